Background: an optimization exercise with open tools, aiming at small area. Do not read the settings as production practice. Only simulation tests tie the RTL to the original design; equivalence was not proved. Order is by start time. A run may have started before the one above it ended, and the first run may already hold edits. Not every run is shown, and edits may drop behaviour that the tests do not exercise. Power and IR drop assume default switching activity.

<file path="flow/design.v">
module mac_ram_output #(
  parameter int unsigned IN_W  = 8,
  parameter int unsigned ACC_W = 19,
  parameter int unsigned DEPTH = 64,
  parameter int unsigned AW    = 6
) (
  input  logic                    clk,
  input  logic                    reset,
  input  logic signed [IN_W-1:0]  inA,
  input  logic signed [IN_W-1:0]  inB,
  input  logic                    clr,
  output logic signed [ACC_W-1:0] out,
  input  logic signed [ACC_W-1:0] wr_data,
  input  logic                    write_enable,
  input  logic [AW-1:0]           rd_addr,
  output logic signed [ACC_W-1:0] rd_data,
  output logic [AW:0]             wr_count,
  output logic                    full
);
  localparam int unsigned LW = AW / 2;           
  localparam int unsigned HW = AW - LW;          
  localparam int unsigned NL = 1 << LW;
  localparam int unsigned NH = 1 << HW;
  localparam int unsigned NG = (DEPTH + 2) / 3;  
  logic [ACC_W-1:0] w_acc_d;
  logic             w_wr_accept;
  logic [ACC_W-1:0] r_acc;
  logic [AW:0]      r_count;
  logic [ACC_W-1:0] r_mem [DEPTH];
  wire pp_0_0 = (inA[0] & inB[0]);
  wire pp_0_1 = (inA[0] & inB[1]);
  wire pp_0_2 = (inA[0] & inB[2]);
  wire pp_0_3 = (inA[0] & inB[3]);
  wire pp_0_4 = (inA[0] & inB[4]);
  wire pp_0_5 = (inA[0] & inB[5]);
  wire pp_0_6 = (inA[0] & inB[6]);
  wire pp_0_7 = ~(inA[0] & inB[7]);
  wire pp_1_0 = (inA[1] & inB[0]);
  wire pp_1_1 = (inA[1] & inB[1]);
  wire pp_1_2 = (inA[1] & inB[2]);
  wire pp_1_3 = (inA[1] & inB[3]);
  wire pp_1_4 = (inA[1] & inB[4]);
  wire pp_1_5 = (inA[1] & inB[5]);
  wire pp_1_6 = (inA[1] & inB[6]);
  wire pp_1_7 = ~(inA[1] & inB[7]);
  wire pp_2_0 = (inA[2] & inB[0]);
  wire pp_2_1 = (inA[2] & inB[1]);
  wire pp_2_2 = (inA[2] & inB[2]);
  wire pp_2_3 = (inA[2] & inB[3]);
  wire pp_2_4 = (inA[2] & inB[4]);
  wire pp_2_5 = (inA[2] & inB[5]);
  wire pp_2_6 = (inA[2] & inB[6]);
  wire pp_2_7 = ~(inA[2] & inB[7]);
  wire pp_3_0 = (inA[3] & inB[0]);
  wire pp_3_1 = (inA[3] & inB[1]);
  wire pp_3_2 = (inA[3] & inB[2]);
  wire pp_3_3 = (inA[3] & inB[3]);
  wire pp_3_4 = (inA[3] & inB[4]);
  wire pp_3_5 = (inA[3] & inB[5]);
  wire pp_3_6 = (inA[3] & inB[6]);
  wire pp_3_7 = ~(inA[3] & inB[7]);
  wire pp_4_0 = (inA[4] & inB[0]);
  wire pp_4_1 = (inA[4] & inB[1]);
  wire pp_4_2 = (inA[4] & inB[2]);
  wire pp_4_3 = (inA[4] & inB[3]);
  wire pp_4_4 = (inA[4] & inB[4]);
  wire pp_4_5 = (inA[4] & inB[5]);
  wire pp_4_6 = (inA[4] & inB[6]);
  wire pp_4_7 = ~(inA[4] & inB[7]);
  wire pp_5_0 = (inA[5] & inB[0]);
  wire pp_5_1 = (inA[5] & inB[1]);
  wire pp_5_2 = (inA[5] & inB[2]);
  wire pp_5_3 = (inA[5] & inB[3]);
  wire pp_5_4 = (inA[5] & inB[4]);
  wire pp_5_5 = (inA[5] & inB[5]);
  wire pp_5_6 = (inA[5] & inB[6]);
  wire pp_5_7 = ~(inA[5] & inB[7]);
  wire pp_6_0 = (inA[6] & inB[0]);
  wire pp_6_1 = (inA[6] & inB[1]);
  wire pp_6_2 = (inA[6] & inB[2]);
  wire pp_6_3 = (inA[6] & inB[3]);
  wire pp_6_4 = (inA[6] & inB[4]);
  wire pp_6_5 = (inA[6] & inB[5]);
  wire pp_6_6 = (inA[6] & inB[6]);
  wire pp_6_7 = ~(inA[6] & inB[7]);
  wire pp_7_0 = ~(inA[7] & inB[0]);
  wire pp_7_1 = ~(inA[7] & inB[1]);
  wire pp_7_2 = ~(inA[7] & inB[2]);
  wire pp_7_3 = ~(inA[7] & inB[3]);
  wire pp_7_4 = ~(inA[7] & inB[4]);
  wire pp_7_5 = ~(inA[7] & inB[5]);
  wire pp_7_6 = ~(inA[7] & inB[6]);
  wire pp_7_7 = (inA[7] & inB[7]);
  wire ag_0 = r_acc[0] & ~clr;
  wire ag_1 = r_acc[1] & ~clr;
  wire ag_2 = r_acc[2] & ~clr;
  wire ag_3 = r_acc[3] & ~clr;
  wire ag_4 = r_acc[4] & ~clr;
  wire ag_5 = r_acc[5] & ~clr;
  wire ag_6 = r_acc[6] & ~clr;
  wire ag_7 = r_acc[7] & ~clr;
  wire ag_8 = r_acc[8] & ~clr;
  wire ag_9 = r_acc[9] & ~clr;
  wire ag_10 = r_acc[10] & ~clr;
  wire ag_11 = r_acc[11] & ~clr;
  wire ag_12 = r_acc[12] & ~clr;
  wire ag_13 = r_acc[13] & ~clr;
  wire ag_14 = r_acc[14] & ~clr;
  wire ag_15 = r_acc[15] & ~clr;
  wire ag_16 = r_acc[16] & ~clr;
  wire ag_17 = r_acc[17] & ~clr;
  wire ag_18 = r_acc[18] & ~clr;
  wire s1 = pp_0_5 ^ pp_1_4;
  wire c2 = pp_0_5 & pp_1_4;
  wire s3 = pp_0_6 ^ pp_1_5 ^ pp_2_4;
  wire c4 = (pp_0_6 & pp_1_5) | (pp_0_6 & pp_2_4) | (pp_1_5 & pp_2_4);
  wire s5 = pp_3_3 ^ pp_4_2;
  wire c6 = pp_3_3 & pp_4_2;
  wire s7 = pp_0_7 ^ pp_1_6 ^ pp_2_5;
  wire c8 = (pp_0_7 & pp_1_6) | (pp_0_7 & pp_2_5) | (pp_1_6 & pp_2_5);
  wire s9 = pp_3_4 ^ pp_4_3 ^ pp_5_2;
  wire c10 = (pp_3_4 & pp_4_3) | (pp_3_4 & pp_5_2) | (pp_4_3 & pp_5_2);
  wire s11 = pp_6_1 ^ pp_7_0;
  wire c12 = pp_6_1 & pp_7_0;
  wire s13 = pp_1_7 ^ pp_2_6 ^ pp_3_5;
  wire c14 = (pp_1_7 & pp_2_6) | (pp_1_7 & pp_3_5) | (pp_2_6 & pp_3_5);
  wire s15 = pp_4_4 ^ pp_5_3 ^ pp_6_2;
  wire c16 = (pp_4_4 & pp_5_3) | (pp_4_4 & pp_6_2) | (pp_5_3 & pp_6_2);
  wire s17 = pp_7_1 ^ ag_8 ^ 1'b1;
  wire c18 = (pp_7_1 & ag_8) | (pp_7_1 & 1'b1) | (ag_8 & 1'b1);
  wire s19 = pp_2_7 ^ pp_3_6 ^ pp_4_5;
  wire c20 = (pp_2_7 & pp_3_6) | (pp_2_7 & pp_4_5) | (pp_3_6 & pp_4_5);
  wire s21 = pp_5_4 ^ pp_6_3 ^ pp_7_2;
  wire c22 = (pp_5_4 & pp_6_3) | (pp_5_4 & pp_7_2) | (pp_6_3 & pp_7_2);
  wire s23 = pp_3_7 ^ pp_4_6 ^ pp_5_5;
  wire c24 = (pp_3_7 & pp_4_6) | (pp_3_7 & pp_5_5) | (pp_4_6 & pp_5_5);
  wire s25 = pp_0_3 ^ pp_1_2;
  wire c26 = pp_0_3 & pp_1_2;
  wire s27 = pp_0_4 ^ pp_1_3 ^ pp_2_2;
  wire c28 = (pp_0_4 & pp_1_3) | (pp_0_4 & pp_2_2) | (pp_1_3 & pp_2_2);
  wire s29 = pp_3_1 ^ pp_4_0;
  wire c30 = pp_3_1 & pp_4_0;
  wire s31 = s1 ^ pp_2_3 ^ pp_3_2;
  wire c32 = (s1 & pp_2_3) | (s1 & pp_3_2) | (pp_2_3 & pp_3_2);
  wire s33 = pp_4_1 ^ pp_5_0 ^ ag_5;
  wire c34 = (pp_4_1 & pp_5_0) | (pp_4_1 & ag_5) | (pp_5_0 & ag_5);
  wire s35 = s3 ^ s5 ^ pp_5_1;
  wire c36 = (s3 & s5) | (s3 & pp_5_1) | (s5 & pp_5_1);
  wire s37 = pp_6_0 ^ ag_6 ^ c2;
  wire c38 = (pp_6_0 & ag_6) | (pp_6_0 & c2) | (ag_6 & c2);
  wire s39 = s7 ^ s9 ^ s11;
  wire c40 = (s7 & s9) | (s7 & s11) | (s9 & s11);
  wire s41 = ag_7 ^ c4 ^ c6;
  wire c42 = (ag_7 & c4) | (ag_7 & c6) | (c4 & c6);
  wire s43 = s13 ^ s15 ^ s17;
  wire c44 = (s13 & s15) | (s13 & s17) | (s15 & s17);
  wire s45 = c8 ^ c10 ^ c12;
  wire c46 = (c8 & c10) | (c8 & c12) | (c10 & c12);
  wire s47 = s19 ^ s21 ^ ag_9;
  wire c48 = (s19 & s21) | (s19 & ag_9) | (s21 & ag_9);
  wire s49 = c14 ^ c16 ^ c18;
  wire c50 = (c14 & c16) | (c14 & c18) | (c16 & c18);
  wire s51 = s23 ^ pp_6_4 ^ pp_7_3;
  wire c52 = (s23 & pp_6_4) | (s23 & pp_7_3) | (pp_6_4 & pp_7_3);
  wire s53 = ag_10 ^ c20 ^ c22;
  wire c54 = (ag_10 & c20) | (ag_10 & c22) | (c20 & c22);
  wire s55 = pp_4_7 ^ pp_5_6 ^ pp_6_5;
  wire c56 = (pp_4_7 & pp_5_6) | (pp_4_7 & pp_6_5) | (pp_5_6 & pp_6_5);
  wire s57 = pp_7_4 ^ ag_11 ^ c24;
  wire c58 = (pp_7_4 & ag_11) | (pp_7_4 & c24) | (ag_11 & c24);
  wire s59 = pp_5_7 ^ pp_6_6 ^ pp_7_5;
  wire c60 = (pp_5_7 & pp_6_6) | (pp_5_7 & pp_7_5) | (pp_6_6 & pp_7_5);
  wire s61 = pp_0_2 ^ pp_1_1;
  wire c62 = pp_0_2 & pp_1_1;
  wire s63 = s25 ^ pp_2_1 ^ pp_3_0;
  wire c64 = (s25 & pp_2_1) | (s25 & pp_3_0) | (pp_2_1 & pp_3_0);
  wire s65 = s27 ^ s29 ^ ag_4;
  wire c66 = (s27 & s29) | (s27 & ag_4) | (s29 & ag_4);
  wire s67 = s31 ^ s33 ^ c28;
  wire c68 = (s31 & s33) | (s31 & c28) | (s33 & c28);
  wire s69 = s35 ^ s37 ^ c32;
  wire c70 = (s35 & s37) | (s35 & c32) | (s37 & c32);
  wire s71 = s39 ^ s41 ^ c36;
  wire c72 = (s39 & s41) | (s39 & c36) | (s41 & c36);
  wire s73 = s43 ^ s45 ^ c40;
  wire c74 = (s43 & s45) | (s43 & c40) | (s45 & c40);
  wire s75 = s47 ^ s49 ^ c44;
  wire c76 = (s47 & s49) | (s47 & c44) | (s49 & c44);
  wire s77 = s51 ^ s53 ^ c48;
  wire c78 = (s51 & s53) | (s51 & c48) | (s53 & c48);
  wire s79 = s55 ^ s57 ^ c52;
  wire c80 = (s55 & s57) | (s55 & c52) | (s57 & c52);
  wire s81 = s59 ^ ag_12 ^ c56;
  wire c82 = (s59 & ag_12) | (s59 & c56) | (ag_12 & c56);
  wire s83 = pp_6_7 ^ pp_7_6 ^ ag_13;
  wire c84 = (pp_6_7 & pp_7_6) | (pp_6_7 & ag_13) | (pp_7_6 & ag_13);
  wire s85 = pp_0_1 ^ pp_1_0;
  wire c86 = pp_0_1 & pp_1_0;
  wire s87 = s61 ^ pp_2_0 ^ ag_2;
  wire c88 = (s61 & pp_2_0) | (s61 & ag_2) | (pp_2_0 & ag_2);
  wire s89 = s63 ^ ag_3 ^ c62;
  wire c90 = (s63 & ag_3) | (s63 & c62) | (ag_3 & c62);
  wire s91 = s65 ^ c26 ^ c64;
  wire c92 = (s65 & c26) | (s65 & c64) | (c26 & c64);
  wire s93 = s67 ^ c30 ^ c66;
  wire c94 = (s67 & c30) | (s67 & c66) | (c30 & c66);
  wire s95 = s69 ^ c34 ^ c68;
  wire c96 = (s69 & c34) | (s69 & c68) | (c34 & c68);
  wire s97 = s71 ^ c38 ^ c70;
  wire c98 = (s71 & c38) | (s71 & c70) | (c38 & c70);
  wire s99 = s73 ^ c42 ^ c72;
  wire c100 = (s73 & c42) | (s73 & c72) | (c42 & c72);
  wire s101 = s75 ^ c46 ^ c74;
  wire c102 = (s75 & c46) | (s75 & c74) | (c46 & c74);
  wire s103 = s77 ^ c50 ^ c76;
  wire c104 = (s77 & c50) | (s77 & c76) | (c50 & c76);
  wire s105 = s79 ^ c54 ^ c78;
  wire c106 = (s79 & c54) | (s79 & c78) | (c54 & c78);
  wire s107 = s81 ^ c58 ^ c80;
  wire c108 = (s81 & c58) | (s81 & c80) | (c58 & c80);
  wire s109 = s83 ^ c60 ^ c82;
  wire c110 = (s83 & c60) | (s83 & c82) | (c60 & c82);
  wire s111 = pp_7_7 ^ ag_14 ^ c84;
  wire c112 = (pp_7_7 & ag_14) | (pp_7_7 & c84) | (ag_14 & c84);
  wire s113 = ag_15 ^ 1'b1;
  wire c114 = ag_15 & 1'b1;
  wire s115 = ag_16 ^ 1'b1;
  wire c116 = ag_16 & 1'b1;
  wire s117 = ag_17 ^ 1'b1;
  wire c118 = ag_17 & 1'b1;
  wire s119 = ag_18 ^ 1'b1;
  wire c120 = ag_18 & 1'b1;
  wire s121 = pp_0_0 ^ ag_0 ^ 1'b0;
  wire c122 = (pp_0_0 & ag_0) | (pp_0_0 & 1'b0) | (ag_0 & 1'b0);
  wire s123 = s85 ^ ag_1 ^ c122;
  wire c124 = (s85 & ag_1) | (s85 & c122) | (ag_1 & c122);
  wire s125 = s87 ^ c86 ^ c124;
  wire c126 = (s87 & c86) | (s87 & c124) | (c86 & c124);
  wire s127 = s89 ^ c88 ^ c126;
  wire c128 = (s89 & c88) | (s89 & c126) | (c88 & c126);
  wire s129 = s91 ^ c90 ^ c128;
  wire c130 = (s91 & c90) | (s91 & c128) | (c90 & c128);
  wire s131 = s93 ^ c92 ^ c130;
  wire c132 = (s93 & c92) | (s93 & c130) | (c92 & c130);
  wire s133 = s95 ^ c94 ^ c132;
  wire c134 = (s95 & c94) | (s95 & c132) | (c94 & c132);
  wire s135 = s97 ^ c96 ^ c134;
  wire c136 = (s97 & c96) | (s97 & c134) | (c96 & c134);
  wire [10:0] hia = {s119, s117, s115, s113, s111, s109, s107, s105, s103, s101, s99};
  wire [10:0] hib = {c118, c116, c114, c112, c110, c108, c106, c104, c102, c100, c98};
  wire [10:0] hisum = hia + hib + c136;
  assign w_acc_d = {hisum, s135, s133, s131, s129, s127, s125, s123, s121};
  always_ff @(posedge clk or posedge reset) begin
    if (reset) r_acc <= '0;
    else       r_acc <= w_acc_d;
  end
  assign w_wr_accept = write_enable && !r_count[AW];
  always_ff @(posedge clk or posedge reset) begin
    if (reset)            r_count <= '0;
    else if (w_wr_accept) r_count <= r_count + 1'b1;
  end
  logic [NH-1:0]    w_whi;
  logic [NL-1:0]    w_wlo;
  logic [DEPTH-1:0] w_load, w_hold;
  for (genvar g = 0; g < int'(NH); g++) begin : g_whi
    assign w_whi[g] = w_wr_accept && (r_count[AW-1:LW] == HW'(g));
  end
  for (genvar l = 0; l < int'(NL); l++) begin : g_wlo
    assign w_wlo[l] = (r_count[LW-1:0] == LW'(l));
  end
  for (genvar k = 0; k < int'(DEPTH); k++) begin : g_row
    logic [ACC_W-1:0] w_next;
    assign w_load[k] = w_whi[k / NL] && w_wlo[k % NL];
    assign w_hold[k] = !w_load[k];
    for (genvar b = 0; b < int'(ACC_W); b++) begin : g_bit
      mac_ram_output_ao22 u_next (
        .a1(r_mem[k][b]), .a2(w_hold[k]), .b1(wr_data[b]), .b2(w_load[k]), .y(w_next[b])
      );
    end
    always_ff @(posedge clk) begin
      r_mem[k] <= w_next;
    end
  end
  logic             w_rd_valid;
  logic [NH-1:0]    w_rhi;
  logic [NL-1:0]    w_rlo;
  logic [3*NG-1:0]  w_rsel;
  logic [ACC_W-1:0] w_rd;
  assign w_rd_valid = ({1'b0, rd_addr} < r_count);
  for (genvar g = 0; g < int'(NH); g++) begin : g_rhi
    assign w_rhi[g] = (rd_addr[AW-1:LW] == HW'(g));
  end
  for (genvar l = 0; l < int'(NL); l++) begin : g_rlo
    assign w_rlo[l] = (rd_addr[LW-1:0] == LW'(l));
  end
  for (genvar k = 0; k < int'(3 * NG); k++) begin : g_rsel
    if (k < int'(DEPTH)) begin : g_on
      assign w_rsel[k] = w_rhi[k / NL] && w_rlo[k % NL];
    end else begin : g_off
      assign w_rsel[k] = 1'b0;
    end
  end
  for (genvar b = 0; b < int'(ACC_W); b++) begin : g_rbit
    logic [3*NG-1:0] col;
    logic [NG-1:0]   grp_n;      
    for (genvar k = 0; k < int'(3 * NG); k++) begin : g_col
      if (k < int'(DEPTH)) begin : g_on
        assign col[k] = r_mem[k][b];
      end else begin : g_off
        assign col[k] = 1'b0;
      end
    end
    for (genvar j = 0; j < int'(NG); j++) begin : g_grp
      if (3 * j + 2 < int'(DEPTH)) begin : g_3
        mac_ram_output_aoi222 u_aoi (
          .a1(col[3*j]),   .a2(w_rsel[3*j]),
          .b1(col[3*j+1]), .b2(w_rsel[3*j+1]),
          .c1(col[3*j+2]), .c2(w_rsel[3*j+2]),
          .y(grp_n[j])
        );
      end else if (3 * j + 1 < int'(DEPTH)) begin : g_2
        mac_ram_output_aoi22 u_aoi (
          .a1(col[3*j]),   .a2(w_rsel[3*j]),
          .b1(col[3*j+1]), .b2(w_rsel[3*j+1]),
          .y(grp_n[j])
        );
      end else begin : g_1
        assign grp_n[j] = !(col[3*j] && w_rsel[3*j]);
      end
    end
    assign w_rd[b] = !(&grp_n);
  end
  assign out      = r_acc;
  assign wr_count = r_count;
  assign full     = r_count[AW];
  assign rd_data  = w_rd & {ACC_W{w_rd_valid}};
endmodule
module mac_ram_output_ao22 (
  input  logic a1, a2, b1, b2,
  output logic y
);
  assign y = (a1 & a2) | (b1 & b2);
endmodule
module mac_ram_output_aoi222 (
  input  logic a1, a2, b1, b2, c1, c2,
  output logic y
);
  assign y = ~((a1 & a2) | (b1 & b2) | (c1 & c2));
endmodule
module mac_ram_output_aoi22 (
  input  logic a1, a2, b1, b2,
  output logic y
);
  assign y = ~((a1 & a2) | (b1 & b2));
endmodule
</file>
<file path="flow/constraint.sdc">
create_clock -name core_clock -period 7.0 [get_ports {clk}]
set_input_delay 1.4000 -clock core_clock [delete_from_list [all_inputs] [get_ports {clk}]]
set_output_delay 1.4000 -clock core_clock [all_outputs]
set_load 0.01 [all_outputs]
</file>
<file path="flow/config.mk">
export PLATFORM = sky130hd
export DESIGN_NAME = mac_ram_output
export DESIGN_NICKNAME = mac_ram_output
export VERILOG_FILES = /design/flow/design.v
export SDC_FILE = /design/flow/constraint.sdc
export NUM_CORES = 4
export LEC_CHECK = 0
export CAP_MARGIN = 20
export CORE_MARGIN = 2
export CORE_UTILIZATION = 60
export CTS_CLUSTER_DIAMETER = 100
export CTS_CLUSTER_SIZE = 30
export GPL_TIMING_DRIVEN = 0
export PLACE_DENSITY = 0.7
export SETUP_SLACK_MARGIN = 0.2
export SLEW_MARGIN = 20
export SYNTH_HIERARCHICAL = 1
export SYNTH_MINIMUM_KEEP_SIZE = 0
</file>
<file path="flow/flow/run.sh">
#!/bin/bash
# The standard layout (standard.sh, unchanged synthesis), except that the
# port buffers are buf_1 cells instead of the default delay-buffer choice.
export BUFFER_PORTS_ARGS="-buffer_cell sky130_fd_sc_hd__buf_1"
bash standard.sh > standard.log 2>&1
</file>
<file path="flow/standard.sh">
#!/bin/bash
# synth_recipe.tcl (not shown) runs the flow's synth.tcl, then flattens the netlist and writes it again
# the make line also repeats each setting of config.mk as NAME=value (left out here)
make -C /OpenROAD-flow-scripts/flow DESIGN_CONFIG=/design/flow/config.mk WORK_HOME=/design/flow/orfs CLKGATE_MAP_FILE= SYNTH_SCRIPT=/design/flow/synth_recipe.tcl "${@:-finish}"
</file>
==> reports/metrics.cfg, run 1 <==
[finish]
num-nets-final=3942
synthToLayoutAreaGrowth_pct=9.90
postLayoutCoreUtil_pct=66.2
drive_above_1_share_pct=7.86
finalInstanceArea_sq_um=49100
final_cells=4790

[die]
die_x_microns=277
start_util_pct=60.3
io_pins=91
core_sq_um=74100
dieArea_sq_um=76600
die_h_microns=277
rows=100

[sta]
relSlewSlack_pct=18.3
slew_viol_final=0
finalHoldViolCount=0
setup_tns_ns=0
period_share_pct=98.8
fmax_mhz=145
skew_ns=0.0210
worst_slack_ns=0.0843
max_slew.worst_pin.slew_ns=1.23
finalCriticalPeriod_ns=6.92
setup_violations=0
rsz0062_at_grt=yes

[critical_path]
cp-startpoint=rd_addr[2]
path_class=input pin to output port
rr_worst_depth=15
arrival_ns=5.52
reg2reg_to=r_acc[16]
crit_path_end_kind=output port
regToRegStartpoint=r_acc[5]
cp_max_fo=19
start_kind=input pin
rrSetupSlack_ns=1.74
crit_required_ns=5.60

[flow_run]
drv_cap=0

[synth]
netlist_area_sq_um=44600
synth-edff-count=0
ys_warn_count=9
yosysUniqueCellTypes=48
yosys-top-cells-area=dfxtp_1 55%, a22o_1 24%, a222oi_1 8.9%, fa_1 2.6%, dfrtp_1 1.5%
ys.flop_type=dfxtp_1
syn_avg_cell_area_sq_um=12.4
synth_top_area_share_pct=54.5
async_flop_share_pct=2.09
synthCells=3600
yosys.area.top_type=dfxtp_1
ys_ff_latch=1242
ys_seq_area_share_pct=56.0

[global_route]
grt_overflow=0
antenna_found_initial=2
grtUsageTotal_pct=39.0
grt_max_degree=35
grt_pass1_vias=35300
grt_pass1_wl_microns=230000

[min_path]
hold_path.class=register to register
holdPathStages=1
min_from=r_mem[29][3]
min_to=r_mem[29][3]

[route]
drtPass1Iterations=14
routed_via_density=7.80
drc=0
ant_nets=0
first_iter_violations=6530
wire_per_inst_microns=32.7
vias=37400
routed_wl_microns=157000

[cts]
cts_made_buffers=47
clkTransAtPathRegs_ns=0.11
htreeDepth=2
cts_hold_buf=0
max-clock-path-buffers=3
clock-sinks=1242
cts_tree=built
insertion_delay_ns=0.65
cts_root_buf=clkbuf_16

[place]
place.gp.congestion=0.991
place_inst=4720
port_buffers=89
dpl.hpwl_microns=105000
post-place-ws_ns=-0.396
dpl_cell_area_sq_um=47600

[run_status]
status=complete, no violations

[power]
power_density_nw_per_um2=371
total_leakage_power_nw=18.8
vdd_drop_max_mv=0.496

[layout by cell type, fill, tap and decap left out, types with 35 or more instances in the layout]
| master | synthesis | routed |
|---|---|---|
| nand4_1 | 79 | 79 |
| a22o_1 | 1216 | 1216 |
| buf_1 | 4 | 73 |
| fa_1 | 57 | 57 |
| and2_1 | 52 | 52 |
| dfxtp_1 | 1216 | 1216 |
| clkbuf_16 | 0 | 49 |
| nand2_1 | 110 | 108 |
| buf_12 | 0 | 35 |
| nor2_2 | 2 | 95 |
| a222oi_1 | 399 | 399 |
| inv_1 | 93 | 92 |
[Yosys stat by module, one instance, submodules excluded]
module                 times used  area [sq um]  cells
mac_ram_output_ao22          1216          8.76      1
mac_ram_output_aoi222         399          10.0      1
mac_ram_output                  1         30000   1985
[worst max-delay path by stage]
stage                 end  slack, ns  cells past startpoint
6_report       rd_data[0]       0.08                     11
5_1_grt        rd_data[0]        0.1                     11
4_1_cts        rd_data[5]       0.15                     11
3_5_place_dp   rd_data[5]      -0.40                     11
3_3_place_gp   rd_data[5]      -0.69                     11
2_1_floorplan   r_acc[16]       0.64                     19
[critical path, cell delays in order]
cell       delay [ns]
buf_1            0.18
buf_2            0.25
or3b_2           0.15
clkbuf_4         0.34
nor2_2           0.25
a222oi_1         0.90
nand3_1          0.43
or4_1            0.81
a2111oi_0        0.49
a21oi_1          0.14
buf_1            0.17
[per-stage QoR]
stage,power (mW),hold WS (ns)
after floorplan,13.2,0.451
after global routing,19.0,0.505
after global placement,14.3,0.462
after detailed placement,14.8,0.467
final,18.2,0.495
after CTS,18.1,0.495
[metal layers]
| metal | up-vias | track usage (%) | share of wire [%] | routed length (microns) |
|---|---|---|---|---|
| met2 | 2504 | 59.6 | 44 | 69300 |
| met1 | 18900 | 53.0 | 39 | 60400 |
| met3 | 378 | 9.34 | 12 | 18900 |
| li1 | 15600 | - | - | - |
| met5 | - | 0 | 0.0083 | 13 |
| met4 | 2 | 17.0 | 5.2 | 8150 |
[area by class of cell]
cell class	instances	area, sq um
Fill cell	5563	25000
Sequential cell	1242	25000
Multi-Input combinational cell	2231	19400
Timing Repair Buffer	164	1650
Clock buffer	55	1250
Tap cell	969	1210
Inverter	99	372
Buffer	26	163
Clock inverter	2	21.3
Antenna cell	2	5.00
[cells in the mapped netlist, types with 7 or more instances]
master        n
ha_1         29
clkbuf_1      8
inv_1        93
nand4_1      79
or4_1        19
dfxtp_1    1216
fa_1         57
a21oi_1      25
buf_2         8
nand2b_1     12
xnor2_1      11
dfrtp_1      26
nor2b_1      12
a222oi_1    399
and2_1       52
a2111oi_0    15
nand3_1      29
a22o_1     1216
nor2_4        7
nor2_1      105
nand2_1     110
[registers in the layout (all words and copies together) (netlist names)]
register and count:
r_acc 19, r_count 7, r_mem 1216
[kinds of logic (layout without fill, tap and decap cells)]
group                      Yosys count  count (layout)  share of synthesized area, %
other                                0               2                             0
and+or+nand+nor                    455             455                          5.37
xor gates and xnor gates            14              14                         0.275
buffers and inverters              127             346                          1.20
adders and majority gates           86              86                          3.37
DFF                               1242            1242                          56.0
AOI/OAI and AO/OA                 1676            1676                          33.8
[what timing repair did]
item / CTS / global route
setup endpoints to repair: 18 / 12
resized for setup: 8 / 12
pin swaps: 2 / 5
setup buffers: 11 / 2
endpoints found under the hold margin: 0 / 0
[report_power, final]
| part | switching (mW) | leakage [nW] | total (mW) | internal (mW) |
|---|---|---|---|---|
| Combinational | 2.15 | 7.91 | 4.50 | 2.35 |
| Clock | 2.14 | 0.622 | 3.42 | 1.28 |
| Sequential | 1.17 | 10.3 | 10.3 | 9.12 |
| Total | 5.46 | 18.8 | 18.2 | 12.8 |
==> inputs of run 2 (changes only) <==
==> flow/design.v (replaced) <==
module mac_ram_output #(
  parameter int unsigned IN_W  = 8,
  parameter int unsigned ACC_W = 19,
  parameter int unsigned DEPTH = 64,
  parameter int unsigned AW    = 6
) (
  input  logic                    clk,
  input  logic                    reset,
  input  logic signed [IN_W-1:0]  inA,
  input  logic signed [IN_W-1:0]  inB,
  input  logic                    clr,
  output logic signed [ACC_W-1:0] out,
  input  logic signed [ACC_W-1:0] wr_data,
  input  logic                    write_enable,
  input  logic [AW-1:0]           rd_addr,
  output logic signed [ACC_W-1:0] rd_data,
  output logic [AW:0]             wr_count,
  output logic                    full
);
  localparam int unsigned LW = AW / 2;           
  localparam int unsigned HW = AW - LW;          
  localparam int unsigned NL = 1 << LW;
  localparam int unsigned NH = 1 << HW;
  localparam int unsigned NG = (DEPTH + 2) / 3;  
  logic [ACC_W-1:0] w_acc_d;
  logic             w_wr_accept;
  logic [ACC_W-1:0] r_acc;
  logic [AW:0]      r_count;
  logic [ACC_W-1:0] r_mem [DEPTH];
  wire pp0_0_1 = inA[0] & inB[0];
  wire pp0_1_2 = inA[0] & inB[1];
  wire pp0_2_3 = inA[0] & inB[2];
  wire pp0_3_4 = inA[0] & inB[3];
  wire pp0_4_5 = inA[0] & inB[4];
  wire pp0_5_6 = inA[0] & inB[5];
  wire pp0_6_7 = inA[0] & inB[6];
  wire pp0_7_8 = ~(inA[0] & inB[7]);
  wire pp1_0_9 = inA[1] & inB[0];
  wire pp1_1_10 = inA[1] & inB[1];
  wire pp1_2_11 = inA[1] & inB[2];
  wire pp1_3_12 = inA[1] & inB[3];
  wire pp1_4_13 = inA[1] & inB[4];
  wire pp1_5_14 = inA[1] & inB[5];
  wire pp1_6_15 = inA[1] & inB[6];
  wire pp1_7_16 = ~(inA[1] & inB[7]);
  wire pp2_0_17 = inA[2] & inB[0];
  wire pp2_1_18 = inA[2] & inB[1];
  wire pp2_2_19 = inA[2] & inB[2];
  wire pp2_3_20 = inA[2] & inB[3];
  wire pp2_4_21 = inA[2] & inB[4];
  wire pp2_5_22 = inA[2] & inB[5];
  wire pp2_6_23 = inA[2] & inB[6];
  wire pp2_7_24 = ~(inA[2] & inB[7]);
  wire pp3_0_25 = inA[3] & inB[0];
  wire pp3_1_26 = inA[3] & inB[1];
  wire pp3_2_27 = inA[3] & inB[2];
  wire pp3_3_28 = inA[3] & inB[3];
  wire pp3_4_29 = inA[3] & inB[4];
  wire pp3_5_30 = inA[3] & inB[5];
  wire pp3_6_31 = inA[3] & inB[6];
  wire pp3_7_32 = ~(inA[3] & inB[7]);
  wire pp4_0_33 = inA[4] & inB[0];
  wire pp4_1_34 = inA[4] & inB[1];
  wire pp4_2_35 = inA[4] & inB[2];
  wire pp4_3_36 = inA[4] & inB[3];
  wire pp4_4_37 = inA[4] & inB[4];
  wire pp4_5_38 = inA[4] & inB[5];
  wire pp4_6_39 = inA[4] & inB[6];
  wire pp4_7_40 = ~(inA[4] & inB[7]);
  wire pp5_0_41 = inA[5] & inB[0];
  wire pp5_1_42 = inA[5] & inB[1];
  wire pp5_2_43 = inA[5] & inB[2];
  wire pp5_3_44 = inA[5] & inB[3];
  wire pp5_4_45 = inA[5] & inB[4];
  wire pp5_5_46 = inA[5] & inB[5];
  wire pp5_6_47 = inA[5] & inB[6];
  wire pp5_7_48 = ~(inA[5] & inB[7]);
  wire pp6_0_49 = inA[6] & inB[0];
  wire pp6_1_50 = inA[6] & inB[1];
  wire pp6_2_51 = inA[6] & inB[2];
  wire pp6_3_52 = inA[6] & inB[3];
  wire pp6_4_53 = inA[6] & inB[4];
  wire pp6_5_54 = inA[6] & inB[5];
  wire pp6_6_55 = inA[6] & inB[6];
  wire pp6_7_56 = ~(inA[6] & inB[7]);
  wire pp7_0_57 = ~(inA[7] & inB[0]);
  wire pp7_1_58 = ~(inA[7] & inB[1]);
  wire pp7_2_59 = ~(inA[7] & inB[2]);
  wire pp7_3_60 = ~(inA[7] & inB[3]);
  wire pp7_4_61 = ~(inA[7] & inB[4]);
  wire pp7_5_62 = ~(inA[7] & inB[5]);
  wire pp7_6_63 = ~(inA[7] & inB[6]);
  wire pp7_7_64 = inA[7] & inB[7];
  wire ag65 = r_acc[0] & ~clr;
  wire ag66 = r_acc[1] & ~clr;
  wire ag67 = r_acc[2] & ~clr;
  wire ag68 = r_acc[3] & ~clr;
  wire ag69 = r_acc[4] & ~clr;
  wire ag70 = r_acc[5] & ~clr;
  wire ag71 = r_acc[6] & ~clr;
  wire ag72 = r_acc[7] & ~clr;
  wire ag73 = r_acc[8] & ~clr;
  wire ag74 = r_acc[9] & ~clr;
  wire ag75 = r_acc[10] & ~clr;
  wire ag76 = r_acc[11] & ~clr;
  wire ag77 = r_acc[12] & ~clr;
  wire ag78 = r_acc[13] & ~clr;
  wire ag79 = r_acc[14] & ~clr;
  wire ag80 = r_acc[15] & ~clr;
  wire ag81 = r_acc[16] & ~clr;
  wire ag82 = r_acc[17] & ~clr;
  wire ag83 = r_acc[18] & ~clr;
  wire hs1, hc1;
  mac_ram_output_ha u_ha1 (.a(pp0_5_6), .b(pp1_4_13), .s(hs1), .co(hc1));
  wire fs1, fc1;
  mac_ram_output_fa u_fa1 (.a(pp0_6_7), .b(pp1_5_14), .ci(pp2_4_21), .s(fs1), .co(fc1));
  wire hs2, hc2;
  mac_ram_output_ha u_ha2 (.a(pp3_3_28), .b(pp4_2_35), .s(hs2), .co(hc2));
  wire fs2, fc2;
  mac_ram_output_fa u_fa2 (.a(pp0_7_8), .b(pp1_6_15), .ci(pp2_5_22), .s(fs2), .co(fc2));
  wire fs3, fc3;
  mac_ram_output_fa u_fa3 (.a(pp3_4_29), .b(pp4_3_36), .ci(pp5_2_43), .s(fs3), .co(fc3));
  wire hs3, hc3;
  mac_ram_output_ha u_ha3 (.a(pp6_1_50), .b(pp7_0_57), .s(hs3), .co(hc3));
  wire fs4, fc4;
  mac_ram_output_fa u_fa4 (.a(pp1_7_16), .b(pp2_6_23), .ci(pp3_5_30), .s(fs4), .co(fc4));
  wire fs5, fc5;
  mac_ram_output_fa u_fa5 (.a(pp4_4_37), .b(pp5_3_44), .ci(pp6_2_51), .s(fs5), .co(fc5));
  wire s84 = ~(pp7_1_58 ^ ag73);
  wire c85 = pp7_1_58 | ag73;
  wire fs6, fc6;
  mac_ram_output_fa u_fa6 (.a(pp2_7_24), .b(pp3_6_31), .ci(pp4_5_38), .s(fs6), .co(fc6));
  wire fs7, fc7;
  mac_ram_output_fa u_fa7 (.a(pp5_4_45), .b(pp6_3_52), .ci(pp7_2_59), .s(fs7), .co(fc7));
  wire fs8, fc8;
  mac_ram_output_fa u_fa8 (.a(pp3_7_32), .b(pp4_6_39), .ci(pp5_5_46), .s(fs8), .co(fc8));
  wire hs4, hc4;
  mac_ram_output_ha u_ha4 (.a(pp0_3_4), .b(pp1_2_11), .s(hs4), .co(hc4));
  wire fs9, fc9;
  mac_ram_output_fa u_fa9 (.a(pp0_4_5), .b(pp1_3_12), .ci(pp2_2_19), .s(fs9), .co(fc9));
  wire hs5, hc5;
  mac_ram_output_ha u_ha5 (.a(pp3_1_26), .b(pp4_0_33), .s(hs5), .co(hc5));
  wire fs10, fc10;
  mac_ram_output_fa u_fa10 (.a(hs1), .b(pp2_3_20), .ci(pp3_2_27), .s(fs10), .co(fc10));
  wire fs11, fc11;
  mac_ram_output_fa u_fa11 (.a(pp4_1_34), .b(pp5_0_41), .ci(ag70), .s(fs11), .co(fc11));
  wire fs12, fc12;
  mac_ram_output_fa u_fa12 (.a(fs1), .b(hs2), .ci(pp5_1_42), .s(fs12), .co(fc12));
  wire fs13, fc13;
  mac_ram_output_fa u_fa13 (.a(pp6_0_49), .b(ag71), .ci(hc1), .s(fs13), .co(fc13));
  wire fs14, fc14;
  mac_ram_output_fa u_fa14 (.a(fs2), .b(fs3), .ci(hs3), .s(fs14), .co(fc14));
  wire fs15, fc15;
  mac_ram_output_fa u_fa15 (.a(ag72), .b(fc1), .ci(hc2), .s(fs15), .co(fc15));
  wire fs16, fc16;
  mac_ram_output_fa u_fa16 (.a(fs4), .b(fs5), .ci(s84), .s(fs16), .co(fc16));
  wire fs17, fc17;
  mac_ram_output_fa u_fa17 (.a(fc2), .b(fc3), .ci(hc3), .s(fs17), .co(fc17));
  wire fs18, fc18;
  mac_ram_output_fa u_fa18 (.a(fs6), .b(fs7), .ci(ag74), .s(fs18), .co(fc18));
  wire fs19, fc19;
  mac_ram_output_fa u_fa19 (.a(fc4), .b(fc5), .ci(c85), .s(fs19), .co(fc19));
  wire fs20, fc20;
  mac_ram_output_fa u_fa20 (.a(fs8), .b(pp6_4_53), .ci(pp7_3_60), .s(fs20), .co(fc20));
  wire fs21, fc21;
  mac_ram_output_fa u_fa21 (.a(ag75), .b(fc6), .ci(fc7), .s(fs21), .co(fc21));
  wire fs22, fc22;
  mac_ram_output_fa u_fa22 (.a(pp4_7_40), .b(pp5_6_47), .ci(pp6_5_54), .s(fs22), .co(fc22));
  wire fs23, fc23;
  mac_ram_output_fa u_fa23 (.a(pp7_4_61), .b(ag76), .ci(fc8), .s(fs23), .co(fc23));
  wire fs24, fc24;
  mac_ram_output_fa u_fa24 (.a(pp5_7_48), .b(pp6_6_55), .ci(pp7_5_62), .s(fs24), .co(fc24));
  wire hs6, hc6;
  mac_ram_output_ha u_ha6 (.a(pp0_2_3), .b(pp1_1_10), .s(hs6), .co(hc6));
  wire fs25, fc25;
  mac_ram_output_fa u_fa25 (.a(hs4), .b(pp2_1_18), .ci(pp3_0_25), .s(fs25), .co(fc25));
  wire fs26, fc26;
  mac_ram_output_fa u_fa26 (.a(fs9), .b(hs5), .ci(ag69), .s(fs26), .co(fc26));
  wire fs27, fc27;
  mac_ram_output_fa u_fa27 (.a(fs10), .b(fs11), .ci(fc9), .s(fs27), .co(fc27));
  wire fs28, fc28;
  mac_ram_output_fa u_fa28 (.a(fs12), .b(fs13), .ci(fc10), .s(fs28), .co(fc28));
  wire fs29, fc29;
  mac_ram_output_fa u_fa29 (.a(fs14), .b(fs15), .ci(fc12), .s(fs29), .co(fc29));
  wire fs30, fc30;
  mac_ram_output_fa u_fa30 (.a(fs16), .b(fs17), .ci(fc14), .s(fs30), .co(fc30));
  wire fs31, fc31;
  mac_ram_output_fa u_fa31 (.a(fs18), .b(fs19), .ci(fc16), .s(fs31), .co(fc31));
  wire fs32, fc32;
  mac_ram_output_fa u_fa32 (.a(fs20), .b(fs21), .ci(fc18), .s(fs32), .co(fc32));
  wire fs33, fc33;
  mac_ram_output_fa u_fa33 (.a(fs22), .b(fs23), .ci(fc20), .s(fs33), .co(fc33));
  wire fs34, fc34;
  mac_ram_output_fa u_fa34 (.a(fs24), .b(ag77), .ci(fc22), .s(fs34), .co(fc34));
  wire fs35, fc35;
  mac_ram_output_fa u_fa35 (.a(pp6_7_56), .b(pp7_6_63), .ci(ag78), .s(fs35), .co(fc35));
  wire hs7, hc7;
  mac_ram_output_ha u_ha7 (.a(pp0_1_2), .b(pp1_0_9), .s(hs7), .co(hc7));
  wire fs36, fc36;
  mac_ram_output_fa u_fa36 (.a(hs6), .b(pp2_0_17), .ci(ag67), .s(fs36), .co(fc36));
  wire fs37, fc37;
  mac_ram_output_fa u_fa37 (.a(fs25), .b(ag68), .ci(hc6), .s(fs37), .co(fc37));
  wire fs38, fc38;
  mac_ram_output_fa u_fa38 (.a(fs26), .b(hc4), .ci(fc25), .s(fs38), .co(fc38));
  wire fs39, fc39;
  mac_ram_output_fa u_fa39 (.a(fs27), .b(hc5), .ci(fc26), .s(fs39), .co(fc39));
  wire fs40, fc40;
  mac_ram_output_fa u_fa40 (.a(fs28), .b(fc11), .ci(fc27), .s(fs40), .co(fc40));
  wire fs41, fc41;
  mac_ram_output_fa u_fa41 (.a(fs29), .b(fc13), .ci(fc28), .s(fs41), .co(fc41));
  wire fs42, fc42;
  mac_ram_output_fa u_fa42 (.a(fs30), .b(fc15), .ci(fc29), .s(fs42), .co(fc42));
  wire fs43, fc43;
  mac_ram_output_fa u_fa43 (.a(fs31), .b(fc17), .ci(fc30), .s(fs43), .co(fc43));
  wire fs44, fc44;
  mac_ram_output_fa u_fa44 (.a(fs32), .b(fc19), .ci(fc31), .s(fs44), .co(fc44));
  wire fs45, fc45;
  mac_ram_output_fa u_fa45 (.a(fs33), .b(fc21), .ci(fc32), .s(fs45), .co(fc45));
  wire fs46, fc46;
  mac_ram_output_fa u_fa46 (.a(fs34), .b(fc23), .ci(fc33), .s(fs46), .co(fc46));
  wire fs47, fc47;
  mac_ram_output_fa u_fa47 (.a(fs35), .b(fc24), .ci(fc34), .s(fs47), .co(fc47));
  wire fs48, fc48;
  mac_ram_output_fa u_fa48 (.a(pp7_7_64), .b(ag79), .ci(fc35), .s(fs48), .co(fc48));
  wire s86 = ~ag80;
  wire s87 = ~ag81;
  wire s88 = ~ag82;
  wire s89 = ~ag83;
  wire hs8, hc8;
  mac_ram_output_ha u_ha8 (.a(pp0_0_1), .b(ag65), .s(hs8), .co(hc8));
  wire fs49, fc49;
  mac_ram_output_fa u_fa49 (.a(hs7), .b(ag66), .ci(hc8), .s(fs49), .co(fc49));
  wire fs50, fc50;
  mac_ram_output_fa u_fa50 (.a(fs36), .b(hc7), .ci(fc49), .s(fs50), .co(fc50));
  wire fs51, fc51;
  mac_ram_output_fa u_fa51 (.a(fs37), .b(fc36), .ci(fc50), .s(fs51), .co(fc51));
  wire fs52, fc52;
  mac_ram_output_fa u_fa52 (.a(fs38), .b(fc37), .ci(fc51), .s(fs52), .co(fc52));
  wire fs53, fc53;
  mac_ram_output_fa u_fa53 (.a(fs39), .b(fc38), .ci(fc52), .s(fs53), .co(fc53));
  wire fs54, fc54;
  mac_ram_output_fa u_fa54 (.a(fs40), .b(fc39), .ci(fc53), .s(fs54), .co(fc54));
  wire hs9, hc9;
  mac_ram_output_ha u_ha9 (.a(fs41), .b(fc40), .s(hs9), .co(hc9));
  wire fs55, fc55;
  mac_ram_output_fa u_fa55 (.a(fs42), .b(fc41), .ci(hc9), .s(fs55), .co(fc55));
  wire fs56, fc56;
  mac_ram_output_fa u_fa56 (.a(fs43), .b(fc42), .ci(fc55), .s(fs56), .co(fc56));
  wire fs57, fc57;
  mac_ram_output_fa u_fa57 (.a(fs44), .b(fc43), .ci(fc56), .s(fs57), .co(fc57));
  wire r90 = hs9 ^ fc54;
  wire g91 = fc54 & hs9;
  wire r92 = fs55 ^ g91;
  wire p93 = hs9 & fs55;
  wire g94 = fc54 & p93;
  wire r95 = fs56 ^ g94;
  wire p96 = p93 & fs56;
  wire g97 = fc54 & p96;
  wire r98 = fs57 ^ g97;
  wire p99 = p96 & fs57;
  wire k100 = fc57 | (fc54 & p99);
  wire hs10, hc10;
  mac_ram_output_ha u_ha10 (.a(fs45), .b(fc44), .s(hs10), .co(hc10));
  wire fs58, fc58;
  mac_ram_output_fa u_fa58 (.a(fs46), .b(fc45), .ci(hc10), .s(fs58), .co(fc58));
  wire fs59, fc59;
  mac_ram_output_fa u_fa59 (.a(fs47), .b(fc46), .ci(fc58), .s(fs59), .co(fc59));
  wire fs60, fc60;
  mac_ram_output_fa u_fa60 (.a(fs48), .b(fc47), .ci(fc59), .s(fs60), .co(fc60));
  wire r101 = hs10 ^ k100;
  wire g102 = k100 & hs10;
  wire r103 = fs58 ^ g102;
  wire p104 = hs10 & fs58;
  wire g105 = k100 & p104;
  wire r106 = fs59 ^ g105;
  wire p107 = p104 & fs59;
  wire g108 = k100 & p107;
  wire r109 = fs60 ^ g108;
  wire p110 = p107 & fs60;
  wire k111 = fc60 | (k100 & p110);
  wire hs11, hc11;
  mac_ram_output_ha u_ha11 (.a(s86), .b(fc48), .s(hs11), .co(hc11));
  wire fs61, fc61;
  mac_ram_output_fa u_fa61 (.a(s87), .b(ag80), .ci(hc11), .s(fs61), .co(fc61));
  wire fs62, fc62;
  mac_ram_output_fa u_fa62 (.a(s88), .b(ag81), .ci(fc61), .s(fs62), .co(fc62));
  wire fs63, fc63;
  mac_ram_output_fa u_fa63 (.a(s89), .b(ag82), .ci(fc62), .s(fs63), .co(fc63));
  wire r112 = hs11 ^ k111;
  wire g113 = k111 & hs11;
  wire r114 = fs61 ^ g113;
  wire p115 = hs11 & fs61;
  wire g116 = k111 & p115;
  wire r117 = fs62 ^ g116;
  wire p118 = p115 & fs62;
  wire g119 = k111 & p118;
  wire r120 = fs63 ^ g119;
  wire p121 = p118 & fs63;
  assign w_acc_d = {r120, r117, r114, r112, r109, r106, r103, r101, r98, r95, r92, r90, fs54, fs53, fs52, fs51, fs50, fs49, hs8};
  always_ff @(posedge clk or posedge reset) begin
    if (reset) r_acc <= '0;
    else       r_acc <= w_acc_d;
  end
  assign w_wr_accept = write_enable && !r_count[AW];
  always_ff @(posedge clk or posedge reset) begin
    if (reset)            r_count <= '0;
    else if (w_wr_accept) r_count <= r_count + 1'b1;
  end
  logic [NH-1:0]    w_whi;
  logic [NL-1:0]    w_wlo;
  logic [DEPTH-1:0] w_load, w_hold;
  for (genvar g = 0; g < int'(NH); g++) begin : g_whi
    assign w_whi[g] = w_wr_accept && (r_count[AW-1:LW] == HW'(g));
  end
  for (genvar l = 0; l < int'(NL); l++) begin : g_wlo
    assign w_wlo[l] = (r_count[LW-1:0] == LW'(l));
  end
  for (genvar k = 0; k < int'(DEPTH); k++) begin : g_row
    logic [ACC_W-1:0] w_next;
    assign w_load[k] = w_whi[k / NL] && w_wlo[k % NL];
    assign w_hold[k] = !w_load[k];
    for (genvar b = 0; b < int'(ACC_W); b++) begin : g_bit
      mac_ram_output_ao22 u_next (
        .a1(r_mem[k][b]), .a2(w_hold[k]), .b1(wr_data[b]), .b2(w_load[k]), .y(w_next[b])
      );
    end
    always_ff @(posedge clk) begin
      r_mem[k] <= w_next;
    end
  end
  logic             w_rd_valid;
  logic [NH-1:0]    w_rhi;
  logic [NL-1:0]    w_rlo;
  logic [3*NG-1:0]  w_rsel;
  logic             w_rd_invalid;
  assign w_rd_valid   = ({1'b0, rd_addr} < r_count);
  assign w_rd_invalid = !w_rd_valid;
  for (genvar g = 0; g < int'(NH); g++) begin : g_rhi
    assign w_rhi[g] = (rd_addr[AW-1:LW] == HW'(g));
  end
  for (genvar l = 0; l < int'(NL); l++) begin : g_rlo
    assign w_rlo[l] = (rd_addr[LW-1:0] == LW'(l));
  end
  for (genvar k = 0; k < int'(3 * NG); k++) begin : g_rsel
    if (k < int'(DEPTH)) begin : g_on
      assign w_rsel[k] = w_rhi[k / NL] && w_rlo[k % NL];
    end else begin : g_off
      assign w_rsel[k] = 1'b0;
    end
  end
  for (genvar b = 0; b < int'(ACC_W); b++) begin : g_rbit
    logic [3*NG-1:0] col;
    logic [NG-1:0]   grp_n;      
    for (genvar k = 0; k < int'(3 * NG); k++) begin : g_col
      if (k < int'(DEPTH)) begin : g_on
        assign col[k] = r_mem[k][b];
      end else begin : g_off
        assign col[k] = 1'b0;
      end
    end
    for (genvar j = 0; j < int'(NG); j++) begin : g_grp
      if (3 * j + 2 < int'(DEPTH)) begin : g_3
        mac_ram_output_aoi222 u_aoi (
          .a1(col[3*j]),   .a2(w_rsel[3*j]),
          .b1(col[3*j+1]), .b2(w_rsel[3*j+1]),
          .c1(col[3*j+2]), .c2(w_rsel[3*j+2]),
          .y(grp_n[j])
        );
      end else if (3 * j + 1 < int'(DEPTH)) begin : g_2
        mac_ram_output_aoi22 u_aoi (
          .a1(col[3*j]),   .a2(w_rsel[3*j]),
          .b1(col[3*j+1]), .b2(w_rsel[3*j+1]),
          .y(grp_n[j])
        );
      end else begin : g_1
        assign grp_n[j] = !(col[3*j] && w_rsel[3*j]);
      end
    end
    localparam int unsigned NQ = (NG + 3) / 4;
    logic [NQ-1:0] quad;         
    localparam int unsigned NP = (NQ + 1) / 2;
    logic [NP-1:0] pair_n;       
    for (genvar q = 0; q < int'(NQ); q++) begin : g_quad
      if (4 * q + 3 < int'(NG)) begin : g_4
        mac_ram_output_nand4 u_nand (
          .a(grp_n[4*q]), .b(grp_n[4*q+1]), .c(grp_n[4*q+2]), .d(grp_n[4*q+3]), .y(quad[q])
        );
      end else if (4 * q + 2 < int'(NG)) begin : g_3
        assign quad[q] = !(grp_n[4*q] && grp_n[4*q+1] && grp_n[4*q+2]);
      end else if (4 * q + 1 < int'(NG)) begin : g_2
        assign quad[q] = !(grp_n[4*q] && grp_n[4*q+1]);
      end else begin : g_1
        assign quad[q] = !grp_n[4*q];
      end
    end
    for (genvar p = 0; p < int'(NP); p++) begin : g_pair
      if (2 * p + 1 < int'(NQ)) begin : g_2
        mac_ram_output_nor2 u_nor (.a(quad[2*p]), .b(quad[2*p+1]), .y(pair_n[p]));
      end else begin : g_1
        assign pair_n[p] = !quad[2*p];
      end
    end
    if (NP == 3) begin : g_mask3
      mac_ram_output_a31oi u_mask (
        .a1(pair_n[0]), .a2(pair_n[1]), .a3(pair_n[2]), .b1(w_rd_invalid), .y(rd_data[b])
      );
    end else begin : g_maskn
      assign rd_data[b] = !((&pair_n) || w_rd_invalid);
    end
  end
  assign out      = r_acc;
  assign wr_count = r_count;
  assign full     = r_count[AW];
endmodule
module mac_ram_output_ao22 (
  input  logic a1, a2, b1, b2,
  output logic y
);
  assign y = (a1 & a2) | (b1 & b2);
endmodule
module mac_ram_output_aoi222 (
  input  logic a1, a2, b1, b2, c1, c2,
  output logic y
);
  assign y = ~((a1 & a2) | (b1 & b2) | (c1 & c2));
endmodule
module mac_ram_output_aoi22 (
  input  logic a1, a2, b1, b2,
  output logic y
);
  assign y = ~((a1 & a2) | (b1 & b2));
endmodule
module mac_ram_output_fa (
  input  logic a, b, ci,
  output logic s, co
);
  assign s  = a ^ b ^ ci;
  assign co = (a & b) | (a & ci) | (b & ci);
endmodule
module mac_ram_output_ha (
  input  logic a, b,
  output logic s, co
);
  assign s  = a ^ b;
  assign co = a & b;
endmodule
module mac_ram_output_nand4 (
  input  logic a, b, c, d,
  output logic y
);
  assign y = ~(a & b & c & d);
endmodule
module mac_ram_output_nor2 (
  input  logic a, b,
  output logic y
);
  assign y = ~(a | b);
endmodule
module mac_ram_output_a31oi (
  input  logic a1, a2, a3, b1,
  output logic y
);
  assign y = ~((a1 & a2 & a3) | b1);
endmodule
==> run 2 against run 1 <==
  * The layout now fails its checks (negative setup slack)
  * Combinational power is essentially flat
  * Critical endpoint is now rd_data[14]
  * Total power down 0.15%
  * First-iteration DRC count rose by 3.3%
  * Wire length decreased by 2.0%
==> reports/metrics.cfg, run 2 <==
[cts]
clkTransAtPathRegs_ns=0.11  ; about the same
htreeDepth=2  ; unchanged
cts_tree=built
clock-sinks=1242  ; unchanged
insertion_delay_ns=0.66  ; about the same
max-clock-path-buffers=3  ; unchanged
cts_hold_buf=0  ; unchanged
cts_made_buffers=47  ; unchanged
cts_root_buf=clkbuf_16

[synth]
synthCells=3571  ; -0.81%
synth-edff-count=0  ; unchanged
synth_top_area_share_pct=54.8  ; +0.24 points
ys_warn_count=9  ; unchanged
synth_common_cells=1216 x a22o_1, 1216 x dfxtp_1, 399 x a222oi_1, 157 x nor2_1, 118 x nand2_1
async_flop_share_pct=2.09  ; unchanged
netlist_area_sq_um=44400  ; -0.44%
yosysUniqueCellTypes=49  ; +2.1%
syn_avg_cell_area_sq_um=12.4  ; +0.37%
yosys.area.top_type=dfxtp_1
yosys-top-cells-area=dfxtp_1 55%, a22o_1 24%, a222oi_1 9.0%, fa_1 2.8%, dfrtp_1 1.5%
ys_ff_latch=1242  ; unchanged
ys_seq_area_share_pct=56.2  ; +0.25 points
ys.flop_type=dfxtp_1

[power]
vdd_drop_max_mv=0.411  ; -17%
total_leakage_power_nw=18.2  ; -3.1%
p_total_mw=18.2  ; -0.15%
power_density_nw_per_um2=376  ; +1.3%

[global_route]
antenna_found_initial=3  ; +1
grtUsageTotal_pct=38.3  ; -0.70 points
grt_pass1_vias=34700  ; -1.7%
grt_pass1_wl_microns=226000  ; -1.7%
grt_overflow=0  ; unchanged
grt_max_degree=36  ; +2.9%

[critical_path]
crit_required_ns=5.60  ; about the same
crit_top_cell=buf_1
critPathTopFamily=simple AND/OR/NAND/NOR gates
crit_chain=buf_1 -> buf_2 -> nand3b_1 -> nor2_2 -> a222oi_1 -> nand4_1 -> nor2_1 -> a31oi_1 -> buf_1
path_buf_inv=3  ; -1
cp_slowest_stage_delay_ns=1.17  ; +0.27 ns
crit_path_end_kind=output port
cp_max_fo=19  ; unchanged
crit_slowest_cell=nor2_2
arrival_ns=5.62  ; +0.10 ns
path_class=input pin to output port
start_kind=input pin

[route]
wire_per_inst_microns=32.6  ; -0.53%
routed_wl_microns=154000  ; -2.0%
ant_nets=0  ; unchanged
first_iter_violations=6744  ; +3.3%
vias=36900  ; -1.2%
drtPass1Iterations=14  ; unchanged
routed_via_density=7.82  ; +0.30%
drc=0  ; unchanged

[finish]
reg_top3=r_mem: 1216 flops, r_acc: 19 flops, r_count: 7 flops
num-nets-final=3885  ; -1.4%
regMostFlops=r_mem
n_fill_cell=5456  ; -1.9%
final_cells=4717  ; -1.5%
synthToLayoutAreaGrowth_pct=8.78
finalInstanceArea_sq_um=48400  ; -1.5%
postLayoutCoreUtil_pct=66.0  ; -0.19 points
drive_above_1_share_pct=6.74  ; -1.1 points
final_cell_mix=1216 x a22o_1, 1216 x dfxtp_1, 399 x a222oi_1, 118 x nand2_1, 100 x nand4_1
largest_reg_flops=1216  ; unchanged

[sta]
holdWs_ns=0.496  ; +0.000840 ns
setup_violations=1  ; +1
worst_slack_ns=-0.0169  ; -0.101 ns
max_slew.worst_pin.slew_ns=1.37  ; +0.146 ns
fmax_mhz=143  ; -1.4%
slew_viol_final=0  ; unchanged
rsz0062_at_grt=yes
relSlewSlack_pct=8.26  ; -10 points
finalHoldViolCount=0  ; unchanged
period_share_pct=100  ; +1.4 points
setup_tns_ns=-0.0169  ; -0.0169 ns
skew_ns=0.0239  ; +0.00287 ns
finalCriticalPeriod_ns=7.02  ; +0.101 ns

[place]
place_inst=4664  ; -1.2%
dpl.hpwl_microns=101000  ; -3.7%
port_buffers=88  ; -1.1%
dpl_cell_area_sq_um=47100  ; -1.1%
post-place-ws_ns=0.251  ; +0.647 ns
place.gp.congestion=0.944  ; -4.7%

[die]
die_x_microns=276  ; -0.21%
io_pins=91  ; unchanged
rows=99  ; -1.0%
core_sq_um=73200  ; -1.2%
start_util_pct=60.7  ; +0.45 points
dieArea_sq_um=76300  ; -0.43%
die_h_microns=276  ; -0.21%

[run_status]
violations=negative setup slack
status=complete, but fails checks

[flow_run]
drv_cap=0  ; unchanged

[min_path]
hold_path.class=register to register

==> run 2: cell types whose count changed after synthesis, moves of 8 or more <==
| cell | before | now |
|---|---|---|
| a2111oi_0 | 15 | 0 |
| a21oi_1 | 25 | 4 |
| a31oi_1 | 2 | 19 |
| and2_1 | 52 | 62 |
| inv_1 | 93 | 40 |
| nand2_1 | 110 | 118 |
| nand3_1 | 29 | 6 |
| nand4_1 | 79 | 100 |
| nor2_1 | 105 | 157 |
| or4_1 | 19 | 0 |
==> run 2: worst paths after layout <==
check / start / endpoint / slack, ns / depth (start not counted)
worst max-delay path: rd_addr[2] / rd_data[14] / -0.02 / 9
worst min-delay path: r_mem[37][11] / r_mem[37][11] / 0.50 / 1
worst max register to register: r_acc[8] / r_acc[16] / 2.19 / 14
worst min register to register: r_mem[37][11] / r_mem[37][11] / 0.50 / 1
max in group asynchronous: reset / r_acc[7] / 5.72 / 2
min in group asynchronous: reset / r_count[3] / 0.82 / 2
==> run 2: where the power goes <==
part           switching (mW)  internal (mW)
logic                    2.12           2.35
clock network            2.15           1.28
registers                1.16           9.12
total                    5.43           12.8
==> run 2: cells by family (layout without fill, tap and decap cells) <==
kind of cell / Yosys count / in the layout / synth area share, %
flops: 1242 / 1242 / 56.2
buf+inv: 74 / 259 / 0.749
fa+ha+maj: 89 / 89 / 3.57
xor+xnor: 12 / 12 / 0.236
compound gates: 1650 / 1650 / 33.4
other cells: 0 / 2 / 0
simple gates: 504 / 504 / 5.77
==> run 2: routing by layer <==
| metal | global-route usage (%) | up-vias | routed length [microns] | share of wire (%) |
|---|---|---|---|---|
| li1 | - | 15400 | - | - |
| met1 | 52.5 | 18700 | 59800 | 39 |
| met2 | 57.6 | 2404 | 67500 | 44 |
| met3 | 8.53 | 368 | 17800 | 12 |
| met4 | 18.6 | 0 | 8450 | 5.5 |
| met5 | 0 | - | 0 | 0 |
==> run 2: modules after synthesis, one instance, submodules excluded <==
module,flip-flops and latches,cells,area [sq um]
mac_ram_output,1242,1711,27500
mac_ram_output_a31oi,0,1,6.26
mac_ram_output_ao22,0,1,8.76
mac_ram_output_aoi222,0,1,10.0
mac_ram_output_fa,0,1,20.0
mac_ram_output_ha,0,1,12.5
mac_ram_output_nand4,0,1,6.26
mac_ram_output_nor2,0,1,3.75
==> run 2: cell type report <==
cell class                      count  area, sq um  share of cell area (%)
Antenna cell                        2         5.00                  0.0104
Sequential cell                  1242        25000                    51.7
Tap cell                          959         1200                    2.48
Multi-Input combinational cell   2255        19400                    40.1
Timing Repair Buffer              134         1200                    2.48
Inverter                           46          173                   0.357
Clock buffer                       52         1240                    2.56
Clock inverter                      2         21.3                  0.0440
Buffer                             25          149                   0.308
==> run 2: what timing repair did <==
action,in CTS,in global routing
gates resized for setup,0,4
setup buffers,0,0
endpoints found under the setup margin,0,8
==> inputs of run 3 (changes only) <==
==> flow/config.mk (replaced) <==
export PLATFORM = sky130hd
export DESIGN_NAME = mac_ram_output
export DESIGN_NICKNAME = mac_ram_output
export VERILOG_FILES = /design/flow/design.v
export SDC_FILE = /design/flow/constraint.sdc
export NUM_CORES = 4
export LEC_CHECK = 0
export CAP_MARGIN = 0
export CORE_MARGIN = 2
export CORE_UTILIZATION = 60
export CTS_CLUSTER_DIAMETER = 100
export CTS_CLUSTER_SIZE = 30
export GPL_TIMING_DRIVEN = 0
export PLACE_DENSITY = 0.7
export SETUP_SLACK_MARGIN = 0.3
export SLEW_MARGIN = 0
export SYNTH_HIERARCHICAL = 1
export SYNTH_MINIMUM_KEEP_SIZE = 0
==> run 3 against run 2 <==
  * The layout fails its checks (max-capacitance violations, max-slew violations)
  * Register-to-register slack worse by 0.02 ns
  * Hold slack better by 0.0011 ns
  * Wire length is 0.68% lower
  * Cell area down 0.47%
  * Non-clock buffer count decreased by 7
  * Core utilization is 0.31 points lower
  * Cell count fell by 0.17%
  * Flip-flop and latch count unchanged
  * Global-route usage fell by 0.36 points
  * Critical path type unchanged
  * Largest cell class unchanged
  * Largest power group unchanged
==> reports/metrics.cfg, run 3 <==
[cts]
insertion_delay_ns=0.64  ; -0.02 ns
clock-sinks=1242  ; unchanged
cts_root_buf=clkbuf_16
cts_hold_buf=0  ; unchanged
cts_tree=built
htreeDepth=2  ; unchanged
cts_made_buffers=47  ; unchanged
max-clock-path-buffers=3  ; unchanged
clkTransAtPathRegs_ns=0.11  ; about the same

[synth]
yosys.area.top_type=dfxtp_1
ys.flop_type=dfxtp_1
synth-edff-count=0  ; unchanged
async_flop_share_pct=2.09  ; unchanged
netlist_area_sq_um=44400  ; unchanged
synth_top_area_share_pct=54.8  ; unchanged
ys_seq_area_share_pct=56.2  ; unchanged
synth_common_cells=1216 x a22o_1, 1216 x dfxtp_1, 399 x a222oi_1, 157 x nor2_1, 118 x nand2_1
yosys-top-cells-area=dfxtp_1 55%, a22o_1 24%, a222oi_1 9.0%, fa_1 2.8%, dfrtp_1 1.5%
ys_ff_latch=1242  ; unchanged
syn_avg_cell_area_sq_um=12.4  ; unchanged
yosysUniqueCellTypes=49  ; unchanged
ys_warn_count=9  ; unchanged
synthCells=3571  ; unchanged

[finish]
synthToLayoutAreaGrowth_pct=8.28
reg_top3=r_mem: 1216 flops, r_acc: 19 flops, r_count: 7 flops
largest_reg_flops=1216  ; unchanged
regMostFlops=r_mem
finalInstanceArea_sq_um=48100  ; -0.47%
postLayoutCoreUtil_pct=65.7  ; -0.31 points
drive_above_1_share_pct=6.27  ; -0.47 points
num-nets-final=3878  ; -0.18%
final_cell_mix=1216 x a22o_1, 1216 x dfxtp_1, 399 x a222oi_1, 117 x nand2_1, 100 x nand4_1
n_fill_cell=5559  ; +1.9%

[power]
switchingPower_mw=5.39  ; -0.76%
power_frac_clock_pct=18.8  ; about the same
p_total_mw=18.1  ; -0.30%
switching_share_pct=29.7  ; -0.14 points
combinationalPowerShare_pct=24.5  ; about the same
p_seq_share_pct=56.7  ; +0.2 points
total_leakage_power_nw=18.1  ; -0.55%
p_int_mw=12.7  ; -0.10%
power_density_nw_per_um2=377  ; +0.17%
vdd_drop_max_mv=0.378  ; -8.2%

[global_route]
grtUsageTotal_pct=38.0  ; -0.36 points
grt_pass1_wl_microns=224000  ; -0.90%
grt_pass1_vias=34600  ; -0.43%
grt_overflow=0  ; unchanged
grt_max_degree=40  ; +11%
antenna_found_initial=3  ; unchanged

[sta]
setup_tns_ns=0  ; +0.0169 ns
setup_violations=0  ; -1
finalHoldViolCount=0  ; unchanged
slew_viol_final=40  ; +40
max_slew.worst_pin.slew_ns=1.51  ; +0.139 ns
finalCriticalPeriod_ns=6.85  ; -0.170 ns
fmax_mhz=146  ; +2.5%
period_share_pct=97.8  ; -2.4 points
relSlewSlack_pct=-1.13  ; -9.4 points
skew_ns=0.0209  ; -0.00292 ns
rsz0062_at_grt=no

[flow_run]
drv_cap=2  ; +2

[critical_path]
arrival_ns=5.45  ; -0.17 ns
reg2reg_to=r_acc[16]
rr_worst_depth=14  ; unchanged
crit_path_end_kind=output port
cp_max_fo=19  ; unchanged
path_class=input pin to output port
crit_top_cell=buf_1
crit_slowest_cell=clkbuf_1
crit_chain=buf_1 -> buf_2 -> or3_1 -> clkbuf_1 -> nor2_2 -> a222oi_1 -> nand4_1 -> nor2_1 -> a31oi_1 -> buf_1
cp_slowest_stage_delay_ns=0.97  ; -0.20 ns
rrSetupSlack_ns=2.17  ; -0.02 ns
regToRegStartpoint=r_acc[8]
start_kind=input pin
crit_required_ns=5.60  ; about the same

[route]
ant_nets=0  ; unchanged
routed_via_density=7.84  ; +0.23%
routed_wl_microns=153000  ; -0.68%
drc=0  ; unchanged
vias=36900  ; +0.057%
wire_per_inst_microns=32.4  ; -0.51%
drtPass1Iterations=12  ; -2
first_iter_violations=6551  ; -2.9%

[run_status]
violations=max-capacitance violations, max-slew violations
status=complete, but fails checks

[place]
dpl_cell_area_sq_um=46500  ; -1.2%
dpl.hpwl_microns=99800  ; -1.2%
place.gp.congestion=0.944  ; unchanged
port_buffers=88  ; unchanged

[min_path]
hold_path.class=register to register
min_to=r_mem[60][4]
min_from=r_mem[60][4]
holdPathStages=1  ; unchanged

[die]
io_pins=91  ; unchanged
start_util_pct=60.7  ; unchanged
dieArea_sq_um=76300  ; unchanged
die_h_microns=276  ; unchanged
die_x_microns=276  ; unchanged
rows=99  ; unchanged
core_sq_um=73200  ; unchanged

## run 3: cell counts after synthesis
Identical to the previous run, type by type.
## run 3: worst max path at each step
stage                     slack [ns]        from           to  cells after the start
after global routing            0.30  rd_addr[4]  rd_data[16]                     10
after global placement         -0.03  rd_addr[2]  rd_data[18]                      9
after detailed placement       -0.08  rd_addr[2]  rd_data[18]                      9
final                           0.15  rd_addr[2]  rd_data[18]                     10
after floorplan                 0.91      inB[7]    r_acc[16]                     15
after CTS                       0.26  rd_addr[2]  rd_data[18]                      9
## run 3: repair_timing
action | in CTS | in global routing
setup buffers | 0 | 8
resized for setup | 20 | 22
endpoints found under the setup margin | 19 | 19
pin swaps | 0 | 3
## run 3: final cells by class
cell class | count | area [sq um] | area share (%)
antenna | 1 | 2.50 | 0.00520
buffer | 25 | 149 | 0.309
clock buffer | 52 | 1240 | 2.57
clock inverter | 2 | 25.0 | 0.0520
inverter | 46 | 173 | 0.359
multi-input combinational | 2255 | 19400 | 40.3
sequential | 1242 | 25000 | 51.9
tap | 959 | 1200 | 2.49
timing repair buffer | 127 | 947 | 1.97
## run 3: kinds of logic (layout without fill, tap and decap cells)
group	after synthesis	in the layout	share of synthesized area (%)
AO/OA/AOI/OAI	1650	1650	33.4
XOR/XNOR	12	12	0.236
adder cells (fa/ha/maj)	89	89	3.57
buffers and inverters	74	252	0.749
flip-flops	1242	1242	56.2
other	0	1	0
AND/OR/NAND/NOR	504	504	5.77
## run 3: per-layer routing
layer  share of wire (%)  vias up  track usage [%]  wire, microns
met5                   0        -                0              0
met4                 5.2        0             18.1           7960
met3                  12      347             7.84          18100
met1                  39    18600             52.4          59300
met2                  44     2537             57.2          67100
li1                    -    15400                -              -
## run 3: worst max-delay path, delay by kind of cell
family / cells / cell delay (ns)
and+or+nand+nor: 4 / 1.56
buffers and inverters: 4 / 1.71
AOI/OAI and AO/OA: 2 / 0.75
## run 3: per-module statistics from Yosys (local to each module, per instance)
module                 cells inside  flops+latches  cell area [sq um]
mac_ram_output_fa                 1              0               20.0
mac_ram_output_aoi222             1              0               10.0
mac_ram_output_a31oi              1              0               6.26
mac_ram_output_ha                 1              0               12.5
mac_ram_output                 1711           1242              27500
mac_ram_output_nand4              1              0               6.26
mac_ram_output_ao22               1              0               8.76
mac_ram_output_nor2               1              0               3.75
## run 3: stage by stage
stage | std cells | hold WS, ns | worst slack [ns]
3_3_place_gp | 4618 | 0.465 | -0.0282
2_1_floorplan | 3571 | 0.455 | 0.906
4_1_cts | 4700 | 0.498 | 0.257
6_report | 4709 | 0.497 | 0.153
5_1_grt | 4708 | 0.510 | 0.302
3_5_place_dp | 4646 | 0.470 | -0.0821
## run 3: power by group through the flow
stage / registers (mW) / logic [mW] / clock network, mW
finish: 10.3 / 4.45 / 3.41
CTS: 10.2 / 4.36 / 3.42
detailed placement: 10.4 / 4.33 / 0
global placement: 10.2 / 4.10 / 0
floorplan: 10.1 / 3.16 / 0
global route: 10.5 / 4.78 / 3.68
==> inputs of run 4 (changes only) <==
==> flow/flow/run.sh (replaced) <==
#!/bin/bash
# The standard layout (standard.sh, unchanged synthesis), except that the
# port buffers are buf_1 cells instead of the default delay-buffer choice, and
# the buffers ABC inserted are removed at floorplan (the resizer re-buffers).
export BUFFER_PORTS_ARGS="-buffer_cell sky130_fd_sc_hd__buf_1"
export REMOVE_ABC_BUFFERS=1
bash standard.sh > standard.log 2>&1
==> flow/config.mk (replaced) <==
export PLATFORM = sky130hd
export DESIGN_NAME = mac_ram_output
export DESIGN_NICKNAME = mac_ram_output
export VERILOG_FILES = /design/flow/design.v
export SDC_FILE = /design/flow/constraint.sdc
export NUM_CORES = 4
export LEC_CHECK = 0
export CAP_MARGIN = 10
export CORE_MARGIN = 2
export CORE_UTILIZATION = 70
export CTS_CLUSTER_DIAMETER = 100
export CTS_CLUSTER_SIZE = 30
export GPL_TIMING_DRIVEN = 0
export PLACE_DENSITY = 0.8
export SETUP_SLACK_MARGIN = 0.3
export SLEW_MARGIN = 10
export SYNTH_HIERARCHICAL = 1
export SYNTH_MINIMUM_KEEP_SIZE = 0
==> run 4 against run 3 <==
  * The run now finishes clean
  * Area after synthesis is the same
  * Global-route usage grew 6.2 points
  * Die area shrank 14%
  * Critical endpoint is now rd_data[5]
  * Largest cell class unchanged
==> reports/metrics.cfg, run 4 <==
[run_status]
status=complete, no violations

[route]
wire_per_inst_microns=33.1  ; +2.2%
routed_wl_microns=152000  ; -0.55%
ant_nets=0  ; unchanged
drc=0  ; unchanged
first_iter_violations=7980  ; +22%
drtPass1Iterations=13  ; +1
vias=37700  ; +2.1%
routed_via_density=8.23  ; +5.0%

[cts]
clkTransAtPathRegs_ns=0.10  ; about the same
cts_resized=0  ; -100%
cts_tree=built
max-clock-path-buffers=3  ; unchanged
cts_made_buffers=47  ; unchanged
clock-sinks=1242  ; unchanged
cts_root_buf=clkbuf_16
cts_hold_buf=0  ; unchanged
post_cts_buffers=0  ; unchanged
htreeDepth=2  ; unchanged
insertion_delay_ns=0.66  ; +0.02 ns

[die]
dieArea_sq_um=65500  ; -14%
rows=92  ; -7.1%
core_sq_um=63000  ; -14%
start_util_pct=70.6  ; +9.9 points
die_h_microns=256  ; -7.3%
io_pins=91  ; unchanged
die_x_microns=256  ; -7.3%

[synth]
ys.flop_type=dfxtp_1
yosys-top-cells-area=dfxtp_1 55%, a22o_1 24%, a222oi_1 9.0%, fa_1 2.8%, dfrtp_1 1.5%
synthCells=3571  ; unchanged
synth-edff-count=0  ; unchanged
netlist_area_sq_um=44400  ; unchanged
ys_ff_latch=1242  ; unchanged
async_flop_share_pct=2.09  ; unchanged
ys_warn_count=9  ; unchanged
syn_avg_cell_area_sq_um=12.4  ; unchanged
ys_seq_area_share_pct=56.2  ; unchanged
yosysUniqueCellTypes=49  ; unchanged
yosys.area.top_type=dfxtp_1
synth_top_area_share_pct=54.8  ; unchanged
synth_common_cells=1216 x a22o_1, 1216 x dfxtp_1, 399 x a222oi_1, 157 x nor2_1, 118 x nand2_1

[finish]
synthToLayoutAreaGrowth_pct=7.84
finalInstanceArea_sq_um=47900  ; -0.40%
final_cell_mix=1216 x a22o_1, 1216 x dfxtp_1, 399 x a222oi_1, 118 x nand2_1, 100 x nand4_1
largest_reg_flops=1216  ; unchanged
n_fill_cell=4125  ; -26%
regMostFlops=r_mem
reg_top3=r_mem: 1216 flops, r_acc: 19 flops, r_count: 7 flops
num-nets-final=3860  ; -0.46%
drive_above_1_share_pct=6.19  ; -0.079 points

[sta]
rsz0062_at_grt=no
finalCriticalPeriod_ns=6.78  ; -0.0676 ns
setup_tns_ns=0  ; unchanged
slew_viol_final=0  ; -100%
relSlewSlack_pct=2.81  ; +3.9 points
finalHoldViolCount=0  ; unchanged
max_slew.worst_pin.slew_ns=1.45  ; -0.0565 ns
skew_ns=0.0328  ; +0.0119 ns
setup_violations=0  ; unchanged
fmax_mhz=148  ; +1.0%
period_share_pct=96.8  ; -0.97 points

[place]
place.gp.congestion=0.972  ; +3.0%
dpl_cell_area_sq_um=46600  ; +0.10%
dpl.hpwl_microns=98100  ; -1.7%
port_buffers=90  ; +2.3%

[global_route]
grt_pass1_vias=35600  ; +3.1%
grt_pass1_wl_microns=225000  ; +0.47%
grt_max_degree=41  ; +2.5%
antenna_found_initial=9  ; +6
grtUsageTotal_pct=44.2  ; +6.2 points
grt_overflow=0  ; unchanged

[critical_path]
start_kind=input pin
cp-startpoint=rd_addr[1]
rrSetupSlack_ns=2.14  ; -0.03 ns
path_class=input pin to output port
cp_max_fo=19  ; unchanged
rr_worst_depth=14  ; unchanged
crit_required_ns=5.60  ; about the same
crit_path_end_kind=output port
regToRegStartpoint=r_acc[8]
arrival_ns=5.38  ; -0.07 ns
reg2reg_to=r_acc[16]

[power]
p_seq_share_pct=56.9  ; +0.2 points
p_int_mw=12.7  ; about the same
combinationalPowerShare_pct=24.4  ; about the same
power_frac_clock_pct=18.7  ; about the same
power_density_nw_per_um2=379  ; +0.48%
switching_share_pct=29.9  ; +0.12 points
switchingPower_mw=5.42  ; +0.48%
vdd_drop_max_mv=0.469  ; +24%
total_leakage_power_nw=18.1  ; -0.18%

[min_path]
holdPathStages=1  ; unchanged
min_to=r_mem[61][6]
hold_path.class=register to register
min_from=r_mem[61][6]

[flow_run]
drv_cap=0  ; -2

==> run 4: logic make-up (layout without fill, tap and decap cells) <==
group                      after synthesis  in the layout  synth area share (%)
adders and majority gates               89             89                  3.57
AOI/OAI and AO/OA                     1650           1650                  33.4
and+or+nand+nor                        504            504                  5.77
other                                    0              3                     0
DFF                                   1242           1242                  56.2
buffers and inverters                   74            235                 0.749
xor gates and xnor gates                12             12                 0.236
==> run 4: power groups by stage <==
stage	Combinational, mW	Sequential, mW	Clock (mW)
floorplan	3.10	10.1	0
global placement	3.99	10.2	0
detailed placement	4.27	10.4	0
CTS	4.30	10.3	3.39
global route	4.69	10.5	3.64
finish	4.42	10.3	3.40
==> run 4: Yosys stat by module (local to each module, per instance) <==
module,flip-flops and latches,copies in the design,cell area [sq um]
mac_ram_output,1242,1,27500
mac_ram_output_a31oi,0,19,6.26
mac_ram_output_ao22,0,1216,8.76
mac_ram_output_aoi222,0,399,10.0
mac_ram_output_fa,0,63,20.0
mac_ram_output_ha,0,11,12.5
mac_ram_output_nand4,0,95,6.26
mac_ram_output_nor2,0,57,3.75
==> run 4: worst max path at each step <==
| stage | slack (ns) | end | depth (start not counted) |
|---|---|---|---|
| 3_3_place_gp | 0.44 | rd_data[9] | 8 |
| 6_report | 0.22 | rd_data[5] | 8 |
| 3_5_place_dp | 0.37 | rd_data[4] | 8 |
| 5_1_grt | 0.38 | rd_data[5] | 9 |
| 2_1_floorplan | 1.08 | r_acc[16] | 14 |
| 4_1_cts | 0.35 | rd_data[4] | 8 |
==> run 4: layer usage <==
metal / wire (microns) / part of all wire [%] / GRT usage, %
met4: 8010 / 5.3 / 19.6
met1: 55800 / 37 / 60.5
met2: 64800 / 43 / 64.2
met3: 23100 / 15 / 14.1
met5: 81 / 0.053 / 0
==> run 4: area by class of cell <==
| type | count | area (sq um) | area share (%) |
|---|---|---|---|
| sequential | 1242 | 25000 | 52.1 |
| multi-input combinational | 2255 | 19300 | 40.4 |
| clock buffer | 54 | 1240 | 2.60 |
| timing repair buffer | 134 | 1090 | 2.27 |
| tap | 846 | 1060 | 2.21 |
| inverter | 46 | 173 | 0.360 |
| clock inverter | 1 | 20.0 | 0.0418 |
| antenna | 3 | 7.51 | 0.0157 |
==> run 4: stage by stage <==
step / instances / utilization [%] / hold slack [ns] / total power [mW] / setup slack [ns]
3_3_place_gp: 4479 / 72.6 / 0.465 / 14.2 / 0.438
4_1_cts: 4578 / 76.0 / 0.497 / 18.0 / 0.346
3_5_place_dp: 4523 / 74.0 / 0.470 / 14.7 / 0.368
6_report: 4581 / 76.1 / 0.496 / 18.1 / 0.221
2_1_floorplan: 3543 / - / 0.455 / 13.2 / 1.08
5_1_grt: 4578 / 76.1 / 0.506 / 18.8 / 0.378
==> run 4: critical path, stage by stage <==
cell	delay, ns
buf_1	0.27
nand3b_1	0.88
nor2_2	0.45
a222oi_1	1.05
nand4_1	0.22
nor2_1	0.53
a31oi_1	0.36
buf_1	0.22
==> inputs of run 5 (changes only) <==
--- a/flow/config.mk
+++ b/flow/config.mk
@@ -5,7 +5,7 @@
 export SDC_FILE = /design/flow/constraint.sdc
 export NUM_CORES = 4
 export LEC_CHECK = 0
-export CAP_MARGIN = 10
+export CAP_MARGIN = 20
 export CORE_MARGIN = 2
 export CORE_UTILIZATION = 70
 export CTS_CLUSTER_DIAMETER = 100
@@ -13,6 +13,6 @@
 export GPL_TIMING_DRIVEN = 0
 export PLACE_DENSITY = 0.8
 export SETUP_SLACK_MARGIN = 0.3
-export SLEW_MARGIN = 10
+export SLEW_MARGIN = 20
 export SYNTH_HIERARCHICAL = 1
 export SYNTH_MINIMUM_KEEP_SIZE = 0
==> run 5 against run 4 <==
  * Synthesized cell count unchanged
  * Fmax decreased by 0.53%
  * Largest power group unchanged
  * Critical path depth unchanged
  * Area after synthesis unchanged
  * Critical path type unchanged
  * Critical endpoint is now rd_data[16]
==> reports/metrics.cfg, run 5 <==
[route]
wire_per_inst_microns=33.0  ; -0.40%
route.met2.wl_microns=64700  ; -0.15%
routed_wl_microns=151000  ; -0.16%
first_iter_violations=7842  ; -1.7%
highest_layer=met5
wl_met3_microns=22900  ; -0.87%
drtPass1Iterations=13  ; unchanged
routed_via_density=8.23  ; about the same
drc=0  ; unchanged
ant_nets=0  ; unchanged
drt-met1-wl_microns=55500  ; -0.61%
vias=37800  ; +0.25%

[cts]
htreeDepth=2  ; unchanged
clkTransAtPathRegs_ns=0.10  ; about the same
clock-sinks=1242  ; unchanged
cts_root_buf=clkbuf_16
post_cts_buffers=0  ; unchanged
cts_made_buffers=47  ; unchanged
insertion_delay_ns=0.65  ; about the same
cts_hold_buf=0  ; unchanged
cts_resized=0  ; unchanged
max-clock-path-buffers=3  ; unchanged
cts_tree=built

[die]
rows=92  ; unchanged
core_sq_um=63000  ; unchanged
die_h_microns=256  ; unchanged
die_x_microns=256  ; unchanged
io_pins=91  ; unchanged
dieArea_sq_um=65500  ; unchanged
start_util_pct=70.6  ; unchanged

[critical_path]
crit_top_cell=buf_1
cp-startpoint=rd_addr[2]
cp_max_fo=19  ; unchanged
regToRegStartpoint=r_acc[8]
path_class=input pin to output port
start_kind=input pin
crit_slowest_cell=nor2_2
cp_slowest_stage_delay_ns=1.05  ; about the same
crit_chain=buf_1 -> nand3b_1 -> nor2_2 -> a222oi_1 -> nand4_1 -> nor2_1 -> a31oi_1 -> buf_1
crit_path_end_kind=output port
crit_required_ns=5.60  ; about the same
arrival_ns=5.42  ; +0.04 ns

[sta]
setup_violations=0  ; unchanged
max_slew.worst_pin.slew_ns=1.19  ; -0.270 ns
holdWs_ns=0.495  ; -0.000909 ns
period_share_pct=97.4  ; +0.52 points
rsz0062_at_grt=no
finalHoldViolCount=0  ; unchanged
skew_ns=0.0315  ; -0.00135 ns
relSlewSlack_pct=20.7  ; +18 points
setup_tns_ns=0  ; unchanged
slew_viol_final=0  ; unchanged
fmax_mhz=147  ; -0.53%
finalCriticalPeriod_ns=6.82  ; +0.0361 ns

[synth]
synth_common_cells=1216 x a22o_1, 1216 x dfxtp_1, 399 x a222oi_1, 157 x nor2_1, 118 x nand2_1
netlist_area_sq_um=44400  ; unchanged
ys.flop_type=dfxtp_1
ys_ff_latch=1242  ; unchanged
synth_compound_area_share_pct=33.4  ; unchanged
synth-adder-area-share_pct=3.57  ; unchanged
synth_top_area_share_pct=54.8  ; unchanged
ys_warn_count=9  ; unchanged
synth-simple-area-share_pct=5.77  ; unchanged
async_flop_share_pct=2.09  ; unchanged
synth.area.mux_share_pct=0  ; unchanged
yosys-top-cells-area=dfxtp_1 55%, a22o_1 24%, a222oi_1 9.0%, fa_1 2.8%, dfrtp_1 1.5%
synth-edff-count=0  ; unchanged
syn_avg_cell_area_sq_um=12.4  ; unchanged
synth_xor_area_share_pct=0.236  ; unchanged
ys_seq_area_share_pct=56.2  ; unchanged
yosys.area.top_type=dfxtp_1
yosysUniqueCellTypes=49  ; unchanged
synth_comb_area_leader=compound AO/OA/AOI/OAI gates
synthCells=3571  ; unchanged

[place]
place.gp.congestion=0.972  ; unchanged
dpl.hpwl_microns=99200  ; +1.1%
port_buffers=90  ; unchanged

[power]
power_density_nw_per_um2=377  ; -0.48%
vdd_drop_max_mv=0.484  ; +3.1%
total_leakage_power_nw=18.2  ; +0.74%

[finish]
regMostFlops=r_mem
num-nets-final=3870  ; +0.26%
synthToLayoutAreaGrowth_pct=8.55
reg_top3=r_mem: 1216 flops, r_acc: 19 flops, r_count: 7 flops
drive_above_1_share_pct=6.60  ; +0.41 points
largest_reg_flops=1216  ; unchanged
final_cell_mix=1216 x a22o_1, 1216 x dfxtp_1, 399 x a222oi_1, 118 x nand2_1, 100 x nand4_1
n_fill_cell=4119  ; -0.15%

[global_route]
grt_overflow=0  ; unchanged
grt_pass1_vias=35900  ; +0.79%
grt_max_degree=36  ; -12%
antenna_found_initial=7  ; -2
grt_pass1_wl_microns=225000  ; +0.11%
grtUsageTotal_pct=44.2  ; +0.076 points

[run_status]
status=complete, no violations

[min_path]
hold_path.class=register to register
min_from=r_mem[28][16]

[flow_run]
drv_cap=0  ; unchanged

run 5: cell counts after synthesis:
No cell type changed its count.
run 5: area by class of cell:
| cell class | count | area [sq um] | area share (%) |
|---|---|---|---|
| Clock inverter | 1 | 20.0 | 0.0415 |
| Sequential cell | 1242 | 25000 | 51.8 |
| Tap cell | 846 | 1060 | 2.19 |
| Inverter | 46 | 173 | 0.358 |
| Antenna cell | 4 | 10.0 | 0.0207 |
| Clock buffer | 54 | 1240 | 2.58 |
| Timing Repair Buffer | 144 | 1390 | 2.87 |
| Multi-Input combinational cell | 2255 | 19400 | 40.1 |
run 5: path summary, 6_finish.rpt:
kind                                  to  slack, ns  depth (start not counted)
setup reg to reg               r_acc[16]       2.13                         14
min in group asynchronous     r_count[1]       0.83                          2
max in group asynchronous       r_acc[5]       5.72                          2
setup / recovery             rd_data[16]       0.18                          8
hold reg to reg            r_mem[28][16]       0.49                          1
hold / removal             r_mem[28][16]       0.49                          1
run 5: power breakdown:
group / switching [mW] / internal, mW
Clock: 2.11 / 1.28
Combinational: 2.11 / 2.34
Sequential: 1.20 / 9.12
Total: 5.43 / 12.7
run 5: per-stage QoR:
stage | cell area (sq um) | power [mW] | utilization (%) | std cells | worst slack (ns)
finish | 48300 | 18.2 | 76.6 | 4592 | 0.185
global route | 48200 | 18.9 | 76.6 | 4588 | 0.345
CTS | 48200 | 18.0 | 76.6 | 4588 | 0.652
detailed placement | 47000 | 14.7 | 74.6 | 4533 | 0.361
global placement | 45700 | 14.2 | 72.6 | 4479 | 0.438
floorplan | 44300 | 13.2 | - | 3543 | 1.08
run 5: logic make-up after synthesis:
kind of cell             count (synthesis)
buffers and inverters                   74
flip-flops                            1242
adder cells (fa/ha/maj)                 89
XOR/XNOR                                12
AND/OR/NAND/NOR                        504
AO/OA/AOI/OAI                         1650
run 5: layer usage:
layer,GRT usage (%),up-vias
met5,0,-
met4,20.6,8
met3,14.0,518
met2,64.4,3066
met1,60.2,18800
li1,-,15400
run 5: modules after synthesis (local to each module, per instance):
module	cell area [sq um]	copies in the design
mac_ram_output	27500	1
mac_ram_output_fa	20.0	63
mac_ram_output_ha	12.5	11
mac_ram_output_aoi222	10.0	399
mac_ram_output_ao22	8.76	1216
mac_ram_output_a31oi	6.26	19
mac_ram_output_nand4	6.26	95
mac_ram_output_nor2	3.75	57
run 5: worst max-delay path: cells and delay by family:
family	cells	cell delay (ns)
compound gates	2	0.95
buf+inv	2	0.53
simple gates	4	2.52
==> inputs of run 6 (changes only) <==
==> flow/config.mk (replaced) <==
export PLATFORM = sky130hd
export DESIGN_NAME = mac_ram_output
export DESIGN_NICKNAME = mac_ram_output
export VERILOG_FILES = /design/flow/design.v
export SDC_FILE = /design/flow/constraint.sdc
export NUM_CORES = 4
export LEC_CHECK = 0
export CAP_MARGIN = 10
export CORE_MARGIN = 2
export CORE_UTILIZATION = 75
export CTS_CLUSTER_DIAMETER = 100
export CTS_CLUSTER_SIZE = 30
export GPL_TIMING_DRIVEN = 0
export PLACE_DENSITY = 0.85
export SETUP_SLACK_MARGIN = 0.3
export SLEW_MARGIN = 10
export SYNTH_HIERARCHICAL = 1
export SYNTH_MINIMUM_KEEP_SIZE = 0
==> run 6 against run 5 <==
  * Hold slack better by 0.0010 ns
  * The layout now fails its checks (negative setup slack)
  * Area after synthesis unchanged
  * Sequential power barely moved
  * Highest routed layer unchanged
  * Critical endpoint is now rd_data[17]
  * First-iteration DRC count shrank 6.5%
  * Flip-flop and latch count did not move
  * Clock power is essentially flat
  * Register-to-register slack gained 0.03 ns
  * Wire length down 1.6%
  * Clock-buffer cell count down 1
==> reports/metrics.cfg, run 6 <==
[synth]
synthCells=3571  ; unchanged
synth_common_cells=1216 x a22o_1, 1216 x dfxtp_1, 399 x a222oi_1, 157 x nor2_1, 118 x nand2_1
ys_seq_area_share_pct=56.2  ; unchanged
ys_warn_count=9  ; unchanged
netlist_area_sq_um=44400  ; unchanged
async_flop_share_pct=2.09  ; unchanged
ys.flop_type=dfxtp_1
synth-edff-count=0  ; unchanged
yosysUniqueCellTypes=49  ; unchanged
ys_ff_latch=1242  ; unchanged
yosys-top-cells-area=dfxtp_1 55%, a22o_1 24%, a222oi_1 9.0%, fa_1 2.8%, dfrtp_1 1.5%
yosys.area.top_type=dfxtp_1
synth_top_area_share_pct=54.8  ; unchanged
syn_avg_cell_area_sq_um=12.4  ; unchanged

[die]
rows=89  ; -3.3%
start_util_pct=75.6  ; +5.0 points
dieArea_sq_um=61200  ; -6.6%
core_sq_um=58800  ; -6.6%
die_x_microns=247  ; -3.3%
die_h_microns=247  ; -3.3%
io_pins=91  ; unchanged

[critical_path]
arrival_ns=5.63  ; +0.21 ns
critPathTopFamily=simple AND/OR/NAND/NOR gates
rrSetupSlack_ns=2.16  ; +0.03 ns
crit_top_cell=buf_1
crit_slowest_cell=nor2_2
crit_path_end_kind=output port
reg2reg_to=r_acc[16]
rr_worst_depth=14  ; unchanged
worstSetupPathDepth=8  ; unchanged
crit_required_ns=5.60  ; about the same
path_buf_inv=2  ; unchanged
cp_max_fo=19  ; unchanged
path_class=input pin to output port
regToRegStartpoint=r_acc[8]
crit_chain=buf_1 -> nand3b_1 -> nor2_2 -> a222oi_1 -> nand4_1 -> nor2_1 -> a31oi_1 -> buf_1
cp_slowest_stage_delay_ns=1.19  ; +0.14 ns
start_kind=input pin

[sta]
worst_slack_ns=-0.0314  ; -0.216 ns
setup_violations=1  ; +1
slew_viol_final=0  ; unchanged
period_share_pct=100  ; +3.1 points
skew_ns=0.0409  ; +0.00941 ns
max_slew.worst_pin.slew_ns=1.34  ; +0.153 ns
fmax_mhz=142  ; -3.1%
rsz0062_at_grt=yes
finalHoldViolCount=0  ; unchanged
relSlewSlack_pct=10.5  ; -10 points
finalCriticalPeriod_ns=7.03  ; +0.216 ns
holdWs_ns=0.496  ; +0.00102 ns

[route]
wire_per_inst_microns=33.1  ; +0.34%
routed_via_density=8.40  ; +2.0%
drc=0  ; unchanged
routed_wl_microns=149000  ; -1.6%
ant_nets=0  ; unchanged
drt-met1-wl_microns=51600  ; -6.9%
highest_layer=met5
first_iter_violations=7333  ; -6.5%
vias=37800  ; +0.034%
wl_met3_microns=22200  ; -3.0%
route.met2.wl_microns=63900  ; -1.2%
drtPass1Iterations=17  ; +4

[power]
power_density_nw_per_um2=380  ; +0.98%
vdd_drop_max_mv=0.399  ; -18%
total_leakage_power_nw=18.0  ; -0.92%
p_total_mw=18.2  ; about the same

[finish]
postLayoutCoreUtil_pct=81.3  ; +4.6 points
synthToLayoutAreaGrowth_pct=7.51
reg_top3=r_mem: 1216 flops, r_acc: 19 flops, r_count: 7 flops
drive_above_1_share_pct=5.98  ; -0.62 points
final_cell_mix=1216 x a22o_1, 1216 x dfxtp_1, 399 x a222oi_1, 118 x nand2_1, 100 x nand4_1
largest_reg_flops=1216  ; unchanged
regMostFlops=r_mem
n_fill_cell=3502  ; -15%
num-nets-final=3855  ; -0.39%

[cts]
cts_made_buffers=47  ; unchanged
clock-sinks=1242  ; unchanged
post_cts_buffers=0  ; unchanged
cts_tree=built
cts_root_buf=clkbuf_16
htreeDepth=2  ; unchanged
max-clock-path-buffers=3  ; unchanged
clkTransAtPathRegs_ns=0.11  ; about the same
insertion_delay_ns=0.69  ; +0.04 ns

[min_path]
hold_path.class=register to register
min_from=r_mem[32][8]
holdPathStages=1  ; unchanged
min_to=r_mem[32][8]

[global_route]
grt_overflow=0  ; unchanged
grt_pass1_vias=35300  ; -1.6%
grtUsageTotal_pct=46.7  ; +2.5 points
antenna_found_initial=4  ; -3
grt_max_degree=38  ; +5.6%
grt_pass1_wl_microns=219000  ; -2.6%

[run_status]
status=complete, but fails checks
violations=negative setup slack

[place]
port_buffers=90  ; unchanged
dpl.hpwl_microns=96800  ; -2.4%
place.gp.congestion=0.973  ; about the same

[flow_run]
drv_cap=0  ; unchanged

-- run 6: cell counts after synthesis --
Identical to the previous run, type by type.
-- run 6: how the worst max path moves through the flow --
stage                     from           to
floorplan               inA[3]    r_acc[16]
global placement    rd_addr[2]  rd_data[17]
detailed placement  rd_addr[2]   rd_data[0]
CTS                 rd_addr[2]   rd_data[6]
global route        rd_addr[1]   rd_data[1]
finish              rd_addr[2]  rd_data[17]
-- run 6: final cells by class --
cell class                      count  area, sq um  area share [%]
Antenna cell                        2         5.00          0.0105
Clock buffer                       53         1220            2.55
Clock inverter                      3         45.0          0.0943
Inverter                           46          173           0.361
Multi-Input combinational cell   2255        19400            40.5
Sequential cell                  1242        25000            52.3
Tap cell                          773          967            2.02
Timing Repair Buffer              129         1030            2.16
-- run 6: cell families (layout without fill, tap and decap cells) --
kind of cell    Yosys count  count (layout)  share of synthesized area [%]
compound gates         1650            1650                           33.4
xor+xnor                 12              12                          0.236
fa+ha+maj                89              89                           3.57
buf+inv                  74             231                          0.749
flops                  1242            1242                           56.2
other cells               0               2                              0
simple gates            504             504                           5.77
-- run 6: Yosys stat by module, one instance, submodules excluded --
module	copies in the design	area [sq um]
mac_ram_output	1	27500
mac_ram_output_ha	11	12.5
mac_ram_output_ao22	1216	8.76
mac_ram_output_aoi222	399	10.0
mac_ram_output_nand4	95	6.26
mac_ram_output_a31oi	19	6.26
mac_ram_output_fa	63	20.0
mac_ram_output_nor2	57	3.75
-- run 6: per-layer routing --
layer  up-vias  track usage (%)
met1     18500             60.5
met4         2             30.3
met5         -                0
li1      15400                -
met3       622             13.5
met2      3300             68.6
-- run 6: metrics by stage --
| stage | setup TNS, ns | cell area (sq um) | worst slack (ns) | cells |
|---|---|---|---|---|
| after CTS | 0 | 47600 | 0.300 | 4499 |
| after global routing | 0 | 47800 | 0.277 | 4503 |
| after detailed placement | 0 | 46400 | 0.236 | 4443 |
| after floorplan | 0 | 44300 | 1.08 | 3543 |
| final | -0.0314 | 47800 | -0.0314 | 4503 |
| after global placement | 0 | 45600 | 0.295 | 4406 |
-- run 6: worst register-to-register path, stage by stage (launching register included) --
cell and delay, ns:
dfrtp_1 0.37, nand2b_1 0.07, ha_1 0.28, inv_1 0.05, fa_1 0.47, fa_1 0.56
fa_1 0.54, fa_1 0.44, fa_1 0.41, fa_1 0.56, nand4_1 0.10, o22ai_1 0.40
a21o_1 0.19, ha_1 0.18, xor2_1 0.18
-- run 6: power by group --
part / total (mW) / internal (mW) / switching (mW) / leakage, nW
Combinational: 4.44 / 2.31 / 2.12 / 7.16
Clock: 3.40 / 1.26 / 2.13 / 0.619
Sequential: 10.3 / 9.12 / 1.22 / 10.3
-- run 6: repair_timing --
| item | 4_1_cts | 5_1_grt |
|---|---|---|
| pin swaps | 0 | 0 |
| hold buffers | 0 | 0 |
| resized for setup | 2 | 3 |
| gates cloned | 0 | 0 |
| setup endpoints to repair | 7 | 2 |
==> inputs of run 7 (changes only) <==
--- a/flow/config.mk
+++ b/flow/config.mk
@@ -7,11 +7,12 @@
 export LEC_CHECK = 0
 export CAP_MARGIN = 10
 export CORE_MARGIN = 2
-export CORE_UTILIZATION = 75
+export CORE_UTILIZATION = 70
 export CTS_CLUSTER_DIAMETER = 100
 export CTS_CLUSTER_SIZE = 30
+export GPL_ROUTABILITY_DRIVEN = 0
 export GPL_TIMING_DRIVEN = 0
-export PLACE_DENSITY = 0.85
+export PLACE_DENSITY = 0.8
 export SETUP_SLACK_MARGIN = 0.3
 export SLEW_MARGIN = 10
 export SYNTH_HIERARCHICAL = 1
==> run 7 against run 6 <==
  * The run now finishes clean
  * Clock skew fell by 0.015 ns
  * Combinational power barely moved
  * Wire length rose by 0.42%
  * Clock-buffer cell count rose by 2
  * Global-route usage fell by 3.2 points
  * Setup slack improved by 0.33 ns
  * Sequential power barely moved
  * Critical path depth rose by 1
  * First-iteration DRC count fell by 0.94%
  * Total power fell by 0.13%
  * Area after synthesis did not move
  * Largest power group unchanged
==> reports/metrics.cfg, run 7 <==
[place]
port_buffers=90  ; unchanged
dpl_cell_area_sq_um=46700  ; +0.62%
place_inst=4525  ; +1.8%
dpl.hpwl_microns=96000  ; -0.77%
post-place-ws_ns=0.336  ; +0.100 ns

[route]
wire_per_inst_microns=32.6  ; -1.4%
routed_via_density=8.18  ; -2.5%
drc=0  ; unchanged
first_iter_violations=7264  ; -0.94%
routed_wl_microns=150000  ; +0.42%
drtPass1Iterations=14  ; -3
vias=37500  ; -0.71%
ant_nets=0  ; unchanged

[critical_path]
cp_slowest_stage_delay_ns=0.92  ; -0.27 ns
start_kind=input pin
critPathTopFamily=simple AND/OR/NAND/NOR gates
arrival_ns=5.30  ; -0.33 ns
crit_chain=buf_1 -> nand3b_1 -> nor2_1 -> buf_6 -> a222oi_1 -> nand4_1 -> nor2_1 -> a31oi_1 -> buf_1
path_class=input pin to output port
crit_slowest_cell=nand3b_1
path_buf_inv=3  ; +1
cp_max_fo=10  ; -9
crit_required_ns=5.60  ; about the same
crit_path_end_kind=output port

[sta]
fmax_mhz=149  ; +4.9%
rsz0062_at_grt=no
relSlewSlack_pct=9.62  ; -0.90 points
setup_tns_ns=0  ; +0.0314 ns
finalHoldViolCount=0  ; unchanged
period_share_pct=95.7  ; -4.7 points
setup_violations=0  ; -1
finalCriticalPeriod_ns=6.70  ; -0.330 ns
max_slew.worst_pin.slew_ns=1.35  ; +0.0147 ns
holdWs_ns=0.493  ; -0.00240 ns
worst_slack_ns=0.299  ; +0.330 ns
skew_ns=0.0257  ; -0.0152 ns
slew_viol_final=0  ; unchanged

[finish]
synthToLayoutAreaGrowth_pct=8.12
final_cell_mix=1216 x a22o_1, 1216 x dfxtp_1, 399 x a222oi_1, 118 x nand2_1, 100 x nand4_1
regMostFlops=r_mem
largest_reg_flops=1216  ; unchanged
drive_above_1_share_pct=6.21  ; +0.23 points
final_cells=4588  ; +1.9%
num-nets-final=3863  ; +0.21%
reg_top3=r_mem: 1216 flops, r_acc: 19 flops, r_count: 7 flops
finalInstanceArea_sq_um=48100  ; +0.57%

[cts]
clock-sinks=1242  ; unchanged
cts_tree=built
cts_made_buffers=47  ; unchanged
htreeDepth=2  ; unchanged
cts_resized=0  ; -2
max-clock-path-buffers=3  ; unchanged
cts_hold_buf=0  ; unchanged
post_cts_buffers=0  ; unchanged
clkTransAtPathRegs_ns=0.10  ; about the same
cts_root_buf=clkbuf_16
insertion_delay_ns=0.66  ; -0.03 ns

[synth]
synth_top_area_share_pct=54.8  ; unchanged
yosysUniqueCellTypes=49  ; unchanged
synth-edff-count=0  ; unchanged
async_flop_share_pct=2.09  ; unchanged
ys_warn_count=9  ; unchanged
ys_ff_latch=1242  ; unchanged
syn_avg_cell_area_sq_um=12.4  ; unchanged
synth_common_cells=1216 x a22o_1, 1216 x dfxtp_1, 399 x a222oi_1, 157 x nor2_1, 118 x nand2_1
synthCells=3571  ; unchanged
ys_seq_area_share_pct=56.2  ; unchanged
yosys-top-cells-area=dfxtp_1 55%, a22o_1 24%, a222oi_1 9.0%, fa_1 2.8%, dfrtp_1 1.5%
ys.flop_type=dfxtp_1
netlist_area_sq_um=44400  ; unchanged
yosys.area.top_type=dfxtp_1

[power]
vdd_drop_max_mv=0.349  ; -13%
power_density_nw_per_um2=378  ; -0.70%
total_leakage_power_nw=18.1  ; +0.47%

[die]
start_util_pct=70.6  ; -5.0 points
die_h_microns=256  ; +3.5%
core_sq_um=63000  ; +7.1%
rows=92  ; +3.4%
io_pins=91  ; unchanged
die_x_microns=256  ; +3.5%
dieArea_sq_um=65500  ; +7.0%

[global_route]
grtUsageTotal_pct=43.6  ; -3.2 points
antenna_found_initial=12  ; +8
grt_max_degree=41  ; +7.9%
grt_overflow=0  ; unchanged
grt_pass1_vias=35200  ; -0.29%
grt_pass1_wl_microns=222000  ; +1.0%

[min_path]
hold_path.class=register to register

[run_status]
status=complete, no violations

[flow_run]
drv_cap=0  ; unchanged

## run 7: cell count changes in the layout (fill, tap and decap cells not counted), moves of 2 or more
cell and change:
buf_16 +3, nor2_1 -2, nor2_2 +5, buf_6 +2
nor2_4 -3, buf_4 -3, buf_8 +5, diode_2 +4
## run 7: through the flow
stage	utilization [%]	power [mW]
final	76.3	18.2
after global routing	76.3	18.8
after CTS	76.1	17.9
after detailed placement	74.1	14.7
after global placement	72.6	14.2
after floorplan	-	13.2
## run 7: worst paths after layout
check	start	endpoint	slack, ns	depth (start not counted)
max in group asynchronous	reset	r_acc[5]	5.67	3
min in group asynchronous	reset	r_acc[18]	0.79	2
hold reg to reg	r_mem[48][5]	r_mem[48][5]	0.49	1
setup reg to reg	r_acc[8]	r_acc[16]	2.11	14
setup / recovery	rd_addr[0]	rd_data[16]	0.30	9
hold / removal	r_mem[48][5]	r_mem[48][5]	0.49	1
## run 7: layer usage
layer | vias up | track usage [%] | share of wire (%)
met5 | - | 0.585 | 0.057
li1 | 15400 | - | -
met1 | 18600 | 58.7 | 37
met2 | 3064 | 62.6 | 42
met3 | 467 | 16.2 | 16
met4 | 8 | 19.6 | 5.3
## run 7: final cells by class
type	instances	area, sq um
Fill cell	4093	14900
Clock inverter	1	20.0
Clock buffer	55	1250
Tap cell	846	1060
Antenna cell	6	15.0
Timing Repair Buffer	137	1210
Sequential cell	1242	25000
Multi-Input combinational cell	2255	19300
Inverter	46	173
## run 7: per-module statistics from Yosys (local to each module, per instance)
module	cells inside	cell area, sq um	flops+latches	times used
mac_ram_output	1711	27500	1242	1
mac_ram_output_fa	1	20.0	0	63
mac_ram_output_ha	1	12.5	0	11
mac_ram_output_aoi222	1	10.0	0	399
mac_ram_output_ao22	1	8.76	0	1216
mac_ram_output_a31oi	1	6.26	0	19
mac_ram_output_nand4	1	6.26	0	95
mac_ram_output_nor2	1	3.75	0	57
## run 7: kinds of logic (layout without fill, tap and decap cells)
kind of cell               Yosys count  after routing  synth area share [%]
AOI/OAI and AO/OA                 1650           1650                  33.4
xor gates and xnor gates            12             12                 0.236
adders and majority gates           89             89                  3.57
buffers and inverters               74            239                 0.749
DFF                               1242           1242                  56.2
other                                0              6                     0
and+or+nand+nor                    504            504                  5.77
## run 7: power breakdown
part | internal [mW] | total, mW | switching, mW
clock | 1.28 | 3.41 | 2.13
sequential | 9.12 | 10.3 | 1.18
combinational | 2.33 | 4.44 | 2.11

-- afterwards: timing with drivers on the ports --
Ports are ideal in the flow. The routed layouts listed here were re-timed in OpenROAD.
Step 1 assumes that a clkbuf_16 drives the clock port and a buf_2 every other input.
Step 2 also shifts input and output timing later by t, the mid clock arrival at the registers, as if the neighbouring blocks saw the same clock.
Three values: ideal, step 1, step 2; two values: the first two.
run | t, ns | setup WS [ns] | hold WS [ns] | worst setup path at the end
run 1 | 0.720 | 0.084 / 0.055 / 0.055 | 0.495 / 0.495 / 0.495 | input to output
run 2 | 0.720 | -0.017 / -0.043 / -0.043 | 0.496 / 0.496 / 0.496 | input to output
run 3 | 0.710 | 0.153 / 0.131 / 0.131 | 0.497 / 0.497 / 0.497 | input to output
run 4 | 0.710 | 0.221 / 0.100 / 0.100 | 0.496 / 0.496 / 0.496 | input to output
run 5 | 0.712 | 0.185 / 0.079 / 0.079 | 0.495 / 0.495 / 0.495 | input to output
run 6 | 0.735 | -0.031 / -0.128 / -0.128 | 0.496 / 0.496 / 0.496 | input to output
run 7 | 0.717 | 0.299 / 0.178 / 0.178 | 0.493 / 0.493 / 0.493 | input to output
